This is an optimization exercise on Yosys and OpenROAD, whose aim is a short achievable clock period and few clock cycles, not a production implementation. In this exercise RTL edits were held to simulation tests only and were not proved equivalent to the original. The runs stand in the order in which they began. Some may have run side by side, so a run need not build on the results above it, and the first need not be the original design. Some runs may be left out. An edit can pass the tests and still lose a function that they never use. No activity file was given, so power comes from the tool's default toggle rates.

`flow/design.v`:
```
`default_nettype none
package ffha_pkg;
   localparam int DEFAULT_HEAP_WORDS       = 128;
   localparam int DEFAULT_INIT_BLOCK_WORDS = 10;
   localparam int INIT_SMALL_BLOCKS        = 5;
   localparam int WORD_BYTES               = 8;
   localparam int PAYLOAD_MAX              = 1023;
   localparam int MAX_HDR_POS              = (PAYLOAD_MAX - WORD_BYTES) / WORD_BYTES;
   localparam int OFFW    = 10;    
   localparam int NEED_W  = 8;     
   localparam int FLAG_W  = 3;     
   localparam logic [FLAG_W-1:0] TAKEN_FLAGS = 3'b001;
   typedef enum logic {
      OP_ALLOC,
      OP_RELEASE
   } opcode_type;
   typedef enum logic [1:0] {
      STATUS_OK,
      STATUS_NO_FIT,
      STATUS_MISALIGNED
   } status_type;
   typedef struct packed {
      opcode_type        opcode;
      logic [OFFW-1:0]   request_bytes;
      logic [OFFW-1:0]   release_offset;
   } req_type;
   typedef struct packed {
      logic [OFFW-1:0]   payload_offset;
      status_type        status;
   } rsp_type;
   typedef struct packed {
      logic split_enable;
   } csr_type;
   typedef struct packed {
      logic empty_hdr;
      logic fits;
      logic do_split;
      logic walk_done;
   } fit_flags_type;
endpackage
`default_nettype wire
`default_nettype none
module ffha_ram #(
   parameter int WIDTH = 8,
   parameter int DEPTH = 16
) (
   input  wire logic                     clock,
   input  wire logic                     we,
   input  wire logic [$clog2(DEPTH)-1:0] waddr,
   input  wire logic [WIDTH-1:0]         wdata,
   input  wire logic [$clog2(DEPTH)-1:0] raddr,
   output      logic [WIDTH-1:0]         rdata
);
   logic [WIDTH-1:0] mem_ff [0:DEPTH-1];
   logic [WIDTH-1:0] rdata_ff;
   always_ff @(posedge clock) begin
      if (we) begin
         mem_ff[waddr] <= wdata;
      end
      rdata_ff <= mem_ff[raddr];
   end
   assign rdata = rdata_ff;
endmodule
`default_nettype wire
`default_nettype none
module ffha_fit_unit #(
   parameter int HEAP_WORDS = ffha_pkg::DEFAULT_HEAP_WORDS
) (
   input  wire logic [$clog2(HEAP_WORDS)+3:0] hdr,
   input  wire logic [$clog2(HEAP_WORDS):0]   pos,
   input  wire logic [ffha_pkg::NEED_W-1:0]             need,
   input  wire logic                          split_en,
   output      logic [3:0]                    flags_o,
   output      logic [$clog2(HEAP_WORDS)-1:0] next_pos,
   output      logic [$clog2(HEAP_WORDS)+3:0] take_hdr,
   output      logic [$clog2(HEAP_WORDS)+3:0] rest_hdr,
   output      logic [$clog2(HEAP_WORDS)-1:0] rest_addr,
   output      logic [ffha_pkg::OFFW-1:0]               payload_off
);
   localparam int AW   = $clog2(HEAP_WORDS);
   localparam int PW   = AW + 1;
   localparam int HW   = PW + ffha_pkg::FLAG_W;
   localparam int CMPW = (PW > ffha_pkg::NEED_W) ? PW : ffha_pkg::NEED_W;
   localparam int SUMW = CMPW + 1;
   logic [PW-1:0]   size;
   logic [CMPW-1:0] size_c;
   logic [CMPW-1:0] need_c;
   logic [CMPW-1:0] rest_words;
   logic [SUMW-1:0] next_sum;
   logic [SUMW-1:0] rest_sum;
   logic            free;
   ffha_pkg::fit_flags_type   flags;
   assign flags_o = flags;
   always_comb begin
      size       = hdr[HW-1:ffha_pkg::FLAG_W];
      free       = (hdr[ffha_pkg::FLAG_W-1:0] == '0);
      size_c     = CMPW'(size);
      need_c     = CMPW'(need);
      rest_words = size_c - need_c;
      next_sum   = SUMW'(pos) + SUMW'(size);
      rest_sum   = SUMW'(pos) + SUMW'(need);
      flags.empty_hdr = (size == '0);
      flags.fits      = (size != '0) && free && (size_c >= need_c) &&
                        (32'(pos) <= ffha_pkg::MAX_HDR_POS);
      flags.do_split  = split_en && (size_c > need_c);
      flags.walk_done = (next_sum >= SUMW'(HEAP_WORDS));
      next_pos    = AW'(next_sum);
      take_hdr    = flags.do_split ? HW'({need, ffha_pkg::TAKEN_FLAGS}) : {size, ffha_pkg::TAKEN_FLAGS};
      rest_hdr    = HW'({rest_words, {ffha_pkg::FLAG_W{1'b0}}});
      rest_addr   = AW'(rest_sum);
      payload_off = ffha_pkg::OFFW'({pos + PW'(1), {ffha_pkg::FLAG_W{1'b0}}});
   end
endmodule
`default_nettype wire
`default_nettype none
module first_fit_heap_allocator #(
   parameter int HEAP_WORDS       = ffha_pkg::DEFAULT_HEAP_WORDS,
   parameter int INIT_BLOCK_WORDS = ffha_pkg::DEFAULT_INIT_BLOCK_WORDS
) (
   input  wire logic              clock,
   input  wire logic              reset,
   input  wire logic              req_valid,
   output      logic              req_ready,
   input  wire logic              req_opcode,
   input  wire logic [ffha_pkg::OFFW-1:0]   req_request_bytes,
   input  wire logic [ffha_pkg::OFFW-1:0]   req_release_offset,
   output      logic              rsp_valid,
   input  wire logic              rsp_ready,
   output      logic [ffha_pkg::OFFW-1:0]   rsp_payload_offset,
   output      logic [1:0]        rsp_status,
   input  wire logic              csr_valid,
   output      logic              csr_ready,
   input  wire logic              csr_split_enable
);
   localparam int AW = $clog2(HEAP_WORDS);
   localparam int PW = AW + 1;
   localparam int HW = PW + ffha_pkg::FLAG_W;
   typedef enum logic [2:0] {
      S_INIT,
      S_IDLE,
      S_RD,
      S_EVAL,
      S_SPLIT,
      S_REL_RD,
      S_REL_WR,
      S_RESP
   } state_type;
   state_type        state_ff, state_in;
   logic [PW-1:0]    pos_ff, pos_in;
   logic [ffha_pkg::NEED_W-1:0] need_ff, need_in;
   logic [ffha_pkg::OFFW-1:0]  offset_ff, offset_in;
   logic [HW-1:0]    rest_hdr_ff, rest_hdr_in;
   logic [AW-1:0]    rest_addr_ff, rest_addr_in;
   ffha_pkg::rsp_type          res_ff, res_in;
   logic             rsp_valid_ff, rsp_valid_in;
   ffha_pkg::rsp_type          rsp_data_ff, rsp_data_in;
   logic             split_en_ff, split_en_in;
   logic [PW-1:0]    init_blk_ff, init_blk_in;
   logic [2:0]       init_cnt_ff, init_cnt_in;
   logic             ram_we;
   logic [AW-1:0]    ram_waddr;
   logic [HW-1:0]    ram_wdata;
   logic [AW-1:0]    ram_raddr;
   logic [HW-1:0]    ram_rdata;
   ffha_pkg::fit_flags_type    fit;
   logic [AW-1:0]    fit_next_pos;
   logic [HW-1:0]    fit_take_hdr;
   logic [HW-1:0]    fit_rest_hdr;
   logic [AW-1:0]    fit_rest_addr;
   logic [ffha_pkg::OFFW-1:0]  fit_payload_off;
   logic             init_small;
   logic             init_rest;
   logic [ffha_pkg::OFFW:0]    req_sum;
   logic [ffha_pkg::OFFW-4:0]  rel_word;
   logic [AW-1:0]    rel_addr;
   logic             rel_misalign;
   logic             rel_in_heap;
   ffha_ram #(
      .WIDTH (HW),
      .DEPTH (HEAP_WORDS)
   ) u_hdr_ram (
      .clock (clock),
      .we    (ram_we),
      .waddr (ram_waddr),
      .wdata (ram_wdata),
      .raddr (ram_raddr),
      .rdata (ram_rdata)
   );
   ffha_fit_unit #(
      .HEAP_WORDS (HEAP_WORDS)
   ) u_fit (
      .hdr         (ram_rdata),
      .pos         (pos_ff),
      .need        (need_ff),
      .split_en    (split_en_ff),
      .flags_o     (fit),
      .next_pos    (fit_next_pos),
      .take_hdr    (fit_take_hdr),
      .rest_hdr    (fit_rest_hdr),
      .rest_addr   (fit_rest_addr),
      .payload_off (fit_payload_off)
   );
   assign req_ready          = (state_ff == S_IDLE);
   assign csr_ready          = 1'b1;
   assign rsp_valid          = rsp_valid_ff;
   assign rsp_payload_offset = rsp_data_ff.payload_offset;
   assign rsp_status         = rsp_data_ff.status;
   always_comb begin
      init_small = (pos_ff == init_blk_ff) &&
                   (32'(init_cnt_ff) < ffha_pkg::INIT_SMALL_BLOCKS) &&
                   (32'(init_blk_ff) + INIT_BLOCK_WORDS <= HEAP_WORDS);
      init_rest  = (pos_ff == init_blk_ff) && !init_small;
      req_sum      = {1'b0, req_request_bytes} + (ffha_pkg::OFFW+1)'(7);
      rel_word     = offset_ff[ffha_pkg::OFFW-1:ffha_pkg::FLAG_W] - (ffha_pkg::OFFW-3)'(1);
      rel_addr     = AW'(rel_word);
      rel_misalign = (offset_ff[ffha_pkg::FLAG_W-1:0] != '0);
      rel_in_heap  = (offset_ff[ffha_pkg::OFFW-1:ffha_pkg::FLAG_W] != '0) && (32'(rel_word) < HEAP_WORDS);
   end
   always_comb begin
      state_in     = state_ff;
      pos_in       = pos_ff;
      need_in      = need_ff;
      offset_in    = offset_ff;
      rest_hdr_in  = rest_hdr_ff;
      rest_addr_in = rest_addr_ff;
      res_in       = res_ff;
      rsp_valid_in = rsp_valid_ff;
      rsp_data_in  = rsp_data_ff;
      split_en_in  = split_en_ff;
      init_blk_in  = init_blk_ff;
      init_cnt_in  = init_cnt_ff;
      ram_we       = 1'b0;
      ram_waddr    = pos_ff[AW-1:0];
      ram_wdata    = '0;
      ram_raddr    = pos_ff[AW-1:0];
      if (csr_valid) begin
         split_en_in = csr_split_enable;
      end
      if (rsp_valid_ff && rsp_ready) begin
         rsp_valid_in = 1'b0;
      end
      case (state_ff)
         S_INIT: begin
            ram_we = 1'b1;
            if (init_small) begin
               ram_wdata   = HW'(INIT_BLOCK_WORDS * ffha_pkg::WORD_BYTES);
               init_blk_in = init_blk_ff + PW'(INIT_BLOCK_WORDS);
               init_cnt_in = init_cnt_ff + 3'd1;
            end else if (init_rest) begin
               ram_wdata = {PW'(HEAP_WORDS) - pos_ff, {ffha_pkg::FLAG_W{1'b0}}};
            end
            if (pos_ff == PW'(HEAP_WORDS - 1)) begin
               pos_in   = '0;
               state_in = S_IDLE;
            end else begin
               pos_in = pos_ff + PW'(1);
            end
         end
         S_IDLE: begin
            if (req_valid) begin
               if (req_opcode == ffha_pkg::OP_ALLOC) begin
                  need_in  = req_sum[ffha_pkg::OFFW:ffha_pkg::FLAG_W] + ffha_pkg::NEED_W'(1);
                  pos_in   = '0;
                  state_in = S_RD;
               end else begin
                  offset_in = req_release_offset;
                  state_in  = S_REL_RD;
               end
            end
         end
         S_RD: begin
            state_in = S_EVAL;
         end
         S_EVAL: begin
            if (fit.empty_hdr) begin
               res_in.payload_offset = '0;
               res_in.status         = ffha_pkg::STATUS_NO_FIT;
               state_in = S_RESP;
            end else if (fit.fits) begin
               ram_we       = 1'b1;
               ram_wdata    = fit_take_hdr;
               rest_hdr_in  = fit_rest_hdr;
               rest_addr_in = fit_rest_addr;
               res_in.payload_offset = fit_payload_off;
               res_in.status         = ffha_pkg::STATUS_OK;
               state_in     = fit.do_split ? S_SPLIT : S_RESP;
            end else if (fit.walk_done) begin
               res_in.payload_offset = '0;
               res_in.status         = ffha_pkg::STATUS_NO_FIT;
               state_in = S_RESP;
            end else begin
               pos_in    = PW'(fit_next_pos);
               ram_raddr = fit_next_pos;
            end
         end
         S_SPLIT: begin
            ram_we    = 1'b1;
            ram_waddr = rest_addr_ff;
            ram_wdata = rest_hdr_ff;
            state_in  = S_RESP;
         end
         S_REL_RD: begin
            if (rel_misalign) begin
               res_in.payload_offset = '0;
               res_in.status         = ffha_pkg::STATUS_MISALIGNED;
               state_in = S_RESP;
            end else if (!rel_in_heap) begin
               res_in.payload_offset = '0;
               res_in.status         = ffha_pkg::STATUS_OK;
               state_in = S_RESP;
            end else begin
               ram_raddr = rel_addr;
               state_in  = S_REL_WR;
            end
         end
         S_REL_WR: begin
            ram_we    = 1'b1;
            ram_waddr = rel_addr;
            ram_wdata = {ram_rdata[HW-1:ffha_pkg::FLAG_W], {ffha_pkg::FLAG_W{1'b0}}};
            res_in.payload_offset = '0;
            res_in.status         = ffha_pkg::STATUS_OK;
            state_in  = S_RESP;
         end
         S_RESP: begin
            if (!rsp_valid_ff || rsp_ready) begin
               rsp_valid_in = 1'b1;
               rsp_data_in  = res_ff;
               state_in     = S_IDLE;
            end
         end
         default: begin
            state_in = S_IDLE;
         end
      endcase
   end
   always_ff @(posedge clock) begin
      if (reset) begin
         state_ff     <= S_INIT;
         pos_ff       <= '0;
         init_blk_ff  <= '0;
         init_cnt_ff  <= '0;
         rsp_valid_ff <= 1'b0;
         split_en_ff  <= 1'b1;
      end else begin
         state_ff     <= state_in;
         pos_ff       <= pos_in;
         init_blk_ff  <= init_blk_in;
         init_cnt_ff  <= init_cnt_in;
         rsp_valid_ff <= rsp_valid_in;
         split_en_ff  <= split_en_in;
      end
      need_ff      <= need_in;
      offset_ff    <= offset_in;
      rest_hdr_ff  <= rest_hdr_in;
      rest_addr_ff <= rest_addr_in;
      res_ff       <= res_in;
      rsp_data_ff  <= rsp_data_in;
   end
endmodule
`default_nettype wire
```
`flow/run.sh`:
```
#!/bin/bash
# synth_recipe.tcl (not shown) runs the flow's synth.tcl, then flattens the netlist and writes it again
# the make line also repeats each setting of config.mk as NAME=value (left out here)
make -C /OpenROAD-flow-scripts/flow DESIGN_CONFIG=/design/flow/config.mk WORK_HOME=/design/flow/orfs CLKGATE_MAP_FILE= SYNTH_SCRIPT=/design/flow/synth_recipe.tcl finish
```
`flow/config.mk`:
```
export PLATFORM = sky130hd
export DESIGN_NAME = first_fit_heap_allocator
export DESIGN_NICKNAME = first_fit_heap_allocator
export VERILOG_FILES = /design/flow/design.v
export SDC_FILE = /design/flow/constraint.sdc
export NUM_CORES = 4
export LEC_CHECK = 0
export CAP_MARGIN = 20
export CORE_MARGIN = 2
export CORE_UTILIZATION = 40
export SLEW_MARGIN = 20
```
`flow/constraint.sdc`:
```
create_clock -name core_clock -period 7.0 [get_ports {clock}]
set_input_delay 1.4000 -clock core_clock [delete_from_list [all_inputs] [get_ports {clock}]]
set_output_delay 1.4000 -clock core_clock [all_outputs]
set_load 0.01 [all_outputs]
```
==> results.txt, run 1 <==
status=timing/DRC/antenna clean; Post-synth EDFFs=1203; synth-to-layout area growth=13.6%; worst hold path type=reg2reg; placed cell count=4992; CTS max path bufs=3; Yosys warning total=3; Post-CTS Setup Inserts=0; antenna viol nets, final=0; WHS=0.416 ns; total power=17.8 mW; CTS Hold Bufs=0; clk sinks=1235; final count of negative-setup-slack endpoints=0; filler cell count=10.9k; HPWL Detailed=86700 um; final net count=3523; total negative slack=0 ns; Die H=363 um; RSZ-0062 raised after global routing=no; H-Tree Depth=4; Starting Density=0.403; routability cong.=0.940; CTS tree=built; clk root buf=clkbuf_16; DRT Wirelength=139000 um; PostCTS Resize Cnt=0; fin crit share=0.906; first-pass GRT wire length=202000 um; area of the multi-input gates=0.0136 mm2; CP Cell Sequence=inv_1 > ha_1 > fa_1 > nand2b_1 > o2bb2ai_1 > a21o_1 > a21oi_2 > a211oi_4 > o211ai_1 > buf_12 > buf_4 > mux2i_1 > o22ai_1 > nor4_1 > o22ai_1 > o211a_1; Post-synth top flop=edfxtp_1; min cycle time layout=6.34 ns; antenna cells=0; Sequential Area=0.0368 mm2; number of port buffers=37; CP Launch Type=flip-flop; Layout Cells excl Fill=5223; most used cell, CP=o22ai_1; critical path class=reg2reg; Required @ worst endpoint=7.65 ns; core area=0.128 mm2; delay-heaviest family, CP=compound AO/OA/AOI/OAI gates; DR WL/cell=26.6 um; worst skew pair latency=0.76 ns; gr usage total=0.208; CP Max Fanout=106; CTS Buf Count=131; vias in the first global route=29.1k; Synth Instances=3318; syn avg cell area=15.5 um2; Worst Path Buf+Inv=3; post-synthesis sequential area ratio=0.714; Final Skew=0.0329 ns; initial antenna violation count=1; cell taking the most area after synthesis=edfxtp_1; CP endpoint kind=flip-flop; Clk pin slew, worst setup/hold paths=0.06 ns; slowest stage delay, CP=0.92 ns; Max Cap Violations=0; Max Clock Freq=158 MHz; slowest cell on the critical path=o211ai_1; routed vias=30.4k; Horiz. Die Dim=363 um; row cnt=131; total global routing overflow=0; Peak VDD IR=0.393 mV; Mapped Area=0.0515 mm2; Slew Limit Fails=0; die area=0.132 mm2; post-synth top area share=0.701; DR iter-0 viols=3673; Worst-Margin Slew=1.10 ns; FF+latch count, synth=1235; normalized max-slew margin=0.264; share of cells above drive strength 1=0.123; largest net degree at the start of global routing=129; DRC=0; FFs w/ async S/R, synth=0; Synth area leaders=edfxtp_1, mux2i_1, nand2_1; Hold Fails Final Rpt=0; io pins=42; Yosys cell types=80; First-pass DRT Iterations=7; leakage=19.3 nW; vias per inst=5.82; worst path arrival time=6.99 ns; PD cells=305 mW/mm2
-- cells by family (layout without fill, tap and decap cells) --
kind of cell	Yosys count	in the layout	share of synthesized area
flops	1235	1235	0.714
simple gates	750	750	0.0678
compound gates	575	575	0.0869
mux	417	417	0.0902
buf+inv	253	494	0.0236
xor+xnor	53	53	0.00901
fa+ha+maj	33	33	0.00845
other cells	2	4	0.000146
-- synthesized netlist by cell type, types with 7 or more instances --
master,number
a21o_1,7
nor3_1,37
a221oi_1,81
o22ai_1,73
o21ai_0,43
nand3_1,21
nand2_1,281
buf_1,9
buf_4,21
mux2_2,9
a22o_1,9
mux2_1,9
mux2i_1,363
and2_1,9
nor2_1,205
o41ai_1,9
o211ai_1,22
inv_1,39
nor2b_1,79
buf_2,70
a211oi_1,63
nand4_1,15
a2111oi_0,10
a21oi_1,54
o311a_1,10
xor2_1,20
mux4_2,36
nand2b_1,16
buf_6,11
edfxtp_1,1203
clkbuf_1,98
o211a_1,37
nor4_1,23
ha_1,30
xnor2_1,33
nor4b_1,27
and3_1,23
dfxtp_1,32
o2111ai_1,12
a2bb2oi_1,9
a311oi_1,91
-- cells in the final DEF, fill, tap and decap left out, types with 20 or more instances in the layout --
master and instances:
edfxtp_1 1203, mux2i_1 363, nand2_1 275, nor2_1 204, buf_4 173, clkbuf_16 134
a311oi_1 90, a221oi_1 81, nor2b_1 79, o22ai_1 73, a211oi_1 63, a21oi_1 52
o21ai_0 43, inv_1 37, nor3_1 37, clkdlybuf4s50_1 37, o211a_1 36, mux4_2 36
clkinv_1 35, xnor2_1 33, dfxtp_1 32, ha_1 30, nor4b_1 27, nor4_1 23
and3_1 23, o211ai_1 22, nand3_1 21, clkbuf_1 21, xor2_1 20, clkinv_2 20
-- layer usage --
metal  track usage  share of wire  vias to the layer above  routed length (um)
met3        0.0432          0.082                      207               11400
met2         0.323           0.46                     1340               64000
met1         0.293           0.43                    15400               59700
met5             0              0                        -                   0
li1              -              -                    13400                   -
met4        0.0656          0.028                        0                3940
-- worst paths after layout --
check                           slack [ns]  cells past startpoint                   from                    end
worst max-delay path                  0.66                     16  u_hdr_ram.rdata_ff[3]  u_hdr_ram.rdata_ff[8]
worst min register to register        0.42                      0             res_ff[10]        rsp_data_ff[10]
worst min-delay path                  0.42                      0             res_ff[10]        rsp_data_ff[10]
worst max register to register        0.66                     16  u_hdr_ram.rdata_ff[3]  u_hdr_ram.rdata_ff[8]
-- registers in the layout, summed over array words and instances, names as in the netlist --
signal              flops
rsp_valid_ff            1
state_ff                3
offset_ff              10
rsp_data_ff             9
split_en_ff             1
u_hdr_ram.rdata_ff      9
rest_addr_ff            7
pos_ff                  8
rest_hdr_ff             8
init_blk_ff             7
init_cnt_ff             3
res_ff                  9
u_hdr_ram.mem_ff     1152
need_ff                 8
-- power breakdown --
part	switching, mW	internal, mW	leakage (nW)
combinational	1.73	0.584	6.47
sequential	0.0833	8.90	10.9
clock	2.86	3.66	1.94
total	4.67	13.1	19.3
-- final cells by class --
type,count,area share
sequential,1235,0.628
clock buffer,156,0.0589
tap,1662,0.0355
timing repair buffer,221,0.0323
multi-input combinational,1832,0.233
clock inverter,75,0.00904
inverter,42,0.00278
-- through the flow --
stage / worst slack, ns / instance area [um2] / util
after floorplan: 0.413 / 51500 / -
after global placement: 0.496 / 54500 / 0.427
after detailed placement: 0.768 / 54500 / 0.427
after CTS: 0.687 / 58500 / 0.458
after global routing: 0.282 / 58500 / 0.458
final: 0.658 / 58500 / 0.458
Testbench counts, summed over its fixed seeds: cycles 94,800.
==> run 2: changes to the inputs <==
==> flow/design.v (replaced) <==
`default_nettype none
package ffha_pkg;
   localparam int DEFAULT_HEAP_WORDS       = 128;
   localparam int DEFAULT_INIT_BLOCK_WORDS = 10;
   localparam int INIT_SMALL_BLOCKS        = 5;
   localparam int WORD_BYTES               = 8;
   localparam int PAYLOAD_MAX              = 1023;
   localparam int MAX_HDR_POS              = (PAYLOAD_MAX - WORD_BYTES) / WORD_BYTES;
   localparam int OFFW    = 10;    
   localparam int NEED_W  = 8;     
   localparam int FLAG_W  = 3;     
   localparam logic [FLAG_W-1:0] TAKEN_FLAGS = 3'b001;
   typedef enum logic {
      OP_ALLOC,
      OP_RELEASE
   } opcode_type;
   typedef enum logic [1:0] {
      STATUS_OK,
      STATUS_NO_FIT,
      STATUS_MISALIGNED
   } status_type;
   typedef struct packed {
      opcode_type        opcode;
      logic [OFFW-1:0]   request_bytes;
      logic [OFFW-1:0]   release_offset;
   } req_type;
   typedef struct packed {
      logic [OFFW-1:0]   payload_offset;
      status_type        status;
   } rsp_type;
   typedef struct packed {
      logic split_enable;
   } csr_type;
   typedef struct packed {
      logic empty_hdr;
      logic fits;
      logic do_split;
      logic walk_done;
   } fit_flags_type;
endpackage
`default_nettype wire
`default_nettype none
module ffha_ram #(
   parameter int WIDTH = 8,
   parameter int DEPTH = 16
) (
   input  wire logic                     clock,
   input  wire logic                     we,
   input  wire logic [$clog2(DEPTH)-1:0] waddr,
   input  wire logic [WIDTH-1:0]         wdata,
   input  wire logic [$clog2(DEPTH)-1:0] raddr,
   output      logic [WIDTH-1:0]         rdata
);
   logic [WIDTH-1:0] mem_ff [0:DEPTH-1];
   logic [WIDTH-1:0] rdata_ff;
   always_ff @(posedge clock) begin
      if (we) begin
         mem_ff[waddr] <= wdata;
      end
      rdata_ff <= mem_ff[raddr];
   end
   assign rdata = rdata_ff;
endmodule
`default_nettype wire
`default_nettype none
module ffha_fit_unit #(
   parameter int HEAP_WORDS = ffha_pkg::DEFAULT_HEAP_WORDS
) (
   input  wire logic [$clog2(HEAP_WORDS)+3:0] hdr,
   input  wire logic [$clog2(HEAP_WORDS):0]   pos,
   input  wire logic [ffha_pkg::NEED_W-1:0]             need,
   input  wire logic                          split_en,
   output      logic [3:0]                    flags_o,
   output      logic [$clog2(HEAP_WORDS)-1:0] next_pos,
   output      logic [$clog2(HEAP_WORDS)+3:0] take_hdr,
   output      logic [$clog2(HEAP_WORDS)+3:0] rest_hdr,
   output      logic [$clog2(HEAP_WORDS)-1:0] rest_addr,
   output      logic [ffha_pkg::OFFW-1:0]               payload_off
);
   localparam int AW   = $clog2(HEAP_WORDS);
   localparam int PW   = AW + 1;
   localparam int HW   = PW + ffha_pkg::FLAG_W;
   localparam int CMPW = (PW > ffha_pkg::NEED_W) ? PW : ffha_pkg::NEED_W;
   localparam int SUMW = CMPW + 1;
   logic [PW-1:0]   size;
   logic [CMPW-1:0] size_c;
   logic [CMPW-1:0] need_c;
   logic [CMPW-1:0] rest_words;
   logic [SUMW-1:0] next_sum;
   logic [SUMW-1:0] rest_sum;
   logic            free;
   ffha_pkg::fit_flags_type   flags;
   assign flags_o = flags;
   always_comb begin
      size       = hdr[HW-1:ffha_pkg::FLAG_W];
      free       = (hdr[ffha_pkg::FLAG_W-1:0] == '0);
      size_c     = CMPW'(size);
      need_c     = CMPW'(need);
      rest_words = size_c - need_c;
      next_sum   = SUMW'(pos) + SUMW'(size);
      rest_sum   = SUMW'(pos) + SUMW'(need);
      flags.empty_hdr = (size == '0);
      flags.fits      = (size != '0) && free && (size_c >= need_c) &&
                        (32'(pos) <= ffha_pkg::MAX_HDR_POS);
      flags.do_split  = split_en && (size_c > need_c);
      flags.walk_done = (next_sum >= SUMW'(HEAP_WORDS));
      next_pos    = AW'(next_sum);
      take_hdr    = flags.do_split ? HW'({need, ffha_pkg::TAKEN_FLAGS}) : {size, ffha_pkg::TAKEN_FLAGS};
      rest_hdr    = HW'({rest_words, {ffha_pkg::FLAG_W{1'b0}}});
      rest_addr   = AW'(rest_sum);
      payload_off = ffha_pkg::OFFW'({pos + PW'(1), {ffha_pkg::FLAG_W{1'b0}}});
   end
endmodule
`default_nettype wire
`default_nettype none
module first_fit_heap_allocator #(
   parameter int HEAP_WORDS       = ffha_pkg::DEFAULT_HEAP_WORDS,
   parameter int INIT_BLOCK_WORDS = ffha_pkg::DEFAULT_INIT_BLOCK_WORDS
) (
   input  wire logic              clock,
   input  wire logic              reset,
   input  wire logic              req_valid,
   output      logic              req_ready,
   input  wire logic              req_opcode,
   input  wire logic [ffha_pkg::OFFW-1:0]   req_request_bytes,
   input  wire logic [ffha_pkg::OFFW-1:0]   req_release_offset,
   output      logic              rsp_valid,
   input  wire logic              rsp_ready,
   output      logic [ffha_pkg::OFFW-1:0]   rsp_payload_offset,
   output      logic [1:0]        rsp_status,
   input  wire logic              csr_valid,
   output      logic              csr_ready,
   input  wire logic              csr_split_enable
);
   localparam int N    = HEAP_WORDS;
   localparam int AW   = $clog2(HEAP_WORDS);
   localparam int NW   = ffha_pkg::NEED_W;        
   localparam int OW   = ffha_pkg::OFFW;
   localparam int GW   = OW + 2;                  
   localparam int QD   = 5;                       
   localparam int CW   = 3;                       
   localparam int NSMALL_WORDS = ffha_pkg::INIT_SMALL_BLOCKS * INIT_BLOCK_WORDS;
   logic [AW-1:0] off_ff  [0:N-1];
   logic [N-1:0]  free_ff;
   logic [N-1:0]  last_ff;
   logic [N-1:0]  lf_ff;
   logic          r1_vld_ff;
   logic          r1_rel_ff;         
   logic          r1_se_ff;          
   logic [OW-1:0] r1_bytes_ff;
   logic [OW-1:0] r1_off_ff;         
   logic          r2_vld_ff;
   logic          r2_rel_ff;
   logic          r2_se_ff;
   logic [NW-1:0] r2_need_ff;
   logic [NW-1:0] r2_needm1_ff;
   logic [1:0]    r2_relst_ff;       
   logic [N-1:0]  r2_relmask_ff;     
   logic          r3_vld_ff;
   logic          r3_rel_ff;
   logic [1:0]    r3_relst_ff;
   logic          r3_found_ff;
   logic [N-1:0]  r3_hsel_ff;        
   logic          split_en_ff;
   logic [QD-1:0]    q_vld_ff;
   logic [OW+1:0]    q_dat_ff [0:QD-1];
   logic [CW-1:0]    cnt_ff;
   logic             req_ready_ff;
   logic [GW-1:0] g2;                
   logic [NW-1:0] need1;
   logic [AW-1:0] rel_w;
   logic          rel_mis;
   logic          rel_zero;
   logic [N-1:0]  c1, c2, relmask_in;
   logic [N-1:0]  ge_w;              
   logic          w_hdr;             
   logic [N-1:0]  rks [0:AW];        
   always_comb begin
      g2       = GW'(r1_bytes_ff) + GW'({r2_need_ff, 3'b000});
      need1    = NW'((GW'(r1_bytes_ff) + GW'(15)) >> 3);
      rel_mis  = (r1_off_ff[2:0] != 3'd0);
      rel_zero = (r1_off_ff[OW-1:3] == '0);
      rel_w    = AW'(r1_off_ff[OW-1:3] - 7'd1);
      w_hdr    = 1'b0;
      for (int j = 0; j < N; j++) begin
         c1[j] = (GW'(r1_bytes_ff) <= GW'({off_ff[j], 3'b000})) &&
                 !(j == N - 1 && off_ff[j] == '0);
         c2[j] = (g2 <= GW'({off_ff[j], 3'b000})) &&
                 !(j == N - 1 && NW'(off_ff[j]) == r2_need_ff);
         ge_w[j] = (AW'(j) >= rel_w);
         if (AW'(j) == rel_w && off_ff[j] == '0) w_hdr = 1'b1;
      end
      rks[0] = {last_ff[N-2:0] & ge_w[N-2:0], 1'b0};
      for (int l = 0; l < AW; l++) begin
         for (int j = 0; j < N; j++) begin
            if (j >= (1 << l)) rks[l+1][j] = rks[l][j] | rks[l][j - (1 << l)];
            else               rks[l+1][j] = rks[l][j];
         end
      end
      relmask_in = ge_w & ~rks[AW] & {N{w_hdr}};
   end
   logic          do_alloc;
   logic          do_rel;
   logic [N-1:0]  pre;       
   logic [N-1:0]  bfit;      
   logic [N-1:0]  take;      
   logic [N-1:0]  lo;        
   logic [N-1:0]  eq;        
   logic [N-1:0]  rs_s;      
   logic [N-1:0]  hd;        
   logic          found;
   logic [AW-1:0] off_s [0:N-1];
   logic [N-1:0]  free_s, last_s, lf_s;
   logic [N-1:0]  free_u, lf_u;
   logic [AW-1:0] off_in [0:N-1];
   logic [N-1:0]  free_in, last_in, lf_in;
   logic [N-1:0]  ks [0:AW];
   logic [N-1:0]  sg [0:AW];
   logic [N-1:0]  sp [0:AW];
   always_comb begin
      do_alloc = r2_vld_ff && !r2_rel_ff;
      do_rel   = r2_vld_ff && r2_rel_ff;
      ks[0] = {lf_ff[N-2:0], 1'b0};
      sg[0] = lf_ff;
      sp[0] = ~last_ff;
      for (int l = 0; l < AW; l++) begin
         for (int j = 0; j < N; j++) begin
            if (j >= (1 << l)) ks[l+1][j] = ks[l][j] | ks[l][j - (1 << l)];
            else               ks[l+1][j] = ks[l][j];
            if (j + (1 << l) < N) begin
               sg[l+1][j] = sg[l][j] | (sp[l][j] & sg[l][j + (1 << l)]);
               sp[l+1][j] = sp[l][j] & sp[l][j + (1 << l)];
            end else begin
               sg[l+1][j] = sg[l][j];
               sp[l+1][j] = sp[l][j];
            end
         end
      end
      pre   = ks[AW];
      bfit  = sg[AW];
      found = pre[N-1] | lf_ff[N-1];
      for (int j = 0; j < N; j++) begin
         take[j] = do_alloc && bfit[j] && !pre[j];
         hd[j]   = (off_ff[j] == '0);
         lo[j]   = (NW'(off_ff[j]) < r2_need_ff);
         eq[j]   = (NW'(off_ff[j]) == r2_needm1_ff);
         rs_s[j] = r2_se_ff && !lo[j];
         if (rs_s[j]) begin
            free_s[j] = 1'b1;
            off_s[j]  = off_ff[j] - AW'(r2_need_ff);
            last_s[j] = last_ff[j];
            lf_s[j]   = c2[j] && last_ff[j];
         end else begin
            free_s[j] = 1'b0;
            off_s[j]  = off_ff[j];
            last_s[j] = last_ff[j] || (r2_se_ff && eq[j]);
            lf_s[j]   = 1'b0;
         end
         free_u[j] = free_ff[j] || (do_rel && r2_relmask_ff[j]);
         lf_u[j]   = c1[j] && free_u[j] && last_ff[j];
         if (take[j]) begin
            off_in[j]  = off_s[j];
            free_in[j] = free_s[j];
            last_in[j] = last_s[j];
            lf_in[j]   = lf_s[j];
         end else begin
            off_in[j]  = off_ff[j];
            free_in[j] = free_u[j];
            last_in[j] = last_ff[j];
            lf_in[j]   = lf_u[j];
         end
      end
   end
   logic [AW-1:0] hpos1;     
   logic          push;
   logic [OW+1:0] push_dat;
   logic          pop;
   always_comb begin
      hpos1 = '0;
      for (int j = 0; j < N - 1; j++) begin
         if (r3_hsel_ff[j]) hpos1 = hpos1 | AW'(j + 1);
      end
      push = r3_vld_ff;
      if (r3_rel_ff) begin
         push_dat = {OW'(0), r3_relst_ff};
      end else if (r3_found_ff) begin
         push_dat = {hpos1, 3'b000, ffha_pkg::STATUS_OK};
      end else begin
         push_dat = {OW'(0), ffha_pkg::STATUS_NO_FIT};
      end
      pop = q_vld_ff[0] && rsp_ready;
   end
   assign req_ready          = req_ready_ff;
   assign csr_ready          = 1'b1;
   assign rsp_valid          = q_vld_ff[0];
   assign rsp_payload_offset = q_dat_ff[0][OW+1:2];
   assign rsp_status         = q_dat_ff[0][1:0];
   logic          acc;
   logic [CW-1:0] cnt_in;
   logic [QD-1:0] q_vld_sh, q_vld_in;
   logic [OW+1:0] q_dat_sh [0:QD-1];
   logic [OW+1:0] q_dat_in [0:QD-1];
   always_comb begin
      acc    = req_valid && req_ready_ff;
      cnt_in = cnt_ff + CW'(acc) - CW'(pop);
      for (int k = 0; k < QD; k++) begin
         if (pop) begin
            q_vld_sh[k] = (k + 1 < QD) ? q_vld_ff[(k + 1) % QD] : 1'b0;
            q_dat_sh[k] = q_dat_ff[(k + 1) % QD];
         end else begin
            q_vld_sh[k] = q_vld_ff[k];
            q_dat_sh[k] = q_dat_ff[k];
         end
      end
      for (int k = 0; k < QD; k++) begin
         q_vld_in[k] = q_vld_sh[k];
         q_dat_in[k] = q_dat_sh[k];
         if (push && !q_vld_sh[k] && (k == 0 || q_vld_sh[(k + QD - 1) % QD])) begin
            q_vld_in[k] = 1'b1;
            q_dat_in[k] = push_dat;
         end
      end
   end
   always_ff @(posedge clock) begin
      if (reset) begin
         for (int j = 0; j < N; j++) begin
            if (j < NSMALL_WORDS) begin
               off_ff[j]  <= AW'(j % INIT_BLOCK_WORDS);
               last_ff[j] <= (j % INIT_BLOCK_WORDS) == INIT_BLOCK_WORDS - 1;
            end else begin
               off_ff[j]  <= AW'(j - NSMALL_WORDS);
               last_ff[j] <= (j == N - 1);
            end
         end
         free_ff      <= '1;
         lf_ff        <= '0;
         r1_vld_ff    <= 1'b0;
         r2_vld_ff    <= 1'b0;
         r3_vld_ff    <= 1'b0;
         split_en_ff  <= 1'b1;
         q_vld_ff     <= '0;
         cnt_ff       <= '0;
         req_ready_ff <= 1'b1;
      end else begin
         for (int j = 0; j < N; j++) begin
            off_ff[j] <= off_in[j];
         end
         free_ff <= free_in;
         last_ff <= last_in;
         lf_ff   <= lf_in;
         if (csr_valid) split_en_ff <= csr_split_enable;
         r1_vld_ff <= acc;
         r2_vld_ff <= r1_vld_ff;
         r3_vld_ff <= r2_vld_ff;
         q_vld_ff     <= q_vld_in;
         cnt_ff       <= cnt_in;
         req_ready_ff <= (cnt_in < CW'(QD));
      end
      r1_rel_ff   <= (req_opcode == ffha_pkg::OP_RELEASE);
      r1_se_ff    <= csr_valid ? csr_split_enable : split_en_ff;
      r1_bytes_ff <= req_request_bytes;
      r1_off_ff   <= req_release_offset;
      r2_rel_ff     <= r1_rel_ff;
      r2_se_ff      <= r1_se_ff;
      r2_need_ff    <= need1;
      r2_needm1_ff  <= need1 - NW'(1);
      r2_relst_ff   <= rel_mis ? ffha_pkg::STATUS_MISALIGNED : ffha_pkg::STATUS_OK;
      r2_relmask_ff <= (rel_mis || rel_zero) ? '0 : relmask_in;
      r3_rel_ff   <= r2_rel_ff;
      r3_relst_ff <= r2_relst_ff;
      r3_found_ff <= found;
      r3_hsel_ff  <= take & hd;
      for (int k = 0; k < QD; k++) q_dat_ff[k] <= q_dat_in[k];
   end
endmodule
`default_nettype wire
--- a/flow/config.mk
+++ b/flow/config.mk
@@ -9,3 +9,5 @@
 export CORE_MARGIN = 2
-export CORE_UTILIZATION = 40
+export CORE_UTILIZATION = 50
+export SETUP_SLACK_MARGIN = 4.0
 export SLEW_MARGIN = 20
+export TNS_END_PERCENT = 5
==> run 2 against run 1 <==
  * Largest cell class is now multi-input gates
  * Count of clock-buffer cells in the layout grew 135
  * Largest power group is now clock
  * Final area grew to 3.0 times the previous value
  * Flip-flop and latch count up 417
==> results.txt, run 2 <==
status=timing/DRC/antenna clean (unchanged); post-synth top area share=0.219 (was 0.701); Yosys warning total=11 (was 3); Synth area leaders=ha_1, dfxtp_1, xnor2_1 (was edfxtp_1, mux2i_1, nand2_1); Met1 Routed Length=314000 um (was 59700 um); io pins=42 (unchanged); CTS tree=built (unchanged); met3 WL=100000 um (was 11400 um); final count of negative-setup-slack endpoints=0 (unchanged); Worst-Margin Slew=1.37 ns (was 1.10 ns); First-pass DRT Iterations=8 (was 7); most frequent cell after synthesis=ha_1 (was edfxtp_1); clk root buf=clkbuf_16 (unchanged); DR WL/cell=32.5 um (was 26.6 um); DRC=0 (unchanged); CTS max path bufs=4 (was 3); PD cells=185 mW/mm2 (was 305 mW/mm2); Max Cap Violations=0 (unchanged); internal power=20.8 mW (was 13.1 mW); share of cells above drive strength 1=0.106 (was 0.123); top sig layer=met5 (was met4); Starting Density=0.501 (was 0.403); leakage=77.8 nW (was 19.3 nW); CP endpoint kind=flip-flop (unchanged); synth-to-layout area growth=15.0% (was 13.6%); FFs w/ async S/R, synth=0 (unchanged); final net count=22.1k (was 3523); Final Skew=0.0875 ns (was 0.0329 ns); HPWL Detailed=554000 um (was 86700 um); core area=0.308 mm2 (was 0.128 mm2); worst path arrival time=5.75 ns (was 6.99 ns); H-Tree Depth=4 (unchanged); vias per inst=6.60 (was 5.82); total negative slack=0 ns (unchanged); number of port buffers=40 (was 37); switch share=0.367 (was 0.262); commonest cells after routing, fill and taps aside=ha_1, dfxtp_1, nor2_1 (was edfxtp_1, mux2i_1, nand2_1); CP Launch Type=flip-flop (unchanged); Clk pin slew, worst setup/hold paths=0.07 ns (was 0.06 ns); Required @ worst endpoint=7.82 ns (was 7.65 ns); DRT Wirelength=767000 um (was 139000 um); normalized max-slew margin=0.0779 (was 0.264); syn avg cell area=8.23 um2 (was 15.5 um2); area of the multi-input gates=0.118 mm2 (was 0.0136 mm2); routed vias=156k (was 30.4k); Psw=12.0 mW (was 4.67 mW); Most flops, register=off_ff (was u_hdr_ram.mem_ff); post-synthesis sequential area ratio=0.218 (was 0.714); Clk pwr share=0.371 (was 0.366); row cnt=204 (was 131); Sequential Area=0.0339 mm2 (was 0.0368 mm2); final core utilization=0.576 (was 0.458); filler cell count=28.3k (was 10.9k); initial antenna violation count=115 (was 1); min cycle time layout=4.93 ns (was 6.34 ns); Post-synth EDFFs=60 (was 1203); Synth Instances=18.7k (was 3318); worst skew pair latency=0.99 ns (was 0.76 ns); final setup margin=2.07 ns (was 0.658 ns); Slew Limit Fails=0 (unchanged); flip-flop count of the largest register after layout=896 (was 1152); DR iter-0 viols=19.1k (was 3673); metal2 WL=302000 um (was 64000 um); cell taking the most area after synthesis=ha_1 (was edfxtp_1); total global routing overflow=0 (unchanged); Max Clock Freq=203 MHz (was 158 MHz); Peak VDD IR=0.345 mV (was 0.393 mV); worst hold path type=reg2reg (unchanged); Die H=560 um (was 363 um); FF+latch count, synth=1652 (was 1235); largest net degree at the start of global routing=131 (was 129); combinational power share=0.335 (was 0.130); leading cell type in the layout, fill and taps excluded=ha_1 (was edfxtp_1); first-pass GRT wire length=1060000 um (was 202000 um); vias in the first global route=143k (was 29.1k); CP Max Fanout=8 (was 106); fin crit share=0.704 (was 0.906); Horiz. Die Dim=560 um (was 363 um); pre-CTS setup slack=0.792 ns (was 0.768 ns); most frequent cells after synthesis=ha_1, dfxtp_1, nor2_1 (was edfxtp_1, mux2i_1, nand2_1); Mapped Area=0.154 mm2 (was 0.0515 mm2); gr usage total=0.464 (was 0.208); Post-synth top flop=dfxtp_1 (was edfxtp_1); total power=32.8 mW (was 17.8 mW); die area=0.313 mm2 (was 0.132 mm2); clk sinks=1652 (was 1235); Hold Fails Final Rpt=0 (unchanged); antenna viol nets, final=0 (unchanged); Yosys cell types=108 (was 80); critical path class=reg2reg (unchanged); CTS Buf Count=212 (was 131); RSZ-0062 raised after global routing=yes (was no); Reg power frac=0.294 (was 0.504); routability cong.=1.08 (was 0.940)
==> run 2: changes by cell type in the layout (fill, tap and decap cells not counted), moves of 528 or more <==
cell,delta
ha_1,+2659
dfxtp_1,+1465
a21oi_1,+1146
edfxtp_1,-1143
nor2_1,+1138
inv_1,+1034
o21ai_0,+1010
xnor2_1,+756
nand2_1,+724
nand2b_1,+710
nor2b_1,+704
xor2_1,+700
nand4_1,+528
==> run 2: area by class of cell <==
| cell class | count | share of cell area |
|---|---|---|
| flip-flops and latches | 1652 | 0.191 |
| inverters | 1090 | 0.0237 |
| diodes | 76 | 0.00107 |
| clock buffers | 291 | 0.0342 |
| clock inverters | 97 | 0.00764 |
| well taps | 4120 | 0.0290 |
| repair buffers | 885 | 0.0500 |
| multi-input cells | 15400 | 0.663 |
==> run 2: worst paths after layout <==
check,depth (start not counted),slack [ns],end,from
setup reg to reg,11,2.07,lf_ff[0],last_ff[36]
setup / recovery,11,2.07,lf_ff[0],last_ff[36]
hold / removal,0,0.33,r2_rel_ff,r1_rel_ff
hold reg to reg,0,0.33,r2_rel_ff,r1_rel_ff
==> run 2: timing repair <==
action,CTS,global route
setup buffers,177,160
hold buffers,0,0
endpoints found under the setup margin,1609,1624
gates resized for setup,409,476
gates cloned,8,10
pin swaps,89,98
==> run 2: stage by stage <==
step                instances  hold WS, ns  cell area, um2
finish                  23600        0.329          178000
global route            23600        0.330          177000
CTS                     23400        0.328          174000
detailed placement      22800        0.312          163000
global placement        22800        0.312          163000
floorplan               18700        0.310          154000
==> run 2: power groups by stage <==
| stage | logic, mW | clock network [mW] | registers, mW |
|---|---|---|---|
| after floorplan | 6.13 | 0 | 9.84 |
| after global placement | 9.50 | 0 | 9.89 |
| after detailed placement | 9.67 | 0 | 9.89 |
| after CTS | 10.2 | 12.2 | 9.66 |
| after global routing | 11.7 | 12.5 | 9.65 |
| final | 11.0 | 12.2 | 9.66 |
==> run 2: cell families (layout without fill, tap and decap cells) <==
group | Yosys count | in the layout | share of synthesized area
adder cells (fa/ha/maj) | 2832 | 2832 | 0.236
other | 1 | 77 | 0.0000243
buffers and inverters | 1698 | 2363 | 0.0419
multiplexers | 510 | 510 | 0.0342
XOR/XNOR | 1518 | 1518 | 0.0862
AO/OA/AOI/OAI | 4197 | 4197 | 0.169
flip-flops | 1652 | 1652 | 0.218
AND/OR/NAND/NOR | 6341 | 6346 | 0.215
==> run 2: critical path, cell delays in order (launching register included) <==
cell	delay [ns]
dfxtp_1	0.74
inv_1	0.20
a21oi_1	0.29
o31ai_1	0.30
a211oi_2	0.66
o21ai_0	0.53
a211oi_1	0.38
buf_4	0.22
nor2_1	0.07
nor3_1	0.57
a21oi_1	0.32
mux2i_1	0.49
==> run 2: metal layers <==
metal,vias to the layer above,GRT usage
met1,75400,0.630
met5,-,0
met3,2036,0.136
met4,52,0.261
li1,68900,-
met2,9382,0.651
Testbench counts for the RTL of run 2, summed over its fixed seeds: cycles 4,832.
==> run 3: changes to the inputs <==
--- a/flow/design.v
+++ b/flow/design.v
@@ -136,5 +136,6 @@
    localparam int AW   = $clog2(HEAP_WORDS);
+   localparam int SW   = AW;                      
    localparam int NW   = ffha_pkg::NEED_W;        
    localparam int OW   = ffha_pkg::OFFW;
-   localparam int GW   = OW + 2;                  
+   localparam int GW   = OW + 3;                  
    localparam int QD   = 5;                       
@@ -142,5 +143,15 @@
    localparam int NSMALL_WORDS = ffha_pkg::INIT_SMALL_BLOCKS * INIT_BLOCK_WORDS;
-   logic [AW-1:0] off_ff  [0:N-1];
+   function automatic logic ge_f(input logic [NW:0] a, input logic [NW:0] b);
+      logic r;
+      r = 1'b1;
+      for (int k = 0; k <= NW; k++) begin
+         r = (a[k] & ~b[k]) | ((a[k] | ~b[k]) & r);
+      end
+      ge_f = r;
+   endfunction
+   logic [SW-1:0] off_ff  [0:N-1];
+   logic [SW-1:0] sz_ff   [0:N-1];
    logic [N-1:0]  free_ff;
    logic [N-1:0]  last_ff;
+   logic [N-1:0]  bf_ff;
    logic [N-1:0]  lf_ff;
@@ -149,4 +160,7 @@
    logic          r1_se_ff;          
-   logic [OW-1:0] r1_bytes_ff;
-   logic [OW-1:0] r1_off_ff;         
+   logic [NW-1:0] r1_need_ff;        
+   logic [NW:0]   r1_n01_ff;         
+   logic [AW-1:0] r1_ow_ff;          
+   logic          r1_relok_ff;       
+   logic          r1_mis_ff;         
    logic          r2_vld_ff;
@@ -168,34 +182,12 @@
    logic             req_ready_ff;
-   logic [GW-1:0] g2;                
-   logic [NW-1:0] need1;
-   logic [AW-1:0] rel_w;
-   logic          rel_mis;
-   logic          rel_zero;
    logic [N-1:0]  c1, c2, relmask_in;
-   logic [N-1:0]  ge_w;              
-   logic          w_hdr;             
-   logic [N-1:0]  rks [0:AW];        
    always_comb begin
-      g2       = GW'(r1_bytes_ff) + GW'({r2_need_ff, 3'b000});
-      need1    = NW'((GW'(r1_bytes_ff) + GW'(15)) >> 3);
-      rel_mis  = (r1_off_ff[2:0] != 3'd0);
-      rel_zero = (r1_off_ff[OW-1:3] == '0);
-      rel_w    = AW'(r1_off_ff[OW-1:3] - 7'd1);
-      w_hdr    = 1'b0;
       for (int j = 0; j < N; j++) begin
-         c1[j] = (GW'(r1_bytes_ff) <= GW'({off_ff[j], 3'b000})) &&
+         c1[j] = ge_f((NW+1)'(sz_ff[j]), (NW+1)'(r1_need_ff)) &&
                  !(j == N - 1 && off_ff[j] == '0);
-         c2[j] = (g2 <= GW'({off_ff[j], 3'b000})) &&
+         c2[j] = ge_f((NW+1)'(sz_ff[j]), r1_n01_ff) &&
                  !(j == N - 1 && NW'(off_ff[j]) == r2_need_ff);
-         ge_w[j] = (AW'(j) >= rel_w);
-         if (AW'(j) == rel_w && off_ff[j] == '0) w_hdr = 1'b1;
+         relmask_in[j] = r1_relok_ff &&
+                         ((AW+1)'(off_ff[j]) + (AW+1)'(r1_ow_ff) == (AW+1)'(j + 1));
       end
-      rks[0] = {last_ff[N-2:0] & ge_w[N-2:0], 1'b0};
-      for (int l = 0; l < AW; l++) begin
-         for (int j = 0; j < N; j++) begin
-            if (j >= (1 << l)) rks[l+1][j] = rks[l][j] | rks[l][j - (1 << l)];
-            else               rks[l+1][j] = rks[l][j];
-         end
-      end
-      relmask_in = ge_w & ~rks[AW] & {N{w_hdr}};
    end
@@ -204,6 +196,6 @@
    logic [N-1:0]  pre;       
-   logic [N-1:0]  bfit;      
+   logic [N-1:0]  cand;      
    logic [N-1:0]  take;      
+   logic [N-1:0]  spl;       
    logic [N-1:0]  lo;        
-   logic [N-1:0]  eq;        
    logic [N-1:0]  rs_s;      
@@ -211,10 +203,10 @@
    logic          found;
-   logic [AW-1:0] off_s [0:N-1];
-   logic [N-1:0]  free_s, last_s, lf_s;
-   logic [N-1:0]  free_u, lf_u;
-   logic [AW-1:0] off_in [0:N-1];
-   logic [N-1:0]  free_in, last_in, lf_in;
+   logic [SW-1:0] off_s [0:N-1];
+   logic [SW-1:0] sz_s  [0:N-1];
+   logic [N-1:0]  free_s, last_s, bf_s, lf_s;
+   logic [N-1:0]  free_u, bf_u, lf_u;
+   logic [SW-1:0] off_in [0:N-1];
+   logic [SW-1:0] sz_in  [0:N-1];
+   logic [N-1:0]  free_in, last_in, bf_in, lf_in;
    logic [N-1:0]  ks [0:AW];
-   logic [N-1:0]  sg [0:AW];
-   logic [N-1:0]  sp [0:AW];
    always_comb begin
@@ -223,4 +215,2 @@
       ks[0] = {lf_ff[N-2:0], 1'b0};
-      sg[0] = lf_ff;
-      sp[0] = ~last_ff;
       for (int l = 0; l < AW; l++) begin
@@ -229,9 +219,2 @@
             else               ks[l+1][j] = ks[l][j];
-            if (j + (1 << l) < N) begin
-               sg[l+1][j] = sg[l][j] | (sp[l][j] & sg[l][j + (1 << l)]);
-               sp[l+1][j] = sp[l][j] & sp[l][j + (1 << l)];
-            end else begin
-               sg[l+1][j] = sg[l][j];
-               sp[l+1][j] = sp[l][j];
-            end
          end
@@ -239,27 +222,35 @@
       pre   = ks[AW];
-      bfit  = sg[AW];
       found = pre[N-1] | lf_ff[N-1];
       for (int j = 0; j < N; j++) begin
-         take[j] = do_alloc && bfit[j] && !pre[j];
+         cand[j] = do_alloc && bf_ff[j];
+         take[j] = cand[j] && !pre[j];
          hd[j]   = (off_ff[j] == '0);
-         lo[j]   = (NW'(off_ff[j]) < r2_need_ff);
-         eq[j]   = (NW'(off_ff[j]) == r2_needm1_ff);
-         rs_s[j] = r2_se_ff && !lo[j];
+         spl[j]  = r2_se_ff && !ge_f((NW+1)'(r2_need_ff), (NW+1)'(sz_ff[j]));
+         lo[j]   = !ge_f((NW+1)'(off_ff[j]), (NW+1)'(r2_need_ff));
+         rs_s[j] = spl[j] && !lo[j];
+         free_s[j] = rs_s[j];
          if (rs_s[j]) begin
-            free_s[j] = 1'b1;
-            off_s[j]  = off_ff[j] - AW'(r2_need_ff);
+            sz_s[j]   = sz_ff[j] - SW'(r2_need_ff);
+            off_s[j]  = off_ff[j] - SW'(r2_need_ff);
             last_s[j] = last_ff[j];
-            lf_s[j]   = c2[j] && last_ff[j];
+         end else if (spl[j]) begin
+            sz_s[j]   = SW'(r2_need_ff);
+            off_s[j]  = off_ff[j];
+            last_s[j] = (NW'(off_ff[j]) == r2_needm1_ff);
          end else begin
-            free_s[j] = 1'b0;
+            sz_s[j]   = sz_ff[j];
             off_s[j]  = off_ff[j];
-            last_s[j] = last_ff[j] || (r2_se_ff && eq[j]);
-            lf_s[j]   = 1'b0;
+            last_s[j] = last_ff[j];
          end
+         bf_s[j] = rs_s[j] && c2[j];
+         lf_s[j] = bf_s[j] && last_s[j];
          free_u[j] = free_ff[j] || (do_rel && r2_relmask_ff[j]);
-         lf_u[j]   = c1[j] && free_u[j] && last_ff[j];
+         bf_u[j]   = c1[j] && free_u[j];
+         lf_u[j]   = bf_u[j] && last_ff[j];
          if (take[j]) begin
             off_in[j]  = off_s[j];
+            sz_in[j]   = sz_s[j];
             free_in[j] = free_s[j];
             last_in[j] = last_s[j];
+            bf_in[j]   = bf_s[j];
             lf_in[j]   = lf_s[j];
@@ -267,4 +258,6 @@
             off_in[j]  = off_ff[j];
+            sz_in[j]   = sz_ff[j];
             free_in[j] = free_u[j];
             last_in[j] = last_ff[j];
+            bf_in[j]   = bf_u[j];
             lf_in[j]   = lf_u[j];
@@ -298,2 +291,4 @@
    logic          acc;
+   logic [OW:0]   req_sum;
+   logic [NW-1:0] req_need;
    logic [CW-1:0] cnt_in;
@@ -304,2 +299,4 @@
       acc    = req_valid && req_ready_ff;
+      req_sum  = (OW+1)'(req_request_bytes) + (OW+1)'(15);
+      req_need = NW'(req_sum[OW:3]);
       cnt_in = cnt_ff + CW'(acc) - CW'(pop);
@@ -327,6 +324,8 @@
             if (j < NSMALL_WORDS) begin
-               off_ff[j]  <= AW'(j % INIT_BLOCK_WORDS);
+               off_ff[j]  <= SW'(j % INIT_BLOCK_WORDS);
+               sz_ff[j]   <= SW'(INIT_BLOCK_WORDS);
                last_ff[j] <= (j % INIT_BLOCK_WORDS) == INIT_BLOCK_WORDS - 1;
             end else begin
-               off_ff[j]  <= AW'(j - NSMALL_WORDS);
+               off_ff[j]  <= SW'(j - NSMALL_WORDS);
+               sz_ff[j]   <= SW'(N - NSMALL_WORDS);
                last_ff[j] <= (j == N - 1);
@@ -335,2 +334,3 @@
          free_ff      <= '1;
+         bf_ff        <= '0;
          lf_ff        <= '0;
@@ -346,2 +346,3 @@
             off_ff[j] <= off_in[j];
+            sz_ff[j]  <= sz_in[j];
          end
@@ -349,2 +350,3 @@
          last_ff <= last_in;
+         bf_ff   <= bf_in;
          lf_ff   <= lf_in;
@@ -360,10 +362,13 @@
       r1_se_ff    <= csr_valid ? csr_split_enable : split_en_ff;
-      r1_bytes_ff <= req_request_bytes;
-      r1_off_ff   <= req_release_offset;
+      r1_need_ff  <= req_need;
+      r1_n01_ff   <= (NW+1)'(req_need) + (NW+1)'(r1_need_ff);
+      r1_ow_ff    <= req_release_offset[OW-1:3];
+      r1_relok_ff <= (req_release_offset[2:0] == 3'd0) && (req_release_offset[OW-1:3] != '0);
+      r1_mis_ff   <= (req_release_offset[2:0] != 3'd0);
       r2_rel_ff     <= r1_rel_ff;
       r2_se_ff      <= r1_se_ff;
-      r2_need_ff    <= need1;
-      r2_needm1_ff  <= need1 - NW'(1);
-      r2_relst_ff   <= rel_mis ? ffha_pkg::STATUS_MISALIGNED : ffha_pkg::STATUS_OK;
-      r2_relmask_ff <= (rel_mis || rel_zero) ? '0 : relmask_in;
+      r2_need_ff    <= r1_need_ff;
+      r2_needm1_ff  <= r1_need_ff - NW'(1);
+      r2_relst_ff   <= r1_mis_ff ? ffha_pkg::STATUS_MISALIGNED : ffha_pkg::STATUS_OK;
+      r2_relmask_ff <= relmask_in;
       r3_rel_ff   <= r2_rel_ff;
==> run 3 against run 2 <==
  * Area after synthesis grew 65%
  * Register-to-register slack gained 0.97 ns
  * Sequential power grew 66%
  * Non-clock buffer count grew 630
  * Cell count grew 64%
  * Critical path depth shrank 2
  * First-iteration DRC count grew 63%
  * Power grew 68%
==> results.txt, run 3 <==
DR WL/cell=30.6 um (was 32.5 um); Post-synth EDFFs=60 (unchanged); First-pass DRT Iterations=8 (unchanged); Layout Cells excl Fill=38.7k (was 23.6k); Die H=718 um (was 560 um); largest net degree at the start of global routing=136 (was 131); CP Max Fanout=47 (was 8); Synth area leaders=ha_1, dfxtp_1, xnor2_1 (unchanged); CTS tree=built (unchanged); min cycle time layout=3.96 ns (was 4.93 ns); number of port buffers=40 (unchanged); Yosys warning total=11 (unchanged); DRT Wirelength=1180000 um (was 767000 um); post-synthesis sequential area ratio=0.213 (was 0.218); H-Tree Depth=5 (was 4); Hold Fails Final Rpt=0 (unchanged); normalized max-slew margin=0.210 (was 0.0779); first-pass GRT wire length=1640000 um (was 1060000 um); Clk pin slew, worst setup/hold paths=0.06 ns (was 0.07 ns); total global routing overflow=0 (unchanged); CTS max path bufs=4 (unchanged); worst hold path type=reg2reg (unchanged); Max Clock Freq=253 MHz (was 203 MHz); worst path arrival time=4.87 ns (was 5.75 ns); Starting Density=0.501 (about the same); leading cell type in the layout, fill and taps excluded=ha_1 (unchanged); io pins=42 (unchanged); routability cong.=1.04 (was 1.08); final count of negative-setup-slack endpoints=0 (unchanged); die area=0.515 mm2 (was 0.313 mm2); vias in the first global route=228k (was 143k); leakage=131 nW (was 77.8 nW); worst skew pair latency=1.05 ns (was 0.99 ns); Max Cap Violations=0 (unchanged); Required @ worst endpoint=7.91 ns (was 7.82 ns); Peak VDD IR=0.215 mV (was 0.345 mV); FFs w/ async S/R, synth=0 (unchanged); CTS Buf Count=355 (was 212); Mapped Area=0.255 mm2 (was 0.154 mm2); FF+latch count, synth=2682 (was 1652); routed vias=250k (was 156k); initial antenna violation count=124 (was 115); fin crit share=0.566 (was 0.704); Worst-Margin Slew=1.17 ns (was 1.37 ns); clk sinks=2682 (was 1652); core area=0.508 mm2 (was 0.308 mm2); vias per inst=6.45 (was 6.60); commonest cells after routing, fill and taps aside=ha_1, dfxtp_1, inv_1 (was ha_1, dfxtp_1, nor2_1); critical path class=reg2reg (unchanged); gr usage total=0.430 (was 0.464); total negative slack=0 ns (unchanged); share of cells above drive strength 1=0.102 (was 0.106); Slew Limit Fails=0 (unchanged); status=timing/DRC/antenna clean (unchanged); CP Launch Type=flip-flop (unchanged); Post-synth top flop=dfxtp_1 (unchanged); DRC=0 (unchanged); PD cells=188 mW/mm2 (was 185 mW/mm2); Yosys cell types=106 (was 108); HPWL Detailed=757000 um (was 554000 um); most frequent cells after synthesis=ha_1, dfxtp_1, inv_1 (was ha_1, dfxtp_1, nor2_1); clk root buf=clkbuf_16 (unchanged); row cnt=262 (was 204); CP endpoint kind=flip-flop (unchanged); DR iter-0 viols=31.2k (was 19.1k); Top Registers=off_ff (896), sz_ff (896); post-synth top area share=0.208 (was 0.219); synth-to-layout area growth=15.3% (was 15.0%); final net count=36.2k (was 22.1k); Synth Instances=30.9k (was 18.7k); placed cell count=37.1k (was 22.8k); antenna viol nets, final=0 (unchanged); syn avg cell area=8.23 um2 (about the same); most frequent cell after synthesis=ha_1 (unchanged); Horiz. Die Dim=718 um (was 560 um); RSZ-0062 raised after global routing=yes (unchanged); cell taking the most area after synthesis=ha_1 (unchanged); Final Skew=0.0516 ns (was 0.0875 ns)
run 3: changes by cell type after synthesis, moves of 326 or more:
| cell | delta |
|---|---|
| o211ai_1 | +440 |
| dfxtp_1 | +1030 |
| maj3_1 | +671 |
| clkbuf_1 | +541 |
| ha_1 | +1533 |
| inv_1 | +1282 |
| nand2_1 | +1302 |
| nor2_1 | +895 |
| xor2_1 | +491 |
| a211oi_1 | +326 |
| xnor2_1 | +464 |
| a21oi_1 | +941 |
run 3: area by class of cell:
cell class | instances | area, um2
fill | 46300 | 215000
multi-input combinational | 24600 | 192000
sequential | 2682 | 54500
timing repair buffer | 1515 | 16400
clock buffer | 520 | 10500
inverter | 2384 | 9270
tap | 6732 | 8420
clock inverter | 129 | 1730
antenna | 125 | 313
timing repair inverter | 11 | 165
run 3: metrics by stage:
stage	setup slack, ns	total power, mW	area [um2]	hold WS [ns]	utilization
CTS	3.32	53.7	286000	0.327	0.562
floorplan	-0.380	26.2	256000	0.310	-
global placement	1.13	32.9	267000	0.311	0.525
finish	3.04	55.3	294000	0.327	0.578
global route	3.21	56.4	293000	0.331	0.577
detailed placement	1.74	33.1	267000	0.313	0.525
run 3: critical path, stage by stage (launching register included):
cell and delay [ns]:
dfxtp_4 0.78, inv_8 0.24, buf_12 0.29, o22ai_1 0.40
o22ai_1 0.12, maj3_1 0.39, maj3_1 0.38, maj3_1 0.39
a32o_1 0.30, nor2b_1 0.19
run 3: cell families (layout without fill, tap and decap cells):
| kind of cell | Yosys count | count (layout) | share of synthesized area |
|---|---|---|---|
| multiplexers | 582 | 582 | 0.0232 |
| XOR/XNOR | 2471 | 2471 | 0.0850 |
| AO/OA/AOI/OAI | 7307 | 7308 | 0.186 |
| flip-flops | 2682 | 2682 | 0.213 |
| AND/OR/NAND/NOR | 8978 | 8993 | 0.175 |
| buffers and inverters | 3621 | 4559 | 0.0536 |
| other | 1 | 126 | 0.0000147 |
| adder cells (fa/ha/maj) | 5292 | 5292 | 0.265 |
run 3: where the power goes:
part	leakage [nW]	switching, mW	internal (mW)
combinational	103	12.8	6.47
sequential	21.8	0.484	15.5
clock	6.02	8.23	11.8
total	131	21.6	33.7
run 3: final timing paths:
| path | start | end | slack [ns] | cells past startpoint |
|---|---|---|---|---|
| max | r1_n01_ff[3] | lf_ff[25] | 3.04 | 9 |
| min | r1_mis_ff | r2_relst_ff[1] | 0.33 | 0 |
| max reg2reg | r1_n01_ff[3] | lf_ff[25] | 3.04 | 9 |
| min reg2reg | r1_mis_ff | r2_relst_ff[1] | 0.33 | 0 |
run 3: timing repair:
item | CTS | global route
setup buffers | 302 | 443
pin swaps | 128 | 204
hold buffers | 0 | 0
endpoints found under the hold margin | 0 | 0
cloned | 37 | 43
gates resized for setup | 693 | 781
endpoints found under the setup margin | 2513 | 2499
run 3: routing by layer:
layer / share of wire / GRT usage
met4: 0.092 / 0.325
met3: 0.12 / 0.106
met5: 0.00049 / 0
met2: 0.40 / 0.628
met1: 0.38 / 0.544
Testbench counts for the RTL of run 3, summed over its fixed seeds: cycles 4,832.
==> run 4: changes to the inputs <==
--- a/flow/design.v
+++ b/flow/design.v
@@ -140,13 +140,7 @@
    localparam int GW   = OW + 3;                  
-   localparam int QD   = 5;                       
+   localparam int QD   = 6;                       
    localparam int CW   = 3;                       
+   localparam int NC   = 4;                       
+   localparam int GS   = N / NC;                  
    localparam int NSMALL_WORDS = ffha_pkg::INIT_SMALL_BLOCKS * INIT_BLOCK_WORDS;
-   function automatic logic ge_f(input logic [NW:0] a, input logic [NW:0] b);
-      logic r;
-      r = 1'b1;
-      for (int k = 0; k <= NW; k++) begin
-         r = (a[k] & ~b[k]) | ((a[k] | ~b[k]) & r);
-      end
-      ge_f = r;
-   endfunction
    logic [SW-1:0] off_ff  [0:N-1];
@@ -160,6 +154,6 @@
    logic          r1_se_ff;          
-   logic [NW-1:0] r1_need_ff;        
-   logic [NW:0]   r1_n01_ff;         
-   logic [AW-1:0] r1_ow_ff;          
-   logic          r1_relok_ff;       
+   logic [NW-1:0] r1_need_ff  [0:NC-1];    
+   logic [NW:0]   r1_n01_ff   [0:NC-1];    
+   logic [AW-1:0] r1_ow_ff    [0:NC-1];    
+   logic          r1_relok_ff [0:NC-1];    
    logic          r1_mis_ff;         
@@ -168,4 +162,4 @@
    logic          r2_se_ff;
-   logic [NW-1:0] r2_need_ff;
-   logic [NW-1:0] r2_needm1_ff;
+   logic [NW-1:0] r2_need_ff   [0:NC-1];
+   logic [NW-1:0] r2_needm1_ff [0:NC-1];
    logic [1:0]    r2_relst_ff;       
@@ -177,2 +171,4 @@
    logic [N-1:0]  r3_hsel_ff;        
+   logic          r4_vld_ff;
+   logic [OW+1:0] r4_dat_ff;         
    logic          split_en_ff;
@@ -185,8 +181,8 @@
       for (int j = 0; j < N; j++) begin
-         c1[j] = ge_f((NW+1)'(sz_ff[j]), (NW+1)'(r1_need_ff)) &&
+         c1[j] = (NW'(sz_ff[j]) >= r1_need_ff[j / GS]) &&
                  !(j == N - 1 && off_ff[j] == '0);
-         c2[j] = ge_f((NW+1)'(sz_ff[j]), r1_n01_ff) &&
-                 !(j == N - 1 && NW'(off_ff[j]) == r2_need_ff);
-         relmask_in[j] = r1_relok_ff &&
-                         ((AW+1)'(off_ff[j]) + (AW+1)'(r1_ow_ff) == (AW+1)'(j + 1));
+         c2[j] = ((NW+1)'(sz_ff[j]) >= r1_n01_ff[j / GS]) &&
+                 !(j == N - 1 && NW'(off_ff[j]) == r2_need_ff[j / GS]);
+         relmask_in[j] = r1_relok_ff[j / GS] &&
+                         ((AW+1)'(off_ff[j]) == (AW+1)'(j + 1) - (AW+1)'(r1_ow_ff[j / GS]));
       end
@@ -211,2 +207,21 @@
    logic [N-1:0]  ks [0:AW];
+   logic [N-1:0]  npre;      
+   logic [N-1:0]  take_g;
+   for (genvar j = 0; j < N; j++) begin : g_take
+      ffha_and2 u_take (.a(cand[j]), .b(npre[j]), .y(take_g[j]));
+   end
+   for (genvar l = 0; l < AW; l++) begin : g_ks
+      for (genvar j = 0; j < N; j++) begin : g_node
+         if (j >= (1 << l)) begin : g_op
+            if (l % 2 == 0) begin : g_nor
+               ffha_nor2 u_g (.a(ks[l][j]), .b(ks[l][j - (1 << l)]), .y(ks[l+1][j]));
+            end else begin : g_nand
+               ffha_nand2 u_g (.a(ks[l][j]), .b(ks[l][j - (1 << l)]), .y(ks[l+1][j]));
+            end
+         end else begin : g_pass
+            assign ks[l+1][j] = ~ks[l][j];
+         end
+      end
+   end
+   assign ks[0] = {lf_ff[N-2:0], 1'b0};
    always_comb begin
@@ -214,10 +229,4 @@
       do_rel   = r2_vld_ff && r2_rel_ff;
-      ks[0] = {lf_ff[N-2:0], 1'b0};
-      for (int l = 0; l < AW; l++) begin
-         for (int j = 0; j < N; j++) begin
-            if (j >= (1 << l)) ks[l+1][j] = ks[l][j] | ks[l][j - (1 << l)];
-            else               ks[l+1][j] = ks[l][j];
-         end
-      end
-      pre   = ks[AW];
+      npre  = ks[AW];        
+      pre   = ~npre;
       found = pre[N-1] | lf_ff[N-1];
@@ -225,6 +234,6 @@
          cand[j] = do_alloc && bf_ff[j];
-         take[j] = cand[j] && !pre[j];
+         take[j] = take_g[j];
          hd[j]   = (off_ff[j] == '0);
-         spl[j]  = r2_se_ff && !ge_f((NW+1)'(r2_need_ff), (NW+1)'(sz_ff[j]));
-         lo[j]   = !ge_f((NW+1)'(off_ff[j]), (NW+1)'(r2_need_ff));
+         spl[j]  = r2_se_ff && (NW'(sz_ff[j]) > r2_need_ff[j / GS]);
+         lo[j]   = (NW'(off_ff[j]) < r2_need_ff[j / GS]);
          rs_s[j] = spl[j] && !lo[j];
@@ -232,9 +241,9 @@
          if (rs_s[j]) begin
-            sz_s[j]   = sz_ff[j] - SW'(r2_need_ff);
-            off_s[j]  = off_ff[j] - SW'(r2_need_ff);
+            sz_s[j]   = sz_ff[j] - SW'(r2_need_ff[j / GS]);
+            off_s[j]  = off_ff[j] - SW'(r2_need_ff[j / GS]);
             last_s[j] = last_ff[j];
          end else if (spl[j]) begin
-            sz_s[j]   = SW'(r2_need_ff);
+            sz_s[j]   = SW'(r2_need_ff[j / GS]);
             off_s[j]  = off_ff[j];
-            last_s[j] = (NW'(off_ff[j]) == r2_needm1_ff);
+            last_s[j] = (NW'(off_ff[j]) == r2_needm1_ff[j / GS]);
          end else begin
@@ -275,3 +284,3 @@
       end
-      push = r3_vld_ff;
+      push = r4_vld_ff;
       if (r3_rel_ff) begin
@@ -316,3 +325,3 @@
             q_vld_in[k] = 1'b1;
-            q_dat_in[k] = push_dat;
+            q_dat_in[k] = r4_dat_ff;
          end
@@ -339,2 +348,3 @@
          r3_vld_ff    <= 1'b0;
+         r4_vld_ff    <= 1'b0;
          split_en_ff  <= 1'b1;
@@ -356,2 +366,3 @@
          r3_vld_ff <= r2_vld_ff;
+         r4_vld_ff <= r3_vld_ff;
          q_vld_ff     <= q_vld_in;
@@ -362,6 +373,10 @@
       r1_se_ff    <= csr_valid ? csr_split_enable : split_en_ff;
-      r1_need_ff  <= req_need;
-      r1_n01_ff   <= (NW+1)'(req_need) + (NW+1)'(r1_need_ff);
-      r1_ow_ff    <= req_release_offset[OW-1:3];
-      r1_relok_ff <= (req_release_offset[2:0] == 3'd0) && (req_release_offset[OW-1:3] != '0);
+      for (int k = 0; k < NC; k++) begin
+         if ((k == 0) || (k == 1 && acc) || (k == 2 && req_valid) || (k == 3 && req_ready_ff)) begin
+            r1_need_ff[k]  <= req_need;
+            r1_n01_ff[k]   <= (NW+1)'(req_need) + (NW+1)'(r1_need_ff[k]);
+            r1_ow_ff[k]    <= req_release_offset[OW-1:3];
+            r1_relok_ff[k] <= (req_release_offset[2:0] == 3'd0) && (req_release_offset[OW-1:3] != '0);
+         end
+      end
       r1_mis_ff   <= (req_release_offset[2:0] != 3'd0);
@@ -369,4 +384,6 @@
       r2_se_ff      <= r1_se_ff;
-      r2_need_ff    <= r1_need_ff;
-      r2_needm1_ff  <= r1_need_ff - NW'(1);
+      for (int k = 0; k < NC; k++) begin
+         r2_need_ff[k]   <= r1_need_ff[k];
+         r2_needm1_ff[k] <= r1_need_ff[k] - NW'(1);
+      end
       r2_relst_ff   <= r1_mis_ff ? ffha_pkg::STATUS_MISALIGNED : ffha_pkg::STATUS_OK;
@@ -377,2 +394,3 @@
       r3_hsel_ff  <= take & hd;
+      r4_dat_ff   <= push_dat;
       for (int k = 0; k < QD; k++) q_dat_ff[k] <= q_dat_in[k];
@@ -380,2 +398,25 @@
 endmodule
+`default_nettype wire
+`default_nettype none
+module ffha_nor2 (
+   input  wire logic a,
+   input  wire logic b,
+   output      logic y
+);
+   assign y = ~(a | b);
+endmodule
+module ffha_and2 (
+   input  wire logic a,
+   input  wire logic b,
+   output      logic y
+);
+   assign y = a & b;
+endmodule
+module ffha_nand2 (
+   input  wire logic a,
+   input  wire logic b,
+   output      logic y
+);
+   assign y = ~(a & b);
+endmodule
 `default_nettype wire
--- a/flow/config.mk
+++ b/flow/config.mk
@@ -12,2 +12,3 @@
 export SLEW_MARGIN = 20
+export SYNTH_HIERARCHICAL = 1
 export TNS_END_PERCENT = 5
==> run 4 against run 3 <==
  * Routed wire length is 8.4% lower
  * Utilization shrank 0.79 points
  * Clock skew grew 0.032 ns
  * First-iteration DRC count shrank 14%
  * Via count down 2.7%
  * Worst setup slack better by 0.42 ns
  * Combinational power about the same
==> results.txt, run 4 <==
busiest grt layer=met2 (unchanged); CP Launch Type=flip-flop (unchanged); DR WL/cell=29.4 um (was 30.6 um); CTS Hold Bufs=0 (unchanged); normalized max-slew margin=0.123 (was 0.210); vias per inst=6.58 (was 6.45); worst skew pair latency=1.07 ns (was 1.05 ns); CTS tree=built (unchanged); DR iter-0 viols=26.9k (was 31.2k); CTS max path bufs=4 (unchanged); FF+latch count, synth=2828 (was 2682); min cycle time layout=3.54 ns (was 3.96 ns); gr usage total=0.411 (was 0.430); fin crit share=0.505 (was 0.566); first-pass GRT wire length=1540000 um (was 1640000 um); post-synthesis simple-gate area fraction=0.193 (was 0.175); Hold Fails Final Rpt=0 (unchanged); Clk pin slew, worst setup/hold paths=0.06 ns (about the same); Max Cap Violations=0 (unchanged); Top Registers=off_ff (896), sz_ff (896) (unchanged); vias in the first global route=222k (was 228k); commonest cells after routing, fill and taps aside=ha_1, dfxtp_1, nand2_1 (was ha_1, dfxtp_1, inv_1); largest net degree at the start of global routing=148 (was 136); io pins=42 (unchanged); cell taking the most area after synthesis=dfxtp_1 (was ha_1); WHS=0.328 ns (was 0.327 ns); Layout Cells excl Fill=36.9k (was 38.7k); DRT Wirelength=1090000 um (was 1180000 um); Slew Limit Fails=0 (unchanged); Max Clock Freq=283 MHz (was 253 MHz); post-synth top area share=0.218 (was 0.208); met2 Usage GRT=0.611 (was 0.628); syn avg cell area=8.30 um2 (was 8.23 um2); number of port buffers=40 (unchanged); Peak VDD IR=0.206 mV (was 0.215 mV); GR Util met3=0.0994 (was 0.106); placed cell count=35.7k (was 37.1k); die area=0.498 mm2 (was 0.515 mm2); total global routing overflow=0 (unchanged); FFs w/ async S/R, synth=0 (unchanged); total power=56.7 mW (was 55.3 mW); Worst-Margin Slew=1.31 ns (was 1.17 ns); largest family of logic cells by synthesized area=compound AO/OA/AOI/OAI gates (was adder cells); DRC=0 (unchanged); leading cell type in the layout, fill and taps excluded=ha_1 (unchanged); row cnt=257 (was 262); synth-to-layout area growth=13.4% (was 15.3%); most frequent cell after synthesis=ha_1 (unchanged); leakage=118 nW (was 131 nW); CTS Buf Count=366 (was 355); Final Skew=0.0841 ns (was 0.0516 ns); share of cells above drive strength 1=0.104 (was 0.102); total negative slack=0 ns (unchanged); mux contribution to synthesized area=0.0140 (was 0.0232); worst path arrival time=4.39 ns (was 4.87 ns); Required @ worst endpoint=7.85 ns (was 7.91 ns); Post-synth top flop=dfxtp_1 (unchanged); initial antenna violation count=142 (was 124); Yosys warning total=39 (was 11); final net count=34.0k (was 36.2k); Yosys cell types=113 (was 106); PD cells=203 mW/mm2 (was 188 mW/mm2); routability cong.=1.02 (was 1.04); clk sinks=2828 (was 2682); Starting Density=0.502 (was 0.501); Die H=706 um (was 718 um); worst hold path type=reg2reg (unchanged); GRT met1 Usage=0.527 (was 0.544); final count of negative-setup-slack endpoints=0 (unchanged); Synth area leaders=dfxtp_1, ha_1, xor2_1 (was ha_1, dfxtp_1, xnor2_1); core area=0.490 mm2 (was 0.508 mm2); Mapped Area=0.246 mm2 (was 0.255 mm2); HPWL Detailed=727000 um (was 757000 um); H-Tree Depth=5 (unchanged); clk root buf=clkbuf_16 (unchanged); Post-synth EDFFs=147 (was 60); routed vias=243k (was 250k); CP endpoint kind=flip-flop (unchanged); Horiz. Die Dim=706 um (was 718 um); CP Max Fanout=25 (was 47); critical path class=reg2reg (unchanged); XOR/XNOR share of the synthesized area=0.0892 (was 0.0850); status=timing/DRC/antenna clean (unchanged); post-synthesis compound-gate area fraction=0.225 (was 0.186); RSZ-0062 raised after global routing=yes (unchanged); Synth Instances=29.7k (was 30.9k); First-pass DRT Iterations=9 (was 8); post-synthesis adder-cell area fraction=0.210 (was 0.265); antenna viol nets, final=0 (unchanged); post-synthesis sequential area ratio=0.236 (was 0.213); most frequent cells after synthesis=ha_1, dfxtp_1, nor2_1 (was ha_1, dfxtp_1, inv_1)
[run 4: Yosys stat by module, one instance, submodules excluded]
module                    times used  cell area (um2)  cells inside
first_fit_heap_allocator           1           243000         28800
ffha_and2                        128             6.26             1
ffha_nand2                       342             3.75             1
ffha_nor2                        427             3.75             1
[run 4: critical path, stage by stage (launching register included)]
cell      delay, ns
edfxtp_1       0.53
buf_6          0.47
ha_2           0.44
xor2_2         0.53
buf_4          0.36
xnor2_1        0.08
or4_1          0.39
nor4_1         0.52
[run 4: cells by family (layout without fill, tap and decap cells)]
logic type	count (synthesis)	count (layout)
other	2	118
AO/OA/AOI/OAI	8354	8354
AND/OR/NAND/NOR	9541	9545
multiplexers	335	335
XOR/XNOR	2502	2502
buffers and inverters	2155	2792
flip-flops	2828	2828
adder cells (fa/ha/maj)	3969	3969
[run 4: layout make-up]
type	count	area, um2
inverter	1086	4520
multi-input combinational	24700	186000
timing repair buffer	1043	10100
timing repair inverter	7	100
clock buffer	537	10900
tap	6475	8100
fill	44600	211000
sequential	2828	58300
antenna	109	273
clock inverter	119	1570
[run 4: worst paths after layout]
check | endpoint | slack [ns] | cells past startpoint | start
max | r2_relmask_ff[69] | 3.46 | 7 | r1_ow_ff[2][1]
min | r3_relst_ff[1] | 0.33 | 0 | r2_relst_ff[1]
max reg2reg | r2_relmask_ff[69] | 3.46 | 7 | r1_ow_ff[2][1]
min reg2reg | r3_relst_ff[1] | 0.33 | 0 | r2_relst_ff[1]
[run 4: per-stage QoR]
step | setup slack (ns) | utilization | instance area (um2)
global placement | 0.811 | 0.525 | 257000
detailed placement | 1.66 | 0.525 | 257000
CTS | 3.61 | 0.560 | 275000
finish | 3.46 | 0.570 | 279000
global route | 3.54 | 0.569 | 279000
floorplan | 3.45 | - | 248000
[run 4: repair_timing]
| action | CTS | global route |
|---|---|---|
| setup endpoints to repair | 2523 | 2216 |
| cloned | 13 | 18 |
| gates resized for setup | 799 | 636 |
| hold endpoints to repair | 0 | 0 |
| pin swaps | 93 | 131 |
| setup buffers | 172 | 215 |
[run 4: routing by layer]
layer | share of wire | vias up
met1 | 0.40 | 116000
met2 | 0.41 | 12800
li1 | - | 110000
met4 | 0.080 | 62
met5 | 0.00041 | -
met3 | 0.11 | 3311
[run 4: report_power, final]
group / internal (mW) / total (mW) / switching, mW / leakage [nW]
Sequential: 16.5 / 16.9 / 0.432 / 23.1
Clock: 11.9 / 20.3 / 8.44 / 6.11
Combinational: 6.74 / 19.5 / 12.8 / 88.5
Total: 35.1 / 56.7 / 21.6 / 118
Testbench counts for the RTL of run 4, summed over its fixed seeds: cycles 4,840.
==> run 5: changes to the inputs <==
--- a/flow/design.v
+++ b/flow/design.v
@@ -170,3 +170,4 @@
    logic          r3_found_ff;
-   logic [N-1:0]  r3_hsel_ff;        
+   localparam int HG = 8;
+   logic [N/HG-1:0] r3_hpart_ff [0:AW-1];
    logic          r4_vld_ff;
@@ -174,6 +175,8 @@
    logic          split_en_ff;
-   logic [QD-1:0]    q_vld_ff;
+   logic [CW-1:0]    qn_ff;             
    logic [OW+1:0]    q_dat_ff [0:QD-1];
-   logic [CW-1:0]    cnt_ff;
+   logic [CW-1:0]    cnt_ff;            
+   logic             rsp_valid_ff;
    logic             req_ready_ff;
+   logic             heap_rst_ff;
    logic [N-1:0]  c1, c2, relmask_in;
@@ -280,6 +283,3 @@
    always_comb begin
-      hpos1 = '0;
-      for (int j = 0; j < N - 1; j++) begin
-         if (r3_hsel_ff[j]) hpos1 = hpos1 | AW'(j + 1);
-      end
+      for (int b = 0; b < AW; b++) hpos1[b] = |r3_hpart_ff[b];
       push = r4_vld_ff;
@@ -292,3 +292,3 @@
       end
-      pop = q_vld_ff[0] && rsp_ready;
+      pop = (qn_ff != '0) && rsp_ready;
    end
@@ -296,3 +296,3 @@
    assign csr_ready          = 1'b1;
-   assign rsp_valid          = q_vld_ff[0];
+   assign rsp_valid          = rsp_valid_ff;
    assign rsp_payload_offset = q_dat_ff[0][OW+1:2];
@@ -300,2 +300,3 @@
    logic          acc;
+   logic          room;
    logic [OW:0]   req_sum;
@@ -303,7 +304,7 @@
    logic [CW-1:0] cnt_in;
-   logic [QD-1:0] q_vld_sh, q_vld_in;
-   logic [OW+1:0] q_dat_sh [0:QD-1];
+   logic [CW-1:0] qn_sh, qn_in;
    logic [OW+1:0] q_dat_in [0:QD-1];
    always_comb begin
-      acc    = req_valid && req_ready_ff;
+      room   = (cnt_ff < CW'(QD));
+      acc    = req_valid && room;
       req_sum  = (OW+1)'(req_request_bytes) + (OW+1)'(15);
@@ -311,18 +312,7 @@
       cnt_in = cnt_ff + CW'(acc) - CW'(pop);
+      qn_sh  = qn_ff - CW'(pop);
+      qn_in  = qn_sh + CW'(push);
       for (int k = 0; k < QD; k++) begin
-         if (pop) begin
-            q_vld_sh[k] = (k + 1 < QD) ? q_vld_ff[(k + 1) % QD] : 1'b0;
-            q_dat_sh[k] = q_dat_ff[(k + 1) % QD];
-         end else begin
-            q_vld_sh[k] = q_vld_ff[k];
-            q_dat_sh[k] = q_dat_ff[k];
-         end
-      end
-      for (int k = 0; k < QD; k++) begin
-         q_vld_in[k] = q_vld_sh[k];
-         q_dat_in[k] = q_dat_sh[k];
-         if (push && !q_vld_sh[k] && (k == 0 || q_vld_sh[(k + QD - 1) % QD])) begin
-            q_vld_in[k] = 1'b1;
-            q_dat_in[k] = r4_dat_ff;
-         end
+         q_dat_in[k] = (pop && k + 1 < QD) ? q_dat_ff[(k + 1) % QD] : q_dat_ff[k];
+         if (push && qn_sh == CW'(k)) q_dat_in[k] = r4_dat_ff;
       end
@@ -330,3 +320,4 @@
    always_ff @(posedge clock) begin
-      if (reset) begin
+      heap_rst_ff <= reset;
+      if (heap_rst_ff) begin
          for (int j = 0; j < N; j++) begin
@@ -343,4 +334,13 @@
          free_ff      <= '1;
-         bf_ff        <= '0;
-         lf_ff        <= '0;
+      end else begin
+         for (int j = 0; j < N; j++) begin
+            off_ff[j] <= off_in[j];
+            sz_ff[j]  <= sz_in[j];
+         end
+         free_ff <= free_in;
+         last_ff <= last_in;
+      end
+      bf_ff <= bf_in;
+      lf_ff <= lf_in;
+      if (reset) begin
          r1_vld_ff    <= 1'b0;
@@ -350,3 +350,4 @@
          split_en_ff  <= 1'b1;
-         q_vld_ff     <= '0;
+         qn_ff        <= '0;
+         rsp_valid_ff <= 1'b0;
          cnt_ff       <= '0;
@@ -354,10 +355,2 @@
       end else begin
-         for (int j = 0; j < N; j++) begin
-            off_ff[j] <= off_in[j];
-            sz_ff[j]  <= sz_in[j];
-         end
-         free_ff <= free_in;
-         last_ff <= last_in;
-         bf_ff   <= bf_in;
-         lf_ff   <= lf_in;
          if (csr_valid) split_en_ff <= csr_split_enable;
@@ -367,3 +360,4 @@
          r4_vld_ff <= r3_vld_ff;
-         q_vld_ff     <= q_vld_in;
+         qn_ff        <= qn_in;
+         rsp_valid_ff <= (qn_in != '0);
          cnt_ff       <= cnt_in;
@@ -374,3 +368,3 @@
       for (int k = 0; k < NC; k++) begin
-         if ((k == 0) || (k == 1 && acc) || (k == 2 && req_valid) || (k == 3 && req_ready_ff)) begin
+         if ((k == 0) || (k == 1 && acc) || (k == 2 && req_valid) || (k == 3 && room)) begin
             r1_need_ff[k]  <= req_need;
@@ -393,3 +387,12 @@
       r3_found_ff <= found;
-      r3_hsel_ff  <= take & hd;
+      for (int b = 0; b < AW; b++) begin
+         for (int g = 0; g < N / HG; g++) begin
+            logic v;
+            v = 1'b0;
+            for (int j = g * HG; j < (g + 1) * HG && j < N - 1; j++) begin
+               if (((j + 1) >> b) & 1) v = v | (take[j] & hd[j]);
+            end
+            r3_hpart_ff[b][g] <= v;
+         end
+      end
       r4_dat_ff   <= push_dat;
==> run 5 against run 4 <==
  * Clock skew decreased by 0.041 ns
  * Power increased by 1.5%
  * Global-route usage decreased by 1.1 points
  * Sequential power about the same
  * Cell count decreased by 0.68%
  * Largest power group is now combinational cells
  * Critical path depth increased by 1
  * Still clean on timing, DRC and antenna
  * Highest routed layer unchanged
  * Register-to-register slack improved by 0.08 ns
==> results.txt, run 5 <==
share of cells above drive strength 1=0.101 (was 0.104); antenna viol nets, final=0 (unchanged); most frequent cells after synthesis=ha_1, dfxtp_1, nor2_1 (unchanged); Worst Setup EP=lf_ff[91] (was r2_relmask_ff[69]); most used cell, CP=a21o_1; worst skew pair latency=1.06 ns (was 1.07 ns); Worst Path Buf+Inv=1 (was 2); Clk pin slew, worst setup/hold paths=0.06 ns (about the same); vias in the first global route=221k (was 222k); CP Launch Type=flip-flop (unchanged); commonest cells after routing, fill and taps aside=ha_1, dfxtp_1, a21oi_1 (was ha_1, dfxtp_1, nand2_1); dpl cell area=0.255 mm2 (was 0.257 mm2); Worst Setup SP=r1_need_ff[2][0] (was r1_ow_ff[2][1]); post-synthesis sequential area ratio=0.231 (was 0.236); HPWL Detailed=700000 um (was 727000 um); io pins=42 (unchanged); FF+latch count, synth=2764 (was 2828); clk root buf=clkbuf_16 (unchanged); Required @ worst endpoint=7.90 ns (was 7.85 ns); Sequential Area=0.0569 mm2 (was 0.0583 mm2); CP Depth=8 (was 7); fin crit share=0.494 (was 0.505); delay-heaviest family, CP=compound AO/OA/AOI/OAI gates (was simple AND/OR/NAND/NOR gates); post-synth top area share=0.215 (was 0.218); gr usage total=0.401 (was 0.411); synth-to-layout area growth=12.6% (was 13.4%); Synth Instances=29.6k (was 29.7k); PD cells=209 mW/mm2 (was 203 mW/mm2); Post-synth EDFFs=129 (was 147); Peak VDD IR=0.223 mV (was 0.206 mV); Final Cell Area=0.276 mm2 (was 0.279 mm2); syn avg cell area=8.27 um2 (was 8.30 um2); Yosys warning total=39 (unchanged); number of port buffers=37 (was 40); core area=0.489 mm2 (was 0.490 mm2); DRC=0 (unchanged); CTS Hold Bufs=0 (unchanged); filler cell count=44.9k (was 44.6k); Worst R2R Setup Slack=3.54 ns (was 3.46 ns); DRT Wirelength=1050000 um (was 1090000 um); total negative slack=0 ns (unchanged); CTS max path bufs=4 (unchanged); leading cell type in the layout, fill and taps excluded=ha_1 (unchanged); total global routing overflow=0 (unchanged); Max Cap Violations=0 (unchanged); reg2reg start=r1_need_ff[2][0] (was r1_ow_ff[2][1]); row cnt=257 (unchanged); Starting Density=0.501 (was 0.502); CTS Buf Count=360 (was 366); H-Tree Depth=5 (unchanged); CTS tree=built (unchanged); total power=57.6 mW (was 56.7 mW); first-pass GRT wire length=1500000 um (was 1540000 um); Synth area leaders=dfxtp_1, ha_1, xnor2_1 (was dfxtp_1, ha_1, xor2_1); slowest stage delay, CP=0.83 ns (was 0.53 ns); Max Clock Freq=289 MHz (was 283 MHz); leakage=116 nW (was 118 nW); CP Cell Sequence=buf_6 > ha_1 > nand2b_1 > a21o_1 > a21o_1 > a221oi_1 > o32ai_2 > and2_2 (was buf_6 > ha_2 > xor2_2 > buf_4 > xnor2_1 > or4_1 > nor4_1); most frequent cell after synthesis=ha_1 (unchanged); routability cong.=1.01 (was 1.02); worst r2r path cells=8 (was 7); worst path arrival time=4.35 ns (was 4.39 ns); routed vias=239k (was 243k); CP endpoint kind=flip-flop (unchanged); CP Max Fanout=25 (unchanged); Worst-Margin Slew=1.32 ns (was 1.31 ns); largest net degree at the start of global routing=165 (was 148); Horiz. Die Dim=704 um (was 706 um); Die H=704 um (was 706 um); initial antenna violation count=95 (was 142); final count of negative-setup-slack endpoints=0 (unchanged); clk sinks=2764 (was 2828); Layout Cells excl Fill=36.7k (was 36.9k); Top Registers=off_ff (896), sz_ff (896) (unchanged); DR iter-0 viols=24.2k (was 26.9k); worst r2r dst=lf_ff[91] (was r2_relmask_ff[69]); Hold Fails Final Rpt=0 (unchanged); RSZ-0062 raised after global routing=yes (unchanged); placed cell count=35.6k (was 35.7k); WHS=0.328 ns (about the same); worst hold path type=reg2reg (unchanged); final net count=33.8k (was 34.0k); Slew Limit Fails=0 (unchanged); First-pass DRT Iterations=9 (unchanged); Post-synth top flop=dfxtp_1 (unchanged); area of the multi-input gates=0.185 mm2 (was 0.186 mm2); vias per inst=6.52 (was 6.58); die area=0.496 mm2 (was 0.498 mm2); status=timing/DRC/antenna clean (unchanged); cell taking the most area after synthesis=dfxtp_1 (unchanged); min cycle time layout=3.46 ns (was 3.54 ns); slowest cell on the critical path=edfxtp_1 (unchanged); Yosys cell types=100 (was 113); FFs w/ async S/R, synth=0 (unchanged); DR WL/cell=28.6 um (was 29.4 um); Final Skew=0.0434 ns (was 0.0841 ns); normalized max-slew margin=0.115 (was 0.123); Mapped Area=0.245 mm2 (was 0.246 mm2); critical path class=reg2reg (unchanged)
==> run 5: changes by cell type after synthesis, moves of 158 or more <==
cell | previous run | this run
nand4_1 | 314 | 490
a211oi_1 | 482 | 741
inv_1 | 1065 | 1223
nand2b_1 | 452 | 633
xnor2_1 | 1207 | 1599
nor2b_1 | 837 | 522
xor2_1 | 1289 | 909
a21o_1 | 367 | 589
nand2_1 | 2366 | 1961
==> run 5: worst min-delay path by stage <==
stage               slack, ns  cells after the start             end            from
floorplan                0.31                      0       r2_rel_ff       r1_rel_ff
global placement         0.31                      0  r2_relst_ff[1]       r1_mis_ff
detailed placement       0.31                      0  r3_relst_ff[1]  r2_relst_ff[1]
CTS                      0.33                      0  r3_relst_ff[1]  r2_relst_ff[1]
global route             0.34                      0  r3_relst_ff[1]  r2_relst_ff[1]
finish                   0.33                      0  r3_relst_ff[1]  r2_relst_ff[1]
==> run 5: repair_timing <==
action,CTS,global route
pin swaps,125,133
cloned,13,20
endpoints found under the setup margin,2596,2402
gates resized for setup,801,722
setup buffers,194,135
==> run 5: cell type report <==
class,instances,share of cell area
antenna,73,0.000662
clock buffer,519,0.0388
clock inverter,133,0.00602
inverter,1238,0.0181
multi-input combinational,24500,0.669
sequential,2764,0.206
tap,6475,0.0294
timing repair buffer,934,0.0316
timing repair inverter,1,0.0000408
==> run 5: routing by layer <==
layer	track usage	share of wire	up-vias
li1	-	-	110000
met1	0.514	0.40	114000
met2	0.595	0.41	11800
met3	0.0987	0.11	3242
met4	0.266	0.079	74
met5	0	0.00049	-
==> run 5: per-stage QoR <==
| stage | util | setup WS, ns |
|---|---|---|
| floorplan | - | 2.75 |
| global placement | 0.520 | 0.380 |
| detailed placement | 0.521 | 1.34 |
| CTS | 0.556 | 3.64 |
| global route | 0.564 | 3.60 |
| finish | 0.564 | 3.54 |
==> run 5: kinds of logic (layout without fill, tap and decap cells) <==
kind of cell	count (synthesis)	after routing	synth area share
AO/OA/AOI/OAI	8862	8870	0.236
XOR/XNOR	2517	2518	0.0903
adder cells (fa/ha/maj)	3978	3978	0.211
buffers and inverters	2368	2825	0.0374
flip-flops	2764	2764	0.231
multiplexers	385	385	0.0160
other	2	85	0.0000307
AND/OR/NAND/NOR	8768	8768	0.178
==> run 5: Yosys stat by module (local to each module, per instance) <==
module | cells | times used | cell area (um2) | flops+latches
ffha_nor2 | 1 | 427 | 3.75 | 0
first_fit_heap_allocator | 28700 | 1 | 241000 | 2764
ffha_and2 | 1 | 128 | 6.26 | 0
ffha_nand2 | 1 | 342 | 3.75 | 0
==> run 5: where the power goes <==
part	switching [mW]	total, mW	internal [mW]
logic	13.7	20.7	7.02
registers	0.415	16.7	16.3
clock network	8.32	20.2	11.9
total	22.4	57.6	35.2
Testbench counts for the RTL of run 5, summed over its fixed seeds: cycles 4,840.
==> run 6: changes to the inputs <==
==> flow/flow/run.sh (new file) <==
#!/bin/bash
# The standard layout, with the port buffers made of plain buffers
# (sky130_fd_sc_hd__buf_4) instead of the delay buffers buffer_ports picks by
# default; every input and output port still gets its own buffer.
# make's full output goes to make.log beside this run; ORFS keeps each step's
# log under orfs/logs/.
set -euo pipefail
export BUFFER_PORTS_ARGS="-buffer_cell sky130_fd_sc_hd__buf_4"
bash standard.sh finish > make.log 2>&1
==> flow/standard.sh (new file) <==
#!/bin/bash
# synth_recipe.tcl (not shown) runs the flow's synth.tcl, then flattens the netlist and writes it again
# the make line also repeats each setting of config.mk as NAME=value (left out here)
make -C /OpenROAD-flow-scripts/flow DESIGN_CONFIG=/design/flow/config.mk WORK_HOME=/design/flow/orfs CLKGATE_MAP_FILE= SYNTH_SCRIPT=/design/flow/synth_recipe.tcl "${@:-finish}"
removed: flow/run.sh
==> run 6 against run 5 <==
  * Synthesized cell count unchanged
  * Clock power is essentially flat
  * Clock skew increased by 0.036 ns
  * Register-to-register slack lost 0.18 ns
  * Critical path type unchanged
  * Highest routed layer unchanged
  * Global-route usage is 0.28 points higher
  * Flip-flop and latch count is the same
  * Worst hold slack worse by 0.0012 ns
  * Largest cell class unchanged
==> results.txt, run 6 <==
CTS Hold Bufs=0 (unchanged); worst r2r path cells=7 (was 8); initial antenna violation count=138 (was 95); routability cong.=1.01 (about the same); Yosys warning total=39 (unchanged); CP endpoint kind=flip-flop (unchanged); Die H=704 um (unchanged); worst skew pair latency=1.07 ns (was 1.06 ns); fin crit share=0.519 (was 0.494); antenna viol nets, final=0 (unchanged); CTS Buf Count=358 (was 360); FFs w/ async S/R, synth=0 (unchanged); gr usage total=0.403 (was 0.401); post-synthesis sequential area ratio=0.231 (unchanged); FF+latch count, synth=2764 (unchanged); io pins=42 (unchanged); DRC=0 (unchanged); Worst Hold Depth=0 (unchanged); metal2 WL=437000 um (was 432000 um); PD cells=210 mW/mm2 (was 209 mW/mm2); HPWL Detailed=712000 um (was 700000 um); XOR/XNOR share of the synthesized area=0.0903 (unchanged); DR WL/cell=28.8 um (was 28.6 um); Hold Fails Final Rpt=0 (unchanged); post-synthesis compound-gate area fraction=0.236 (unchanged); dpl cell area=0.255 mm2 (about the same); min cycle time layout=3.63 ns (was 3.46 ns); row cnt=257 (unchanged); die area=0.496 mm2 (unchanged); Clk pin slew, worst setup/hold paths=0.06 ns (about the same); CP Max Fanout=10 (was 25); Peak VDD IR=0.276 mV (was 0.223 mV); Horiz. Die Dim=704 um (unchanged); worst path arrival time=4.49 ns (was 4.35 ns); largest net degree at the start of global routing=176 (was 165); status=timing/DRC/antenna clean (unchanged); Yosys cell types=100 (unchanged); Met1 Routed Length=420000 um (about the same); vias in the first global route=221k (about the same); min-delay src=r1_mis_ff (was r2_relst_ff[1]); Top Registers=off_ff (896), sz_ff (896) (unchanged); DR iter-0 viols=26.7k (was 24.2k); leading cell type in the layout, fill and taps excluded=ha_1 (unchanged); Synth area leaders=dfxtp_1, ha_1, xnor2_1 (unchanged); First-pass DRT Iterations=8 (was 9); clk sinks=2764 (unchanged); CP Launch Type=flip-flop (unchanged); Worst R2R Setup Slack=3.37 ns (was 3.54 ns); share of cells above drive strength 1=0.0959 (was 0.101); synth-to-layout area growth=12.3% (was 12.6%); H-Tree Depth=5 (unchanged); Worst-Margin Slew=1.28 ns (was 1.32 ns); CTS max path bufs=4 (unchanged); Post-synth top flop=dfxtp_1 (unchanged); top sig layer=met5 (unchanged); number of port buffers=37 (unchanged); total global routing overflow=0 (unchanged); reg2reg start=r1_ow_ff[0][4] (was r1_need_ff[2][0]); Starting Density=0.501 (unchanged); WHS=0.327 ns (was 0.328 ns); post-synthesis simple-gate area fraction=0.178 (unchanged); vias per inst=6.54 (was 6.52); cell taking the most area after synthesis=dfxtp_1 (unchanged); post-synthesis adder-cell area fraction=0.211 (unchanged); commonest cells after routing, fill and taps aside=ha_1, dfxtp_1, nor2_1 (was ha_1, dfxtp_1, a21oi_1); critical path class=reg2reg (unchanged); normalized max-slew margin=0.141 (was 0.115); Final Cell Area=0.275 mm2 (was 0.276 mm2); final count of negative-setup-slack endpoints=0 (unchanged); DRT Wirelength=1060000 um (was 1050000 um); most frequent cells after synthesis=ha_1, dfxtp_1, nor2_1 (unchanged); syn avg cell area=8.27 um2 (unchanged); total negative slack=0 ns (unchanged); leakage=115 nW (was 116 nW); filler cell count=44.9k (about the same); core area=0.489 mm2 (unchanged); Slew Limit Fails=0 (unchanged); largest family of logic cells by synthesized area=compound AO/OA/AOI/OAI gates (unchanged); CTS tree=built (unchanged); post-synth top area share=0.215 (unchanged); Required @ worst endpoint=7.86 ns (was 7.90 ns); mux contribution to synthesized area=0.0160 (unchanged); Max Clock Freq=275 MHz (was 289 MHz); Final Skew=0.0793 ns (was 0.0434 ns); met3 WL=118000 um (was 113000 um); RSZ-0062 raised after global routing=yes (unchanged); worst hold path type=reg2reg (unchanged); routed vias=240k (was 239k); first-pass GRT wire length=1510000 um (was 1500000 um); WHS Endpoint=r2_relst_ff[1] (was r3_relst_ff[1]); Max Cap Violations=0 (unchanged); final net count=33.9k (was 33.8k); Post-synth EDFFs=129 (unchanged); worst r2r dst=r2_relmask_ff[19] (was lf_ff[91]); clk root buf=clkbuf_16 (unchanged); most frequent cell after synthesis=ha_1 (unchanged); Mapped Area=0.245 mm2 (unchanged); Synth Instances=29.6k (unchanged)
## run 6: cell counts after synthesis
Identical to the previous run, type by type.
## run 6: what timing repair did
item                       4_1_cts  5_1_grt
gates resized for setup        724      412
cloned                          11       20
hold endpoints to repair         0        0
setup endpoints to repair     2587     2421
setup buffers                  170      190
pin swaps                      116       94
## run 6: cell type report
type | count | area, um2 | share of cell area
Sequential cell | 2764 | 56800 | 0.206
Clock inverter | 160 | 2120 | 0.00769
Multi-Input combinational cell | 24500 | 184000 | 0.667
Timing Repair inverter | 5 | 47.5 | 0.000173
Clock buffer | 497 | 10300 | 0.0376
Inverter | 1238 | 5040 | 0.0183
Tap cell | 6475 | 8100 | 0.0294
Antenna cell | 98 | 245 | 0.000891
Timing Repair Buffer | 948 | 8940 | 0.0325
## run 6: logic make-up after synthesis
kind of cell,count (synthesis)
compound gates,8862
simple gates,8768
fa+ha+maj,3978
flops,2764
xor+xnor,2517
buf+inv,2368
mux,385
other cells,2
## run 6: critical path: stages (launching register included)
cell	delay (ns)
dfxtp_2	0.66
ha_1	0.97
nor2_1	0.14
xnor2_1	0.37
buf_4	0.32
xor2_1	0.16
a31oi_1	0.10
a2111oi_1	0.67
## run 6: per-layer routing
| metal | track usage | up-vias |
|---|---|---|
| li1 | - | 110000 |
| met1 | 0.521 | 115000 |
| met2 | 0.601 | 12600 |
| met3 | 0.0941 | 3227 |
| met4 | 0.266 | 82 |
| met5 | 0 | - |
## run 6: worst max-delay path by stage
| stage | start | depth (start not counted) | end | slack, ns |
|---|---|---|---|---|
| floorplan | r2_need_ff[0][1] | 11 | lf_ff[12] | 2.75 |
| global placement | lf_ff[5] | 13 | lf_ff[80] | 0.43 |
| detailed placement | lf_ff[0] | 13 | lf_ff[45] | 1.20 |
| CTS | r2_need_ff[0][0] | 9 | off_ff[11][5] | 3.52 |
| global route | r1_ow_ff[2][5] | 10 | r2_relmask_ff[65] | 3.45 |
| finish | r1_ow_ff[0][4] | 7 | r2_relmask_ff[19] | 3.37 |
## run 6: Yosys stat by module (local to each module, per instance)
| module | times used | cell area, um2 | cells | flops+latches |
|---|---|---|---|---|
| ffha_and2 | 128 | 6.26 | 1 | 0 |
| ffha_nand2 | 342 | 3.75 | 1 | 0 |
| ffha_nor2 | 427 | 3.75 | 1 | 0 |
| first_fit_heap_allocator | 1 | 241000 | 28700 | 2764 |
## run 6: per-stage QoR
stage / util / instances / setup slack (ns) / power, mW
detailed placement: 0.521 / 35600 / 1.20 / 36.3
CTS: 0.555 / 36400 / 3.52 / 56.8
finish: 0.563 / 36700 / 3.37 / 57.7
floorplan: - / 29700 / 2.75 / 29.1
global placement: 0.520 / 35600 / 0.433 / 35.9
global route: 0.562 / 36700 / 3.45 / 59.8
## run 6: where the power goes
part	switching, mW	total [mW]	leakage, nW	internal, mW
clock	8.35	20.3	6.15	11.9
combinational	13.7	20.7	86.7	7.00
sequential	0.454	16.7	22.6	16.3
total	22.5	57.7	115	35.2

==> static timing again, ports no longer ideal <==
Ports are ideal in the flow. The routed layouts listed here were re-timed in OpenROAD. Step 1 sets driving cells, clkbuf_16 on the clock port and buf_2 on the other inputs (assumed; they add their load-dependent delay and slew). Step 2 also shifts input and output timing later by t, the mid clock arrival at the registers, as if the neighbouring blocks saw the same clock. Three values: no drivers, after step 1, after step 2; two values: the first two.
run	t (ns)	setup WS [ns]	hold slack, ns	clock arrival spread, ns
run 1	0.818	0.658 / 0.658 / 0.658	0.416 / 0.416 / 0.416	0.033 / 0.033
run 2	1.061	2.070 / 2.070 / 2.070	0.329 / 0.329 / 0.329	0.088 / 0.088
run 3	1.168	3.040 / 3.040 / 2.476	0.327 / 0.327 / 0.327	0.053 / 0.053
run 4	1.156	3.462 / 3.462 / 2.596	0.328 / 0.328 / 0.328	0.084 / 0.084
run 5	1.153	3.545 / 3.545 / 2.736	0.328 / 0.328 / 0.328	0.045 / 0.045
run 6	1.150	3.367 / 3.367 / 2.676	0.327 / 0.327 / 0.327	0.079 / 0.079
After both steps setup and hold are still met in every run listed. The setup slack of run 4, which loses most, moves by 0.000 ns with the drivers and by -0.866 ns with both steps.
